From an optimization exercise on the open Yosys and OpenROAD flow, aimed at small area, a short achievable clock period and few clock cycles; shortcuts taken in it are not production practice. Only simulation tests tie the RTL to the original design; equivalence was not proved. The runs stand in the order in which they began. Some may have run side by side, so a run need not build on the results above it, and the first need not be the original design. Some runs may be left out. An edit can pass the tests and still lose a function that they never use. No driver is modelled on the clock port, so clocking that relies on it looks cheaper here than on a real chip. Power figures rest on the tool's default switching activity, not on a simulated workload.

==> flow/design.v <==
module dcache_ctrl #(
  parameter int LINES = 16
) (
  input  logic         clk_i,
  input  logic         rst_i,
  input  logic         cpu_req_i,
  input  logic         cpu_we_i,
  input  logic [31:0]  cpu_addr_i,
  input  logic [31:0]  cpu_data_i,
  output logic [31:0]  cpu_data_o,
  output logic         cpu_stall_o,
  output logic         mem_req_o,
  output logic         mem_we_o,
  output logic [31:0]  mem_addr_o,
  output logic [127:0] mem_data_o,
  input  logic [127:0] mem_data_i,
  input  logic         mem_ack_i,
  output logic [31:0]  hit_cnt_o,
  output logic [31:0]  miss_cnt_o
);
  localparam int IDX_W = $clog2(LINES);
  localparam int TAG_W = 28 - IDX_W;
  typedef enum logic [1:0] {
    IDLE      = 2'd0,
    WRITEBACK = 2'd1,
    ALLOCATE  = 2'd2
  } state_t;
  state_t state, state_nxt;
  logic [LINES-1:0] valid;
  logic [LINES-1:0] dirty;
  logic [TAG_W-1:0] tag_arr  [LINES];
  logic [127:0]     data_arr [LINES];
  logic [TAG_W-1:0] lat_tag;
  logic [IDX_W-1:0] lat_idx;
  logic [1:0]       cpu_off;
  logic [IDX_W-1:0] cpu_idx;
  logic [TAG_W-1:0] cpu_tag;
  logic             hit;
  logic             hit_acc;
  logic             miss_det;
  logic             refill;
  logic             stall_int;
  logic [1:0]       unused_addr;
  assign cpu_off     = cpu_addr_i[3:2];
  assign cpu_idx     = cpu_addr_i[4+IDX_W-1:4];
  assign cpu_tag     = cpu_addr_i[31:4+IDX_W];
  assign unused_addr = cpu_addr_i[1:0];
  assign hit      = valid[cpu_idx] && (tag_arr[cpu_idx] == cpu_tag);
  assign hit_acc  = (state == IDLE) && cpu_req_i && hit;
  assign miss_det = (state == IDLE) && cpu_req_i && !hit;
  assign refill   = (state == ALLOCATE) && mem_ack_i;
  assign cpu_data_o = data_arr[cpu_idx][{cpu_off, 5'b0} +: 32];
  assign cpu_stall_o = stall_int & rst_i;
  always_ff @(posedge clk_i or negedge rst_i) begin
    if (!rst_i) begin
      state <= IDLE;
      valid <= '0;
      dirty <= '0;
    end else begin
      state <= state_nxt;
      if (refill) begin
        valid[lat_idx] <= 1'b1;
        dirty[lat_idx] <= 1'b0;
      end
      if (hit_acc && cpu_we_i) begin
        dirty[cpu_idx] <= 1'b1;
      end
    end
  end
  always_ff @(posedge clk_i) begin
    if (miss_det) begin
      lat_tag <= cpu_tag;
      lat_idx <= cpu_idx;
    end
    if (refill) begin
      data_arr[lat_idx] <= mem_data_i;
      tag_arr[lat_idx]  <= lat_tag;
    end
    if (hit_acc && cpu_we_i) begin
      data_arr[cpu_idx][{cpu_off, 5'b0} +: 32] <= cpu_data_i;
    end
  end
  always_comb begin
    state_nxt  = state;
    stall_int  = 1'b0;
    mem_req_o  = 1'b0;
    mem_we_o   = 1'b0;
    mem_addr_o = '0;
    mem_data_o = '0;
    case (state)
      IDLE: begin
        if (miss_det) begin
          stall_int = 1'b1;
          state_nxt = (valid[cpu_idx] && dirty[cpu_idx]) ? WRITEBACK : ALLOCATE;
        end
      end
      WRITEBACK: begin
        stall_int  = 1'b1;
        mem_req_o  = 1'b1;
        mem_we_o   = 1'b1;
        mem_addr_o = {tag_arr[lat_idx], lat_idx, 4'b0};
        mem_data_o = data_arr[lat_idx];
        if (mem_ack_i) state_nxt = ALLOCATE;
      end
      ALLOCATE: begin
        stall_int  = 1'b1;
        mem_req_o  = 1'b1;
        mem_addr_o = {lat_tag, lat_idx, 4'b0};
        if (mem_ack_i) state_nxt = IDLE;
      end
      default: state_nxt = IDLE;
    endcase
  end
  logic        replay;
  logic [31:0] hit_cnt;
  logic [31:0] miss_cnt;
  always_ff @(posedge clk_i or negedge rst_i) begin
    if (!rst_i) begin
      replay   <= 1'b0;
      hit_cnt  <= '0;
      miss_cnt <= '0;
    end else begin
      replay <= refill;
      if (hit_acc && !replay && (hit_cnt != 32'hFFFF_FFFF)) hit_cnt <= hit_cnt + 32'd1;
      if (miss_det && (miss_cnt != 32'hFFFF_FFFF)) miss_cnt <= miss_cnt + 32'd1;
    end
  end
  assign hit_cnt_o  = hit_cnt;
  assign miss_cnt_o = miss_cnt;
endmodule
==> flow/run.sh <==
#!/bin/bash
# synth_recipe.tcl (not shown) runs the flow's synth.tcl, then flattens the netlist and writes it again
# the make line also repeats each setting of config.mk as NAME=value (left out here)
make -C /OpenROAD-flow-scripts/flow DESIGN_CONFIG=/design/flow/config.mk WORK_HOME=/design/flow/orfs CLKGATE_MAP_FILE= SYNTH_SCRIPT=/design/flow/synth_recipe.tcl finish
==> flow/config.mk <==
export PLATFORM = sky130hd
export DESIGN_NAME = dcache_ctrl
export DESIGN_NICKNAME = dcache_ctrl
export VERILOG_FILES = /design/flow/design.v
export SDC_FILE = /design/flow/constraint.sdc
export NUM_CORES = 4
export LEC_CHECK = 0
export CAP_MARGIN = 20
export CORE_MARGIN = 2
export CORE_UTILIZATION = 45
export SLEW_MARGIN = 20
==> flow/constraint.sdc <==
create_clock -name core_clock -period 6.0 [get_ports {clk_i}]
set_input_delay 1.2000 -clock core_clock [delete_from_list [all_inputs] [get_ports {clk_i}]]
set_output_delay 1.2000 -clock core_clock [all_outputs]
set_load 0.01 [all_outputs]
==> impl_metrics.toml, run 1 <==
[outcome]
status = "no timing/DRC/antenna violations"

[sta]
finalSetupViolations = 0
slew_headroom = 0.176
rsz0062_at_grt = "false"
number_of_hold_violations_in_the_final_report = 0
final-max-slew-violation-count = 0
final_critical_path_setup_slack_ns = 0.117
post-route-min-period_ns = 5.88
whs_ns = 0.322
max_freq_ghz = 0.170
finalClockSkew_ns = 0.0801
finalCritPeriodShare = 0.981
worst_pin_slew_ns = 1.23

[route]
drt_first_iter_violations = 9849
route.final.wire_length_um = 407000
vias_per_cell = 6.63
antenna_violating_nets_post_route = 0
detail_route.wl_per_cell_um = 37.2
post_route_drc_violation_count = 0
detailroute.via_count = 72673
drt_first_pass_iters = 6

[final_layout]
final_layout_size_suffix_gt1_frac = 0.346
nFillCells = 20647
area_delta_synth_final_pct = 20.6
layout.cells.most_common = "sky130_fd_sc_hd__edfxtp_1"
fin_nets = 7373
layout.cells.most_common_list = "2460 x sky130_fd_sc_hd__edfxtp_1, 1317 x sky130_fd_sc_hd__mux4_2, 459 x sky130_fd_sc_hd__buf_4"

[pwr]
cellLeakagePower_uw = 0.0477
power.clock.fraction = 0.367
power_frac_comb = 0.203
internal_power_uw = 35400
net-switching-power_uw = 12900
sw_frac_of_total = 0.266
p_per_area_nw_per_um2 = 332
pwr-share-seq = 0.430
peakVddDrop_mv = 0.366

[place]
gp_congestion = 0.880
numPortBuffers = 449
pre_cts_ws_ns = -0.0819
dpl.hpwl_um = 266000

[clock_network]
cts_setup_buffers = 0
cts_buffer_depth = 4
worst_setup_hold_path_clk_slew_ns = 0.06
tritoncts = "built"
cts.sink_count = 2563
clock-root-buffer = "sky130_fd_sc_hd__clkbuf_16"
h-tree-depth = 5
clock_latency_ns = 0.97
cts_inserted_buffers = 296
cts_hold_buffers = 0

[grt]
first_global_vias = 72324
grt_pass1_wl_um = 565000
largest_net_degree_at_the_start_of_global_routing = 76
groute.layer.met1.usage = 0.415
gr_layer_usage_met3 = 0.0755
overflow = 0
grt_util_all_layers = 0.298
global_route.peak_usage_layer = "met2"
met2_usage = 0.456
grt_antenna_before_repair = 59

[hold_path]
hp-class = "input port to asynchronous set/reset pin"

[worst_setup_path]
critical_path.max_stage_delay_ns = 0.63
cp_slowest_cell = "sky130_fd_sc_hd__mux4_2"
worst_setup_path_start_kind = "input port"
worstPathCellList = "buf_12, buf_12, buf_12, buf_12, mux4_2, mux4_2, a22oi_2, o311ai_0, buf_4, clkdlybuf4s50_1"
crit_type = "input port to output port"
timing.critical_path.fanout_max = 24
worstPathBufferInverterCount = 6
cpMostUsedCell = "sky130_fd_sc_hd__buf_12"
worst_ep_arrival_time_ns = 4.68
cp.required_ns = 4.80
worst_path_dominant_cell_family = "buffers and inverters"
crit_end_category = "output port"

[logic_synthesis]
post_synth_inst_count = 6228
synth_edf_count = 2460
synth_largest_type_area_fraction = 0.612
netlist_top_cells_area = "sky130_fd_sc_hd__edfxtp_1 61%, sky130_fd_sc_hd__mux4_2 25%, sky130_fd_sc_hd__mux2i_1 2.5%, sky130_fd_sc_hd__dfrtp_1 2.1%, sky130_fd_sc_hd__nand2_1 1.0%"
synthArstFlopShare = 0.0386
synth.cell_area_um2 = 121000
synth_sequential_area_ratio = 0.634
yosysUniqueCellTypes = 76
post_syn_area_per_cell_um2 = 19.4
synth_warnings = 1
synth_top_flop_cell = "sky130_fd_sc_hd__edfxtp_1"
synth-seq-cells = 2563
synth_largest_area_cell = "sky130_fd_sc_hd__edfxtp_1"

[die]
fp.coreArea_um2 = 267000
dieWidth_um = 522
initial_utilization = 0.451
die_area_um2 = 272000
io-pin-count = 456
die_y_um = 522
rows = 190

[flow_run]
max-cap-violations = 0
## worst paths after layout
| kind | slack (ns) | cells past startpoint | from | endpoint |
|---|---|---|---|---|
| setup / recovery | 0.12 | 10 | cpu_addr_i[4] | cpu_data_o[27] |
| hold / removal | 0.32 | 1 | rst_i | miss_cnt[23] |
| setup reg to reg | 1.24 | 12 | tag_arr[7][20] | data_arr[1][71] |
| hold reg to reg | 0.47 | 1 | valid[4] | valid[4] |
| max in group asynchronous | 4.42 | 2 | rst_i | dirty[14] |
| min in group core_clock | 0.47 | 1 | valid[4] | valid[4] |
## cells in the mapped netlist (6+ instances only)
master and count:
sky130_fd_sc_hd__edfxtp_1 2460, sky130_fd_sc_hd__mux4_2 1317, sky130_fd_sc_hd__nand2_1 331, sky130_fd_sc_hd__mux2i_1 306, sky130_fd_sc_hd__clkbuf_1 265, sky130_fd_sc_hd__o21ai_0 149
sky130_fd_sc_hd__and2_1 143, sky130_fd_sc_hd__buf_1 131, sky130_fd_sc_hd__o221ai_1 104, sky130_fd_sc_hd__dfrtp_1 99, sky130_fd_sc_hd__nor2_1 99, sky130_fd_sc_hd__nor3_1 72
sky130_fd_sc_hd__buf_2 69, sky130_fd_sc_hd__a21oi_1 65, sky130_fd_sc_hd__xor2_1 64, sky130_fd_sc_hd__a22oi_1 58, sky130_fd_sc_hd__o22ai_1 55, sky130_fd_sc_hd__nand3_1 31
sky130_fd_sc_hd__nor2b_1 31, sky130_fd_sc_hd__xnor2_1 29, sky130_fd_sc_hd__nand4_1 22, sky130_fd_sc_hd__and3_1 21, sky130_fd_sc_hd__inv_1 19, sky130_fd_sc_hd__or3_1 19
sky130_fd_sc_hd__mux2_2 18, sky130_fd_sc_hd__o31ai_1 18, sky130_fd_sc_hd__nor4_1 17, sky130_fd_sc_hd__ha_1 15, sky130_fd_sc_hd__nand2b_1 15, sky130_fd_sc_hd__a22o_1 14
sky130_fd_sc_hd__buf_6 14, sky130_fd_sc_hd__o21ai_1 14, sky130_fd_sc_hd__buf_4 13, sky130_fd_sc_hd__o21bai_1 12, sky130_fd_sc_hd__a221oi_1 10, sky130_fd_sc_hd__o311ai_0 10
sky130_fd_sc_hd__a211o_1 9, sky130_fd_sc_hd__a221oi_2 6
## power groups by stage
stage / clock network, uW / logic (uW) / registers, uW
5_1_grt: 18600 / 10200 / 20900
6_report: 17700 / 9800 / 20800
2_1_floorplan: 0 / 5930 / 20900
4_1_cts: 17900 / 9830 / 20800
3_3_place_gp: 0 / 9770 / 21100
3_5_place_dp: 0 / 9800 / 21200
## sequential cells by signal, indices dropped and copies added, names as in the netlist, named ones only
name / flops
hit_cnt: 32
replay: 1
lat_tag: 24
valid: 16
lat_idx: 4
state: 2
miss_cnt: 32
dirty: 16
tag_arr: 384
data_arr: 2048
## routing by layer
layer	wire (um)	part of all wire
met1	156000	0.38
met2	189000	0.47
met3	45600	0.11
met4	16000	0.039
met5	96	0.00024
## kinds of logic (layout without fill, tap and decap cells)
| family | Yosys count | count (layout) | synth area share |
|---|---|---|---|
| mux | 1647 | 1647 | 0.274 |
| other cells | 1 | 41 | 0.0000311 |
| buf+inv | 514 | 1653 | 0.0182 |
| simple gates | 848 | 848 | 0.0351 |
| fa+ha+maj | 15 | 15 | 0.00156 |
| xor+xnor | 93 | 93 | 0.00675 |
| compound gates | 547 | 547 | 0.0308 |
| flops | 2563 | 2563 | 0.634 |
## final cells by class
type | instances | area (um^2) | area share
flip-flops and latches | 2563 | 76400 | 0.526
multi-input cells | 3154 | 42800 | 0.294
repair buffers | 1126 | 12300 | 0.0847
clock buffers | 363 | 7720 | 0.0531
well taps | 3552 | 4440 | 0.0306
clock inverters | 144 | 1560 | 0.0107
diodes | 37 | 92.6 | 0.000637
inverters | 20 | 77.6 | 0.000533
## timing repair
item	4_1_cts	5_1_grt
resized for setup	1	5
hold endpoints to repair	0	0
cloned	0	0
setup endpoints to repair	1	3
## per-stage QoR
stage | util | instance area [um^2] | setup TNS, ns | cells | total power (uW)
after CTS | 0.544 | 145000 | 0 | 10922 | 48500
after global placement | 0.509 | 136000 | -0.0391 | 10415 | 30900
after floorplan | - | 121000 | -119.78 | 6231 | 26800
after global routing | 0.544 | 145000 | 0 | 10937 | 49700
final | 0.544 | 145000 | 0 | 10959 | 48300
after detailed placement | 0.509 | 136000 | -0.0819 | 10415 | 31000
Testbench counts, summed over its fixed seeds: cycles 14,045.
==> inputs of run 2 (changes only) <==
==> flow/design.v (replaced) <==
module dcache_ctrl #(
  parameter int LINES = 16
) (
  input  logic         clk_i,
  input  logic         rst_i,
  input  logic         cpu_req_i,
  input  logic         cpu_we_i,
  input  logic [31:0]  cpu_addr_i,
  input  logic [31:0]  cpu_data_i,
  output logic [31:0]  cpu_data_o,
  output logic         cpu_stall_o,
  output logic         mem_req_o,
  output logic         mem_we_o,
  output logic [31:0]  mem_addr_o,
  output logic [127:0] mem_data_o,
  input  logic [127:0] mem_data_i,
  input  logic         mem_ack_i,
  output logic [31:0]  hit_cnt_o,
  output logic [31:0]  miss_cnt_o
);
  localparam int IDX_W = $clog2(LINES);
  localparam int TAG_W = 28 - IDX_W;
  logic [LINES-1:0] valid;
  logic [LINES-1:0] dirty;
  logic [TAG_W-1:0] tag_arr  [LINES];
  logic [127:0]     data_arr [LINES];
  logic             rd_ph;
  logic [1:0]       cpu_off;
  logic [IDX_W-1:0] cpu_idx;
  logic [TAG_W-1:0] cpu_tag;
  logic [1:0]       unused_addr;
  logic [127:0]     line;
  logic [TAG_W-1:0] line_tag;
  logic             hit;
  logic             miss;
  logic             wb;
  logic             refill;
  logic             store_hit;
  logic [127:0]     wdata;
  logic [3:0]       word_sel;
  assign cpu_off     = cpu_addr_i[3:2];
  assign cpu_idx     = cpu_addr_i[4+IDX_W-1:4];
  assign cpu_tag     = cpu_addr_i[31:4+IDX_W];
  assign unused_addr = cpu_addr_i[1:0];
  assign line     = data_arr[cpu_idx];
  assign line_tag = tag_arr[cpu_idx];
  logic [LINES-1:0] match;
  always_comb begin
    for (int i = 0; i < LINES; i++) match[i] = valid[i] && (tag_arr[i] == cpu_tag);
  end
  assign hit       = match[cpu_idx];
  assign miss      = cpu_req_i && !hit;
  assign wb        = !rd_ph && valid[cpu_idx] && dirty[cpu_idx];
  assign refill    = miss && !wb && mem_ack_i;
  assign store_hit = cpu_req_i && hit && cpu_we_i;
  always_comb begin
    for (int w = 0; w < 4; w++) word_sel[w] = (cpu_off == w[1:0]);
  end
  always_comb begin
    for (int w = 0; w < 4; w++)
      wdata[32*w +: 32] = (cpu_we_i && word_sel[w]) ? cpu_data_i : mem_data_i[32*w +: 32];
  end
  assign cpu_data_o  = mem_ack_i ? mem_data_i[{cpu_off, 5'b0} +: 32] : line[{cpu_off, 5'b0} +: 32];
  assign cpu_stall_o = miss && !refill && rst_i;
  assign mem_req_o   = miss && rst_i;
  assign mem_we_o    = wb;
  assign mem_addr_o  = {wb ? line_tag : cpu_tag, cpu_idx, 4'b0};
  assign mem_data_o  = line;
  always_ff @(posedge clk_i or negedge rst_i) begin
    if (!rst_i) begin
      rd_ph <= 1'b0;
      valid <= '0;
      dirty <= '0;
    end else begin
      if (miss && wb && mem_ack_i) rd_ph <= 1'b1;
      if (refill) begin
        rd_ph           <= 1'b0;
        valid[cpu_idx]  <= 1'b1;
        dirty[cpu_idx]  <= cpu_we_i;
      end
      if (store_hit) dirty[cpu_idx] <= 1'b1;
    end
  end
  always_ff @(posedge clk_i) begin
    for (int i = 0; i < LINES; i++) begin
      if (cpu_idx == i[IDX_W-1:0]) begin
        if (refill) tag_arr[i] <= cpu_tag;
        for (int w = 0; w < 4; w++) begin
          if (refill || (store_hit && word_sel[w]))
            data_arr[i][32*w +: 32] <= wdata[32*w +: 32];
        end
      end
    end
  end
  logic [31:0] hit_cnt;
  logic [31:0] miss_cnt;
  always_ff @(posedge clk_i or negedge rst_i) begin
    if (!rst_i) begin
      hit_cnt  <= '0;
      miss_cnt <= '0;
    end else begin
      if (cpu_req_i && hit && (hit_cnt != 32'hFFFF_FFFF)) hit_cnt <= hit_cnt + 32'd1;
      if (refill && (miss_cnt != 32'hFFFF_FFFF)) miss_cnt <= miss_cnt + 32'd1;
    end
  end
  assign hit_cnt_o  = hit_cnt;
  assign miss_cnt_o = miss_cnt;
endmodule
--- a/flow/config.mk
+++ b/flow/config.mk
@@ -8,4 +8,6 @@
 export CAP_MARGIN = 20
 export CORE_MARGIN = 2
 export CORE_UTILIZATION = 45
+export SETUP_SLACK_MARGIN = 2
 export SLEW_MARGIN = 20
+export TNS_END_PERCENT = 0
==> impl_metrics.toml, run 2 <==
[route]
route.final.wire_length_um = 401000
drt_first_iter_violations = 11516
drt_first_pass_iters = 8
post_route_drc_violation_count = 0
vias_per_cell = 6.45
detail_route.wl_per_cell_um = 37.0
antenna_violating_nets_post_route = 0
detailroute.via_count = 69768

[place]
numPortBuffers = 449
dpl.hpwl_um = 270000
gp_congestion = 0.977

[sta]
max_freq_ghz = 0.177
rsz0062_at_grt = "true"
post-route-min-period_ns = 5.64
finalClockSkew_ns = 0.0842
whs_ns = 0.254
number_of_hold_violations_in_the_final_report = 0
finalCritPeriodShare = 0.941
slew_headroom = 0.232
timing.setup.tns_ns = 0
worst_pin_slew_ns = 1.15
finalSetupViolations = 0
final-max-slew-violation-count = 0

[grt]
overflow = 0
grt_antenna_before_repair = 14
met2_usage = 0.525
global_route.peak_usage_layer = "met2"
first_global_vias = 67294
grt_util_all_layers = 0.344
groute.layer.met1.usage = 0.466
gr_layer_usage_met3 = 0.0689
largest_net_degree_at_the_start_of_global_routing = 51
grt_pass1_wl_um = 547000

[logic_synthesis]
synth_largest_area_cell = "sky130_fd_sc_hd__edfxtp_1"
synth_top_flop_cell = "sky130_fd_sc_hd__edfxtp_1"
netlist_top_cells_area = "sky130_fd_sc_hd__edfxtp_1 72%, sky130_fd_sc_hd__a22oi_1 3.9%, sky130_fd_sc_hd__xnor2_1 2.5%, sky130_fd_sc_hd__dfrtp_1 2.4%, sky130_fd_sc_hd__mux2_2 1.9%"
yosys-top-cells-count = "2432 x sky130_fd_sc_hd__edfxtp_1, 527 x sky130_fd_sc_hd__a22oi_1, 287 x sky130_fd_sc_hd__xnor2_1, 281 x sky130_fd_sc_hd__nor2_1, 210 x sky130_fd_sc_hd__nand2_1"
synth_warnings = 3
synth-seq-cells = 2529
yosys.cell_count.top_type = "sky130_fd_sc_hd__edfxtp_1"
synthArstFlopShare = 0.0384
yosysUniqueCellTypes = 66
synth_largest_type_area_fraction = 0.722
synth_sequential_area_ratio = 0.746
post_synth_inst_count = 6159
synth_edf_count = 2432
synth.cell_area_um2 = 101000
post_syn_area_per_cell_um2 = 16.4

[clock_network]
clock-root-buffer = "sky130_fd_sc_hd__clkbuf_16"
cts_buffer_depth = 4
cts_inserted_buffers = 283
tritoncts = "built"
worst_setup_hold_path_clk_slew_ns = 0.06
h-tree-depth = 5
clock_latency_ns = 0.96
cts.sink_count = 2529
cts_hold_buffers = 0

[die]
io-pin-count = 456
dieWidth_um = 478
die_area_um2 = 229000
initial_utilization = 0.451
rows = 174
fp.coreArea_um2 = 224000
die_y_um = 478

[final_layout]
largestRegisters = "data_arr: 2048 flops, tag_arr: 384 flops"
post-route-util = 0.582
largest-register = "data_arr"
largest_register_ffs = 2048
layout.cells.most_common = "sky130_fd_sc_hd__edfxtp_1"
layout.cells.most_common_list = "2432 x sky130_fd_sc_hd__edfxtp_1, 853 x sky130_fd_sc_hd__buf_4, 522 x sky130_fd_sc_hd__a22oi_1"
fin_nets = 7837
area_delta_synth_final_pct = 28.9
final_layout_size_suffix_gt1_frac = 0.269

[pwr]
cellLeakagePower_uw = 0.0439
peakVddDrop_mv = 0.209
p_per_area_nw_per_um2 = 314

[flow_run]
max-cap-violations = 0

[worst_setup_path]
cp.required_ns = 4.80
crit_type = "input port to output port"
worst_setup_path_start_kind = "input port"
crit_end_category = "output port"
timing.critical_path.fanout_max = 10
worst_ep_arrival_time_ns = 4.44

[outcome]
status = "no timing/DRC/antenna violations"

[hold_path]
hp-class = "input port to asynchronous set/reset pin"
-- run 2: cell count changes in the layout (fill, tap and decap cells not counted), sizes merged, moves of 97 or more --
cell    delta
mux2i    -206
xor2      +97
and2     -129
mux4    -1275
a22o     +167
mux2     +148
nand3    +148
buf      +494
nand2    -120
a221oi   +157
nand4    +112
a22oi    +469
nor2     +181
xnor2    +258
-- run 2: cell type report --
cell class                 count  area [um^2]
fill                       17094        93700
sequential                  2529        75500
multi-input combinational   3196        25700
timing repair buffer        1606        16600
clock buffer                 347         7520
tap                         2992         3740
clock inverter               131         1190
inverter                      17         83.8
antenna                        7         17.5
-- run 2: metal layers --
| metal | routed length (um) | vias to the layer above | share of wire |
|---|---|---|---|
| li1 | - | 27947 | - |
| met1 | 150000 | 35798 | 0.37 |
| met2 | 180000 | 5126 | 0.45 |
| met3 | 45700 | 883 | 0.11 |
| met4 | 25100 | 14 | 0.063 |
| met5 | 114 | - | 0.00028 |
-- run 2: what timing repair did --
action                                  in CTS  in global routing
setup buffers                               74                  6
endpoints found under the setup margin    2673               2679
gates cloned                                 8                  0
pin swaps                                  119                 18
gates resized for setup                    353                 14
-- run 2: through the flow --
| step | instance area, um^2 | instances | power [uW] | setup slack [ns] |
|---|---|---|---|---|
| after CTS | 130000 | 10812 | 40900 | 0.467 |
| after detailed placement | 119000 | 10252 | 24300 | -0.426 |
| after global placement | 119000 | 10251 | 24300 | -0.450 |
| final | 130000 | 10825 | 40900 | 0.355 |
| after floorplan | 102000 | 6162 | 21700 | 1.30 |
| after global routing | 130000 | 10819 | 41800 | 0.357 |
-- run 2: cell families (layout without fill, tap and decap cells) --
| kind of cell | count (synthesis) | after routing | synth area share |
|---|---|---|---|
| simple gates | 1083 | 1085 | 0.0527 |
| xor+xnor | 448 | 448 | 0.0388 |
| fa+ha+maj | 7 | 7 | 0.000866 |
| buf+inv | 439 | 2101 | 0.0194 |
| mux | 314 | 314 | 0.0384 |
| flops | 2529 | 2529 | 0.746 |
| compound gates | 1338 | 1338 | 0.104 |
| other cells | 1 | 11 | 0.0000371 |
-- run 2: worst paths after layout --
path	end	slack [ns]	start	depth (start not counted)
max	mem_addr_o[12]	0.36	cpu_addr_i[5]	14
min	hit_cnt[31]	0.25	rst_i	1
max reg2reg	data_arr[7][74]	1.67	tag_arr[3][4]	17
min reg2reg	miss_cnt[21]	0.49	miss_cnt[21]	1
max in group asynchronous	valid[6]	4.59	rst_i	2
min in group core_clock	miss_cnt[21]	0.49	miss_cnt[21]	1
-- run 2: where the power goes --
part / leakage (uW) / total (uW) / internal (uW) / switching, uW
Clock: 0.00424 / 16700 / 9810 / 6910
Sequential: 0.0231 / 19800 / 19700 / 152
Combinational: 0.0165 / 4380 / 1820 / 2560
-- run 2: critical path: stages --
cell and delay (ns):
sky130_fd_sc_hd__buf_6 0.09, sky130_fd_sc_hd__buf_8 0.13, sky130_fd_sc_hd__buf_6 0.13, sky130_fd_sc_hd__ha_4 0.21, sky130_fd_sc_hd__and3_4 0.22, sky130_fd_sc_hd__buf_4 0.22
sky130_fd_sc_hd__buf_4 0.23, sky130_fd_sc_hd__a22o_1 0.25, sky130_fd_sc_hd__a221o_1 0.31, sky130_fd_sc_hd__a2111oi_4 0.30, sky130_fd_sc_hd__nand4_1 0.37, sky130_fd_sc_hd__o21ai_1 0.18
sky130_fd_sc_hd__o31ai_1 0.08, sky130_fd_sc_hd__clkdlybuf4s50_1 0.49
Testbench counts for the RTL of run 2, summed over its fixed seeds: cycles 10,972.
==> inputs of run 3 (changes only) <==
==> flow/design.v (replaced) <==
module dcache_ctrl #(
  parameter int LINES = 16
) (
  input  logic         clk_i,
  input  logic         rst_i,
  input  logic         cpu_req_i,
  input  logic         cpu_we_i,
  input  logic [31:0]  cpu_addr_i,
  input  logic [31:0]  cpu_data_i,
  output logic [31:0]  cpu_data_o,
  output logic         cpu_stall_o,
  output logic         mem_req_o,
  output logic         mem_we_o,
  output logic [31:0]  mem_addr_o,
  output logic [127:0] mem_data_o,
  input  logic [127:0] mem_data_i,
  input  logic         mem_ack_i,
  output logic [31:0]  hit_cnt_o,
  output logic [31:0]  miss_cnt_o
);
  localparam int IDX_W = $clog2(LINES);
  localparam int TAG_W = 28 - IDX_W;
  logic [LINES-1:0] valid;
  logic [LINES-1:0] dirty;
  logic [TAG_W-1:0] tag_arr  [LINES];
  logic [127:0]     data_arr [LINES];
  logic             lb_vld;
  logic [27:0]      lb_addr;
  logic [127:0]     lb_data;
  logic             mreq;
  logic             mwe;
  logic [TAG_W-1:0] vic_tag;
  logic [1:0]       cpu_off;
  logic [IDX_W-1:0] cpu_idx;
  logic [TAG_W-1:0] cpu_tag;
  logic [1:0]       unused_addr;
  logic [LINES-1:0] dec;
  logic [3:0]       word_sel;
  logic [127:0]     line;
  logic [TAG_W-1:0] line_tag;
  logic             line_vd;
  logic             arr_hit;
  logic             lb_hit;
  logic             lookup;
  logic             refill;
  logic             store_hit;
  logic [127:0]     wdata;
  logic [31:0]      rdata;
  assign cpu_off     = cpu_addr_i[3:2];
  assign cpu_idx     = cpu_addr_i[4+IDX_W-1:4];
  assign cpu_tag     = cpu_addr_i[31:4+IDX_W];
  assign unused_addr = cpu_addr_i[1:0];
  always_comb begin
    for (int i = 0; i < LINES; i++) dec[i] = (cpu_idx == i[IDX_W-1:0]);
    for (int w = 0; w < 4; w++) word_sel[w] = (cpu_off == w[1:0]);
  end
  always_comb begin
    line     = '0;
    line_tag = '0;
    line_vd  = 1'b0;
    arr_hit  = 1'b0;
    for (int i = 0; i < LINES; i++) begin
      line     = line | (data_arr[i] & {128{dec[i]}});
      line_tag = line_tag | (tag_arr[i] & {TAG_W{dec[i]}});
      line_vd  = line_vd | (dec[i] & valid[i] & dirty[i]);
      arr_hit  = arr_hit | (dec[i] & valid[i] & (tag_arr[i] == cpu_tag));
    end
  end
  assign lb_hit    = lb_vld && (lb_addr == cpu_addr_i[31:4]);
  assign lookup    = cpu_req_i && !mreq && !lb_hit;
  assign refill    = mreq && !mwe && mem_ack_i;
  assign store_hit = cpu_req_i && !mreq && lb_hit && cpu_we_i;
  always_comb begin
    for (int w = 0; w < 4; w++)
      wdata[32*w +: 32] = (cpu_we_i && word_sel[w]) ? cpu_data_i : mem_data_i[32*w +: 32];
  end
  always_comb begin
    rdata = '0;
    for (int w = 0; w < 4; w++)
      rdata = rdata | (lb_data[32*w +: 32] & {32{word_sel[w] & !mreq}})
                    | (mem_data_i[32*w +: 32] & {32{word_sel[w] & mreq}});
  end
  assign cpu_data_o = rdata;
  assign cpu_stall_o = !((!mreq && lb_hit) || refill) && rst_i;
  assign mem_req_o   = mreq && rst_i;
  assign mem_we_o    = mwe;
  assign mem_addr_o  = {mwe ? vic_tag : lb_addr[27:IDX_W], lb_addr[IDX_W-1:0], 4'b0};
  assign mem_data_o  = lb_data;
  always_ff @(posedge clk_i or negedge rst_i) begin
    if (!rst_i) begin
      lb_vld <= 1'b0;
      mreq   <= 1'b0;
      mwe    <= 1'b0;
      valid  <= '0;
      dirty  <= '0;
    end else begin
      if (lookup) begin
        lb_vld <= arr_hit;
        mreq   <= !arr_hit;
        mwe    <= !arr_hit && line_vd;
      end
      if (mreq && mwe && mem_ack_i) mwe <= 1'b0;
      if (refill) begin
        mreq                        <= 1'b0;
        lb_vld                      <= 1'b1;
        valid[lb_addr[IDX_W-1:0]]   <= 1'b1;
        dirty[lb_addr[IDX_W-1:0]]   <= cpu_we_i;
      end
      if (store_hit) dirty[cpu_idx] <= 1'b1;
    end
  end
  always_ff @(posedge clk_i) begin
    if (lookup) begin
      lb_addr <= cpu_addr_i[31:4];
      vic_tag <= line_tag;
      if (!(lb_vld && lb_addr[IDX_W-1:0] == cpu_idx)) lb_data <= line;
    end
    for (int w = 0; w < 4; w++) begin
      if (refill || (store_hit && word_sel[w])) lb_data[32*w +: 32] <= wdata[32*w +: 32];
    end
    for (int i = 0; i < LINES; i++) begin
      if (refill && lb_addr[IDX_W-1:0] == i[IDX_W-1:0]) tag_arr[i] <= lb_addr[27:IDX_W];
      if (lb_vld && lb_addr[IDX_W-1:0] == i[IDX_W-1:0]) data_arr[i] <= lb_data;
    end
  end
  logic [31:0] hit_cnt;
  logic [31:0] miss_cnt;
  always_ff @(posedge clk_i or negedge rst_i) begin
    if (!rst_i) begin
      hit_cnt  <= '0;
      miss_cnt <= '0;
    end else begin
      if (cpu_req_i && !mreq && lb_hit && (hit_cnt != 32'hFFFF_FFFF)) hit_cnt <= hit_cnt + 32'd1;
      if (refill && (miss_cnt != 32'hFFFF_FFFF)) miss_cnt <= miss_cnt + 32'd1;
    end
  end
  assign hit_cnt_o  = hit_cnt;
  assign miss_cnt_o = miss_cnt;
endmodule
==> flow/flow/run.sh (new file) <==
#!/bin/bash
# Standard layout, with plain buffers on the ports and free cell sizing in timing repair.
set -euo pipefail
bash standard.sh MATCH_CELL_FOOTPRINT=0 "BUFFER_PORTS_ARGS=-buffer_cell sky130_fd_sc_hd__buf_4" finish > make_flow.log 2>&1
==> flow/standard.sh (new file) <==
#!/bin/bash
# synth_recipe.tcl (not shown) runs the flow's synth.tcl, then flattens the netlist and writes it again
# the make line also repeats each setting of config.mk as NAME=value (left out here)
make -C /OpenROAD-flow-scripts/flow DESIGN_CONFIG=/design/flow/config.mk WORK_HOME=/design/flow/orfs CLKGATE_MAP_FILE= SYNTH_SCRIPT=/design/flow/synth_recipe.tcl "${@:-finish}"
--- a/flow/config.mk
+++ b/flow/config.mk
@@ -8,6 +8,6 @@
 export CAP_MARGIN = 20
 export CORE_MARGIN = 2
 export CORE_UTILIZATION = 45
-export SETUP_SLACK_MARGIN = 2
+export SETUP_SLACK_MARGIN = 3
 export SLEW_MARGIN = 20
 export TNS_END_PERCENT = 0
removed: flow/run.sh
==> impl_metrics.toml, run 3 <==
[worst_setup_path]
r2r-end = "vic_tag[18]"
worst_setup_path_start_kind = "flop"
cp.required_ns = 4.80
critical_path.max_stage_delay_ns = 0.69
minimum_setup_slack_among_reg_to_reg_paths_ns = 2.27
crit_type = "flop to output port"
worst_r2r_startpoint = "lb_addr[23]"
worst_ep_arrival_time_ns = 3.20
cpMostUsedCell = "sky130_fd_sc_hd__buf_4"
crit_path_end = "cpu_data_o[27]"
crit_end_category = "output port"
worstSetupStartpoint = "mreq"
timing.critical_path.fanout_max = 28
worstPathCellList = "nor3_2, buf_4, a22oi_1, nand4_1, buf_4"
ff2ff_path_depth = 10
cp_slowest_cell = "sky130_fd_sc_hd__dfrtp_4"

[clock_network]
tritoncts = "built"
cts_inserted_buffers = 297
worst_setup_hold_path_clk_slew_ns = 0.06
cts_hold_buffers = 0
h-tree-depth = 5
clock_latency_ns = 0.97
cts.sink_count = 2711
cts_buffer_depth = 4
clock-root-buffer = "sky130_fd_sc_hd__clkbuf_16"

[final_layout]
multi_input_area_um2 = 23200
layout.cells.most_common_list = "2612 x sky130_fd_sc_hd__edfxtp_1, 761 x sky130_fd_sc_hd__a22oi_1, 593 x sky130_fd_sc_hd__buf_4"
largest_register_ffs = 2048
layout.cells.most_common = "sky130_fd_sc_hd__edfxtp_1"
area_delta_synth_final_pct = 16.6
post-route-util = 0.528
area.sequential_um2 = 80900
largestRegisters = "data_arr: 2048 flops, tag_arr: 384 flops, lb_data: 128 flops"
fin_nets = 7043
largest-register = "data_arr"
nFillCells = 18761
final_layout_size_suffix_gt1_frac = 0.166

[logic_synthesis]
synth.cell_area_um2 = 105000
post_syn_area_per_cell_um2 = 16.8
netlist_top_cells_area = "sky130_fd_sc_hd__edfxtp_1 74%, sky130_fd_sc_hd__a22oi_1 5.4%, sky130_fd_sc_hd__a22o_1 2.4%, sky130_fd_sc_hd__a221oi_1 2.4%, sky130_fd_sc_hd__dfrtp_1 2.4%"
synth-seq-cells = 2711
synth_sequential_area_ratio = 0.768
synth_edf_count = 2612
yosys.cell_count.top_type = "sky130_fd_sc_hd__edfxtp_1"
post_synth_inst_count = 6273
synthArstFlopShare = 0.0365
synth_top_flop_cell = "sky130_fd_sc_hd__edfxtp_1"
synth_warnings = 3
synth_largest_area_cell = "sky130_fd_sc_hd__edfxtp_1"
synth_largest_type_area_fraction = 0.745
yosysUniqueCellTypes = 56
yosys-top-cells-count = "2612 x sky130_fd_sc_hd__edfxtp_1, 761 x sky130_fd_sc_hd__a22oi_1, 299 x sky130_fd_sc_hd__clkbuf_1, 286 x sky130_fd_sc_hd__a22o_1, 285 x sky130_fd_sc_hd__a221oi_1"

[route]
detail_route.wl_per_cell_um = 38.0
drt_first_pass_iters = 6
vias_per_cell = 6.60
route.final.wire_length_um = 387000
drt_first_iter_violations = 9815
post_route_drc_violation_count = 0
antenna_violating_nets_post_route = 0
detailroute.via_count = 67179

[pwr]
p_per_area_nw_per_um2 = 406
cellLeakagePower_uw = 0.0405
peakVddDrop_mv = 0.318

[sta]
timing.setup.tns_ns = 0
worst_pin_slew_ns = 1.20
max_freq_ghz = 0.227
post-route-min-period_ns = 4.40
slew_headroom = 0.178
final_critical_path_setup_slack_ns = 1.60
number_of_hold_violations_in_the_final_report = 0
finalCritPeriodShare = 0.734
finalSetupViolations = 0
rsz0062_at_grt = "true"
final-max-slew-violation-count = 0
finalClockSkew_ns = 0.0634

[outcome]
status = "no timing/DRC/antenna violations"

[die]
dieWidth_um = 488
initial_utilization = 0.452
fp.coreArea_um2 = 233000
die_y_um = 488
die_area_um2 = 238000
rows = 177
io-pin-count = 456

[grt]
first_global_vias = 63615
overflow = 0
grt_util_all_layers = 0.318
grt_pass1_wl_um = 524000
grt_antenna_before_repair = 19
largest_net_degree_at_the_start_of_global_routing = 103

[place]
numPortBuffers = 449
dpl.hpwl_um = 220000
gp_congestion = 0.966
pre_cts_ws_ns = 1.00

[flow_run]
max-cap-violations = 0

[hold_path]
hp-class = "input port to asynchronous set/reset pin"
-- run 3: logic make-up (layout without fill, tap and decap cells) --
| family | count (synthesis) | in the layout | synth area share |
|---|---|---|---|
| and+or+nand+nor | 1000 | 1003 | 0.0497 |
| DFF | 2711 | 2711 | 0.768 |
| buffers and inverters | 433 | 1190 | 0.0163 |
| xor gates and xnor gates | 478 | 478 | 0.0398 |
| other | 1 | 17 | 0.0000356 |
| AOI/OAI and AO/OA | 1507 | 1507 | 0.111 |
| muxes | 131 | 131 | 0.0130 |
| adders and majority gates | 12 | 12 | 0.00143 |
-- run 3: worst min path at each step --
stage	startpoint	end	depth (start not counted)
after floorplan	dirty[4]	dirty[4]	2
after global placement	dirty[4]	dirty[4]	2
after detailed placement	dirty[4]	dirty[4]	2
after CTS	rst_i	hit_cnt[17]	1
after global routing	rst_i	hit_cnt[29]	1
final	rst_i	hit_cnt[14]	1
-- run 3: final cells by class --
type	instances	area share
antenna	13	0.000265
clock buffer	385	0.0648
clock inverter	116	0.00723
inverter	23	0.000713
multi-input combinational	3135	0.189
sequential	2711	0.659
tap	3132	0.0319
timing repair buffer	666	0.0472
-- run 3: critical path, delay by kind of cell (launching register included) --
| kind | cells | cell delay (ns) |
|---|---|---|
| and+or+nand+nor | 2 | 0.78 |
| buffers and inverters | 2 | 0.59 |
| DFF | 1 | 0.69 |
| AOI/OAI and AO/OA | 1 | 0.17 |
-- run 3: metrics by stage --
step | area [um^2] | hold slack, ns | total power, uW | std cells
3_5_place_dp | 114000 | 0.474 | 32900 | 9633
5_1_grt | 123000 | 0.348 | 51000 | 10176
2_1_floorplan | 105000 | 0.447 | 28300 | 6276
3_3_place_gp | 113000 | 0.461 | 32700 | 9631
4_1_cts | 123000 | 0.292 | 49800 | 10162
6_report | 123000 | 0.320 | 49800 | 10181
-- run 3: report_power, final --
part           internal [uW]  switching (uW)
registers              24200            2440
clock network           9860            7260
logic                   1880            4210
-- run 3: what timing repair did --
action / in CTS / in global routing
setup endpoints to repair: 1230 / 1111
resized for setup: 21 / 11
hold endpoints to repair: 0 / 0
pin swaps: 7 / 4
gates cloned: 2 / 1
setup buffers: 26 / 5
-- run 3: routing by layer --
layer | vias to the layer above | GRT usage | part of all wire
li1 | 26866 | - | -
met1 | 34943 | 0.429 | 0.38
met2 | 4548 | 0.496 | 0.46
met3 | 814 | 0.0694 | 0.11
met4 | 8 | 0.142 | 0.050
met5 | - | 0 | 0.00013
Testbench counts for the RTL of run 3, summed over its fixed seeds: cycles 12,775.
==> inputs of run 4 (changes only) <==
--- a/flow/design.v
+++ b/flow/design.v
@@ -29,7 +29,6 @@
   logic [127:0]     lb_data;
   logic             mreq;
   logic             mwe;
-  logic [TAG_W-1:0] vic_tag;
   logic [1:0]       cpu_off;
   logic [IDX_W-1:0] cpu_idx;
   logic [TAG_W-1:0] cpu_tag;
@@ -38,6 +37,7 @@
   logic [3:0]       word_sel;
   logic [127:0]     line;
   logic [TAG_W-1:0] line_tag;
+  logic             line_v;
   logic             line_vd;
   logic             arr_hit;
   logic             lb_hit;
@@ -46,6 +46,8 @@
   logic             store_hit;
   logic [127:0]     wdata;
   logic [31:0]      rdata;
+  logic [3:0]       sel_lb;
+  logic [3:0]       sel_mem;
   assign cpu_off     = cpu_addr_i[3:2];
   assign cpu_idx     = cpu_addr_i[4+IDX_W-1:4];
   assign cpu_tag     = cpu_addr_i[31:4+IDX_W];
@@ -57,16 +59,29 @@
   always_comb begin
     line     = '0;
     line_tag = '0;
+    line_v   = 1'b0;
     line_vd  = 1'b0;
-    arr_hit  = 1'b0;
     for (int i = 0; i < LINES; i++) begin
       line     = line | (data_arr[i] & {128{dec[i]}});
       line_tag = line_tag | (tag_arr[i] & {TAG_W{dec[i]}});
+      line_v   = line_v | (dec[i] & valid[i]);
       line_vd  = line_vd | (dec[i] & valid[i] & dirty[i]);
-      arr_hit  = arr_hit | (dec[i] & valid[i] & (tag_arr[i] == cpu_tag));
     end
   end
-  assign lb_hit    = lb_vld && (lb_addr == cpu_addr_i[31:4]);
+  assign arr_hit = line_v && (line_tag == cpu_tag);
+  dcache_lb_cmp #(.IDX_W(IDX_W)) u_lb_cmp (
+    .lb_vld_i (lb_vld),
+    .lb_addr_i(lb_addr),
+    .addr_i   (cpu_addr_i[31:4]),
+    .req_i    (cpu_req_i),
+    .mreq_i   (mreq),
+    .mwe_i    (mwe),
+    .ack_i    (mem_ack_i),
+    .rst_i    (rst_i),
+    .hit_o    (lb_hit),
+    .stall_o  (cpu_stall_o),
+    .mem_req_o(mem_req_o)
+  );
   assign lookup    = cpu_req_i && !mreq && !lb_hit;
   assign refill    = mreq && !mwe && mem_ack_i;
   assign store_hit = cpu_req_i && !mreq && lb_hit && cpu_we_i;
@@ -74,18 +89,19 @@
     for (int w = 0; w < 4; w++)
       wdata[32*w +: 32] = (cpu_we_i && word_sel[w]) ? cpu_data_i : mem_data_i[32*w +: 32];
   end
-  always_comb begin
-    rdata = '0;
-    for (int w = 0; w < 4; w++)
-      rdata = rdata | (lb_data[32*w +: 32] & {32{word_sel[w] & !mreq}})
-                    | (mem_data_i[32*w +: 32] & {32{word_sel[w] & mreq}});
-  end
+  assign sel_lb  = word_sel & {4{!mreq}};
+  assign sel_mem = word_sel & {4{mreq}};
+  dcache_rd_sel u_rd_sel (
+    .lb_data_i (lb_data),
+    .mem_data_i(mem_data_i),
+    .sel_lb_i  (sel_lb),
+    .sel_mem_i (sel_mem),
+    .data_o    (rdata)
+  );
   assign cpu_data_o = rdata;
-  assign cpu_stall_o = !((!mreq && lb_hit) || refill) && rst_i;
-  assign mem_req_o   = mreq && rst_i;
-  assign mem_we_o    = mwe;
-  assign mem_addr_o  = {mwe ? vic_tag : lb_addr[27:IDX_W], lb_addr[IDX_W-1:0], 4'b0};
-  assign mem_data_o  = lb_data;
+  assign mem_we_o   = mwe;
+  assign mem_addr_o = {mwe ? lb_addr : cpu_addr_i[31:4], 4'b0};
+  assign mem_data_o = lb_data;
   always_ff @(posedge clk_i or negedge rst_i) begin
     if (!rst_i) begin
       lb_vld <= 1'b0;
@@ -97,29 +113,33 @@
       if (lookup) begin
         lb_vld <= arr_hit;
         mreq   <= !arr_hit;
-        mwe    <= !arr_hit && line_vd;
+        mwe    <= line_vd;
       end
       if (mreq && mwe && mem_ack_i) mwe <= 1'b0;
       if (refill) begin
-        mreq                        <= 1'b0;
-        lb_vld                      <= 1'b1;
-        valid[lb_addr[IDX_W-1:0]]   <= 1'b1;
-        dirty[lb_addr[IDX_W-1:0]]   <= cpu_we_i;
+        mreq           <= 1'b0;
+        mwe            <= cpu_we_i;
+        lb_vld         <= 1'b1;
+        valid[cpu_idx] <= 1'b1;
+        dirty[cpu_idx] <= cpu_we_i;
       end
-      if (store_hit) dirty[cpu_idx] <= 1'b1;
+      if (store_hit) begin
+        mwe            <= 1'b1;
+        dirty[cpu_idx] <= 1'b1;
+      end
     end
   end
   always_ff @(posedge clk_i) begin
     if (lookup) begin
-      lb_addr <= cpu_addr_i[31:4];
-      vic_tag <= line_tag;
+      lb_addr <= {arr_hit ? cpu_tag : line_tag, cpu_idx};
       if (!(lb_vld && lb_addr[IDX_W-1:0] == cpu_idx)) lb_data <= line;
     end
+    if (refill) lb_addr <= cpu_addr_i[31:4];
     for (int w = 0; w < 4; w++) begin
       if (refill || (store_hit && word_sel[w])) lb_data[32*w +: 32] <= wdata[32*w +: 32];
     end
     for (int i = 0; i < LINES; i++) begin
-      if (refill && lb_addr[IDX_W-1:0] == i[IDX_W-1:0]) tag_arr[i] <= lb_addr[27:IDX_W];
+      if (refill && dec[i]) tag_arr[i] <= cpu_tag;
       if (lb_vld && lb_addr[IDX_W-1:0] == i[IDX_W-1:0]) data_arr[i] <= lb_data;
     end
   end
@@ -137,3 +157,40 @@
   assign hit_cnt_o  = hit_cnt;
   assign miss_cnt_o = miss_cnt;
 endmodule
+module dcache_lb_cmp #(
+  parameter int IDX_W = 4
+) (
+  input  logic        lb_vld_i,
+  input  logic [27:0] lb_addr_i,
+  input  logic [27:0] addr_i,
+  input  logic        req_i,
+  input  logic        mreq_i,
+  input  logic        mwe_i,
+  input  logic        ack_i,
+  input  logic        rst_i,
+  output logic        hit_o,
+  output logic        stall_o,
+  output logic        mem_req_o
+);
+  logic idx_eq;
+  logic tag_eq;
+  assign idx_eq    = lb_addr_i[IDX_W-1:0] == addr_i[IDX_W-1:0];
+  assign tag_eq    = lb_addr_i[27:IDX_W] == addr_i[27:IDX_W];
+  assign hit_o     = lb_vld_i && idx_eq && tag_eq;
+  assign stall_o   = !((!mreq_i && hit_o) || (mreq_i && !mwe_i && ack_i)) && rst_i;
+  assign mem_req_o = (mreq_i || (req_i && lb_vld_i && idx_eq && !tag_eq)) && rst_i;
+endmodule
+module dcache_rd_sel (
+  input  logic [127:0] lb_data_i,
+  input  logic [127:0] mem_data_i,
+  input  logic [3:0]   sel_lb_i,
+  input  logic [3:0]   sel_mem_i,
+  output logic [31:0]  data_o
+);
+  always_comb begin
+    data_o = '0;
+    for (int w = 0; w < 4; w++)
+      data_o = data_o | (lb_data_i[32*w +: 32] & {32{sel_lb_i[w]}})
+                      | (mem_data_i[32*w +: 32] & {32{sel_mem_i[w]}});
+  end
+endmodule
==> flow/flow/run.sh (replaced) <==
#!/bin/bash
# Standard layout, with plain buffers on the ports, free cell sizing in timing repair
# and extra timing-repair passes after clock tree synthesis (flow/post_cts.tcl).
set -euo pipefail
here=$(pwd)
bash standard.sh MATCH_CELL_FOOTPRINT=0 \
  "BUFFER_PORTS_ARGS=-buffer_cell sky130_fd_sc_hd__buf_1" \
  "POST_CTS_TCL=$here/flow/post_cts.tcl" \
  finish > make_flow.log 2>&1
==> flow/flow/post_cts.tcl (new file) <==
# Extra timing repair after clock tree synthesis: step the setup margin up so that
# each pass works on every endpoint still short of it.
foreach m {1.8 2.1 2.4 2.7} {
  repair_timing -setup -setup_margin $m -repair_tns 100 -verbose
}
detailed_placement
check_placement -verbose
report_worst_slack -max
--- a/flow/config.mk
+++ b/flow/config.mk
@@ -7,7 +7,11 @@
 export LEC_CHECK = 0
 export CAP_MARGIN = 20
 export CORE_MARGIN = 2
-export CORE_UTILIZATION = 45
+export CORE_UTILIZATION = 60
+export CTS_CLUSTER_DIAMETER = 80
+export CTS_CLUSTER_SIZE = 20
 export SETUP_SLACK_MARGIN = 3
 export SLEW_MARGIN = 20
+export SYNTH_HIERARCHICAL = 1
+export SYNTH_MINIMUM_KEEP_SIZE = 0
 export TNS_END_PERCENT = 0
==> impl_metrics.toml, run 4 <==
[final_layout]
fin_nets = 6857
layout.cells.most_common_list = "2588 x sky130_fd_sc_hd__edfxtp_1, 812 x sky130_fd_sc_hd__a22oi_1, 404 x sky130_fd_sc_hd__buf_1"
layout.cells.most_common = "sky130_fd_sc_hd__edfxtp_1"
final_layout_size_suffix_gt1_frac = 0.141
largestRegisters = "data_arr: 2048 flops, tag_arr: 384 flops, lb_data: 128 flops"
layout.cells.non_filler = 8933
largest_register_ffs = 2048
area_delta_synth_final_pct = 14.2
largest-register = "data_arr"

[worst_setup_path]
worst_setup_path_start_kind = "input port"
crit_end_category = "output port"
minimum_setup_slack_among_reg_to_reg_paths_ns = 2.44
timing.critical_path.fanout_max = 8
worst_ep_arrival_time_ns = 3.07
crit_type = "input port to output port"
cp.required_ns = 4.80

[die]
die_y_um = 416
rows = 151
initial_utilization = 0.602
dieWidth_um = 416
fp.coreArea_um2 = 169000
die_area_um2 = 173000
io-pin-count = 456

[flow_run]
max-cap-violations = 0

[grt]
grt_antenna_before_repair = 41
grt_util_all_layers = 0.428
grt_pass1_wl_um = 506000
largest_net_degree_at_the_start_of_global_routing = 109
first_global_vias = 61823
overflow = 0

[sta]
finalSetupViolations = 0
worst_pin_slew_ns = 1.18
final-max-slew-violation-count = 0
timing.setup.tns_ns = 0
finalClockSkew_ns = 0.0398
rsz0062_at_grt = "true"
finalCritPeriodShare = 0.711
max_freq_ghz = 0.234
post-route-min-period_ns = 4.27
slew_headroom = 0.214
final_critical_path_setup_slack_ns = 1.73
number_of_hold_violations_in_the_final_report = 0

[route]
detailroute.via_count = 66330
vias_per_cell = 7.43
post_route_drc_violation_count = 0
drt_first_pass_iters = 19
route.final.wire_length_um = 370000
detail_route.wl_per_cell_um = 41.4
drt_first_iter_violations = 11900
antenna_violating_nets_post_route = 0

[place]
pre_cts_ws_ns = 0.467
dpl.hpwl_um = 189000
dp.cells = 8507
gp_congestion = 0.869
numPortBuffers = 449

[logic_synthesis]
yosys.area_share.xor_xnor = 0.0103
synthArstFlopShare = 0.0368
synth_compound_area_frac = 0.117
yosysUniqueCellTypes = 78
post_synth_inst_count = 5987
post_syn_area_per_cell_um2 = 17.0
share_of_synthesized_area_spent_on_multiplexers = 0.0130
synth_largest_area_cell = "sky130_fd_sc_hd__edfxtp_1"
netlist_top_cells_area = "sky130_fd_sc_hd__edfxtp_1 76%, sky130_fd_sc_hd__a22oi_1 6.1%, sky130_fd_sc_hd__dfrtp_1 2.4%, sky130_fd_sc_hd__a221oi_1 1.5%, sky130_fd_sc_hd__nand2_1 1.4%"
post_synth_fa_ha_maj_area_fraction = 0.000861
synth_edf_count = 2588
synth_top_flop_cell = "sky130_fd_sc_hd__edfxtp_1"
synth_sequential_area_ratio = 0.789
synth_comb_area_leader = "compound AO/OA/AOI/OAI gates"
synth_largest_type_area_fraction = 0.764
synth.cell_area_um2 = 102000
yosys-top-cells-count = "2588 x sky130_fd_sc_hd__edfxtp_1, 830 x sky130_fd_sc_hd__a22oi_1, 379 x sky130_fd_sc_hd__nand2_1, 251 x sky130_fd_sc_hd__clkbuf_1, 244 x sky130_fd_sc_hd__nand3_1"
yosys.cell_count.top_type = "sky130_fd_sc_hd__edfxtp_1"
synth_warnings = 10
synth_simple_gate_area_share = 0.0522
synth-seq-cells = 2687

[clock_network]
worst_setup_hold_path_clk_slew_ns = 0.08
cts.sink_count = 2687
tritoncts = "built"
clock_latency_ns = 0.86

[pwr]
peakVddDrop_mv = 0.376
cellLeakagePower_uw = 0.0371
p_per_area_nw_per_um2 = 387

[outcome]
status = "no timing/DRC/antenna violations"

[hold_path]
hp-class = "input port to asynchronous set/reset pin"
==> run 4: cell types whose count changed in the layout (fill, tap and decap cells not counted), sizes merged, moves of 107 or more <==
cell / delta
xor2: -234
nand2: +229
buf: +174
clkbuf: -149
xnor2: -125
a22o: -124
a221oi: -107
==> run 4: power breakdown <==
part           internal, uW  switching, uW  leakage [uW]
clock                  4870           5920       0.00208
combinational          2470           5570        0.0103
sequential            24100           2060        0.0248
total                 31400          13600        0.0371
==> run 4: kinds of logic (layout without fill, tap and decap cells) <==
logic type,after synthesis,count (layout)
flops,2687,2687
simple gates,1094,1095
compound gates,1552,1552
fa+ha+maj,7,7
xor+xnor,119,119
other cells,1,32
buf+inv,412,1108
mux,115,115
==> run 4: worst max-delay path, cell delays in order <==
cell and delay [ns]:
sky130_fd_sc_hd__buf_4 0.18, sky130_fd_sc_hd__nor2_2 0.08, sky130_fd_sc_hd__and2_4 0.18, sky130_fd_sc_hd__buf_6 0.13, sky130_fd_sc_hd__a22oi_2 0.60, sky130_fd_sc_hd__nand4_1 0.41, sky130_fd_sc_hd__buf_2 0.26
==> run 4: stage by stage <==
step | power [uW] | hold WS, ns | cell area [um^2] | util
6_report | 45000 | 0.422 | 116000 | 0.688
3_5_place_dp | 32400 | 0.481 | 107000 | 0.636
3_3_place_gp | 32200 | 0.473 | 107000 | 0.635
5_1_grt | 45700 | 0.449 | 116000 | 0.687
2_1_floorplan | 28400 | 0.449 | 102000 | -
==> run 4: final cells by class <==
class	instances	area, um^2
multi-input cells	2892	21200
well taps	2218	2780
clock buffers	178	4110
clock inverters	12	134
flip-flops and latches	2687	80200
fillers	11279	52800
diodes	28	70.1
repair buffers	898	7550
inverters	20	88.8
==> run 4: modules after synthesis, one instance, submodules excluded, excerpt <==
module         cells  times used  flops+latches  area [um^2]
dcache_ctrl     5754           1           2687       100000
dcache_rd_sel    184           1              0         1320
==> run 4: path summary, 6_finish.rpt <==
path,to,start,depth (start not counted)
setup / recovery,cpu_data_o[30],cpu_addr_i[2],7
hold / removal,hit_cnt[12],rst_i,1
setup reg to reg,hit_cnt[27],lb_addr[9],16
hold reg to reg,miss_cnt[20],miss_cnt[20],1
max in group asynchronous,miss_cnt[12],rst_i,2
min in group core_clock,miss_cnt[20],miss_cnt[20],1
==> run 4: routing by layer <==
| metal | track usage | share of wire | vias up |
|---|---|---|---|
| li1 | - | - | 25916 |
| met1 | 0.576 | 0.34 | 33715 |
| met2 | 0.638 | 0.45 | 5611 |
| met3 | 0.103 | 0.14 | 1066 |
| met4 | 0.262 | 0.074 | 22 |
| met5 | 0 | 0.00040 | - |
Testbench counts for the RTL of run 4, summed over its fixed seeds: cycles 12,282.
==> inputs of run 5 (changes only) <==
--- a/flow/design.v
+++ b/flow/design.v
@@ -89,8 +89,8 @@
     for (int w = 0; w < 4; w++)
       wdata[32*w +: 32] = (cpu_we_i && word_sel[w]) ? cpu_data_i : mem_data_i[32*w +: 32];
   end
-  assign sel_lb  = word_sel & {4{!mreq}};
-  assign sel_mem = word_sel & {4{mreq}};
+  assign sel_lb  = word_sel & {4{!mem_ack_i}};
+  assign sel_mem = word_sel & {4{mem_ack_i}};
   dcache_rd_sel u_rd_sel (
     .lb_data_i (lb_data),
     .mem_data_i(mem_data_i),
==> flow/flow/run.sh (replaced) <==
#!/bin/bash
# Standard layout, with plain buffers on the ports, free cell sizing in timing repair
# and each data bit's ports placed together (flow/io.tcl).
set -euo pipefail
here=$(pwd)
bash standard.sh MATCH_CELL_FOOTPRINT=0 \
  "BUFFER_PORTS_ARGS=-buffer_cell sky130_fd_sc_hd__buf_1" \
  "PRE_IO_PLACEMENT_TCL=$here/flow/io.tcl" \
  finish > make_flow.log 2>&1
==> flow/flow/io.tcl (new file) <==
# Keep each data bit's ports together: the CPU word bit, its four line bits on both
# memory buses and the store bit, so the short read and write paths stay short.
for {set i 0} {$i < 32} {incr i} {
  set pins [list "cpu_data_o\[$i\]" "cpu_data_i\[$i\]"]
  for {set w 0} {$w < 4} {incr w} {
    set b [expr {32 * $w + $i}]
    lappend pins "mem_data_i\[$b\]" "mem_data_o\[$b\]"
  }
  set_io_pin_constraint -group -order -pin_names $pins
}
removed: flow/flow/post_cts.tcl
==> impl_metrics.toml, run 5 <==
[final_layout]
fin_nets = 6696
largest_register_ffs = 2048
nFillCells = 11609
layout.cells.most_common_list = "2588 x sky130_fd_sc_hd__edfxtp_1, 826 x sky130_fd_sc_hd__a22oi_1, 438 x sky130_fd_sc_hd__buf_1"
final_layout_size_suffix_gt1_frac = 0.102
largest-register = "data_arr"
layout.cells.most_common = "sky130_fd_sc_hd__edfxtp_1"
area_delta_synth_final_pct = 10.7
largestRegisters = "data_arr: 2048 flops, tag_arr: 384 flops, lb_data: 128 flops"

[route]
route.final.wire_length_um = 335000
detail_route.wl_per_cell_um = 38.2
vias_per_cell = 7.35
detailroute.via_count = 64318
drt_first_iter_violations = 10717
antenna_violating_nets_post_route = 0
drt_first_pass_iters = 6
post_route_drc_violation_count = 0

[grt]
grt_pass1_wl_um = 463000
first_global_vias = 60280
largest_net_degree_at_the_start_of_global_routing = 108
grt_util_all_layers = 0.383
overflow = 0
grt_antenna_before_repair = 17

[sta]
finalClockSkew_ns = 0.0305
slew_headroom = 0.248
timing.setup.tns_ns = 0
final-max-slew-violation-count = 0
worst_pin_slew_ns = 1.13
finalCritPeriodShare = 0.668
finalSetupViolations = 0
post-route-min-period_ns = 4.01
number_of_hold_violations_in_the_final_report = 0
rsz0062_at_grt = "true"
max_freq_ghz = 0.249

[hold_path]
hp-class = "input port to asynchronous set/reset pin"

[logic_synthesis]
yosys.cell_count.top_type = "sky130_fd_sc_hd__edfxtp_1"
synth_edf_count = 2588
post_syn_area_per_cell_um2 = 17.0
netlist_top_cells_area = "sky130_fd_sc_hd__edfxtp_1 76%, sky130_fd_sc_hd__a22oi_1 6.1%, sky130_fd_sc_hd__dfrtp_1 2.4%, sky130_fd_sc_hd__a221oi_1 1.5%, sky130_fd_sc_hd__nand2_1 1.4%"
synth_warnings = 10
synth_top_flop_cell = "sky130_fd_sc_hd__edfxtp_1"
yosysUniqueCellTypes = 80
synth-seq-cells = 2687
yosys-top-cells-count = "2588 x sky130_fd_sc_hd__edfxtp_1, 830 x sky130_fd_sc_hd__a22oi_1, 379 x sky130_fd_sc_hd__nand2_1, 246 x sky130_fd_sc_hd__nand3_1, 241 x sky130_fd_sc_hd__clkbuf_1"
post_synth_inst_count = 5986
synth_largest_type_area_fraction = 0.764
synthArstFlopShare = 0.0368
synth_sequential_area_ratio = 0.789
synth.cell_area_um2 = 102000
synth_largest_area_cell = "sky130_fd_sc_hd__edfxtp_1"

[die]
io-pin-count = 456
fp.coreArea_um2 = 169000
rows = 151
die_area_um2 = 173000
initial_utilization = 0.602
dieWidth_um = 416
die_y_um = 416

[clock_network]
cts.sink_count = 2687
cts_buffer_depth = 3
cts_inserted_buffers = 155
worst_setup_hold_path_clk_slew_ns = 0.08
clock-root-buffer = "sky130_fd_sc_hd__clkbuf_16"
cts_hold_buffers = 0
tritoncts = "built"
h-tree-depth = 4
clock_latency_ns = 0.85

[pwr]
power.clock.fraction = 0.252
cellLeakagePower_uw = 0.0355
power_frac_comb = 0.126
p_per_area_nw_per_um2 = 379
peakVddDrop_mv = 0.342
pwr-share-seq = 0.621
sw_frac_of_total = 0.287
internal_power_uw = 30400
net-switching-power_uw = 12200
total_power_uw = 42700

[worst_setup_path]
ff2ff_path_depth = 10
worst_setup_path_start_kind = "input port"
crit_end_category = "output port"
cp.required_ns = 4.80
worst_ep_arrival_time_ns = 2.81
r2r-end = "lb_data[107]"
worst_r2r_startpoint = "lb_addr[23]"
timing.critical_path.fanout_max = 7
minimum_setup_slack_among_reg_to_reg_paths_ns = 2.29
crit_type = "input port to output port"

[outcome]
status = "no timing/DRC/antenna violations"

[place]
dpl.hpwl_um = 177000
numPortBuffers = 449
gp_congestion = 0.896

[flow_run]
max-cap-violations = 0
## run 5: cell types whose count changed after synthesis, sizes merged
cell / previous run / this run
or3: 0 / 1
nand3: 244 / 246
buf: 141 / 150
nand2b: 22 / 21
nand4: 137 / 133
and3: 18 / 17
nor2: 68 / 67
or2: 2 / 4
xnor2: 79 / 81
xor2: 40 / 38
a31o: 0 / 1
nor4: 13 / 14
clkbuf: 251 / 241
## run 5: worst max-delay path, cell delays in order
cell                        delay, ns
sky130_fd_sc_hd__buf_4           0.23
sky130_fd_sc_hd__buf_6           0.20
sky130_fd_sc_hd__nor3_4          0.07
sky130_fd_sc_hd__clkbuf_16       0.19
sky130_fd_sc_hd__a22oi_1         0.22
sky130_fd_sc_hd__nand4_1         0.40
sky130_fd_sc_hd__buf_2           0.29
## run 5: routing by layer
metal	wire, um	part of all wire	GRT usage	vias to the layer above
li1	-	-	-	25560
met1	122000	0.37	0.539	32937
met2	153000	0.46	0.590	4965
met3	43600	0.13	0.0851	830
met4	15800	0.047	0.155	26
met5	128	0.00038	0	-
## run 5: through the flow
step	util	cell area, um^2	hold slack (ns)	std cells	setup slack [ns]
2_1_floorplan	-	102000	0.449	5989	1.50
3_3_place_gp	0.636	107000	0.470	8506	0.451
3_5_place_dp	0.636	107000	0.480	8506	0.428
4_1_cts	0.665	112000	0.405	8744	2.10
5_1_grt	0.666	113000	0.460	8752	2.03
6_report	0.666	113000	0.427	8754	1.99
## run 5: cell families (layout without fill, tap and decap cells)
kind of cell | after synthesis | count (layout) | synth area share
AOI/OAI and AO/OA | 1553 | 1553 | 0.117
xor gates and xnor gates | 119 | 119 | 0.0103
adders and majority gates | 7 | 7 | 0.000861
buffers and inverters | 411 | 954 | 0.0174
DFF | 2687 | 2687 | 0.789
muxes | 115 | 115 | 0.0130
other | 1 | 8 | 0.0000369
and+or+nand+nor | 1093 | 1093 | 0.0522
## run 5: timing repair
| action | in CTS | in global routing |
|---|---|---|
| resized for setup | 71 | 27 |
| endpoints found under the hold margin | 0 | 0 |
| pin swaps | 13 | 7 |
| setup buffers | 41 | 6 |
| setup endpoints to repair | 935 | 885 |
## run 5: worst max path at each step
stage | from | end | slack, ns | depth (start not counted)
after global routing | mem_ack_i | cpu_data_o[14] | 2.03 | 7
after floorplan | lb_addr[1] | data_arr[0][0] | 1.50 | 2
final | mem_ack_i | cpu_data_o[14] | 1.99 | 7
after global placement | cpu_addr_i[4] | lb_addr[16] | 0.45 | 14
after CTS | cpu_addr_i[5] | lb_addr[19] | 2.10 | 16
after detailed placement | cpu_addr_i[4] | lb_addr[19] | 0.43 | 14
## run 5: power by group through the flow
stage	sequential (uW)	clock, uW	combinational (uW)
6_report	26500	10800	5390
5_1_grt	26700	11400	5530
4_1_cts	26400	10800	5230
3_5_place_dp	26800	0	5120
3_3_place_gp	26700	0	5090
2_1_floorplan	25900	0	2270
## run 5: layout make-up
| class | count | area [um^2] | area share |
|---|---|---|---|
| Antenna cell | 4 | 10.0 | 0.0000889 |
| Clock buffer | 180 | 4100 | 0.0364 |
| Inverter | 20 | 82.6 | 0.000734 |
| Timing Repair Buffer | 737 | 4730 | 0.0421 |
| Multi-Input combinational cell | 2891 | 20500 | 0.182 |
| Sequential cell | 2687 | 80200 | 0.713 |
| Clock inverter | 17 | 190 | 0.00169 |
| Tap cell | 2218 | 2780 | 0.0247 |
## run 5: per-module statistics from Yosys (local to each module, per instance), excerpt
module | area (um^2) | copies in the design | cells inside
dcache_rd_sel | 1320 | 1 | 184
dcache_ctrl | 100000 | 1 | 5753
Testbench counts for the RTL of run 5, summed over its fixed seeds: cycles 12,282.
==> inputs of run 6 (changes only) <==
--- a/flow/config.mk
+++ b/flow/config.mk
@@ -7,7 +7,7 @@
 export LEC_CHECK = 0
 export CAP_MARGIN = 20
 export CORE_MARGIN = 2
-export CORE_UTILIZATION = 60
+export CORE_UTILIZATION = 50
 export CTS_CLUSTER_DIAMETER = 80
 export CTS_CLUSTER_SIZE = 20
 export SETUP_SLACK_MARGIN = 3
==> impl_metrics.toml, run 6 <==
[route]
vias_per_cell = 6.90
route.final.wire_length_um = 348000
detail_route.wl_per_cell_um = 37.3
drt_first_pass_iters = 8
antenna_violating_nets_post_route = 0
post_route_drc_violation_count = 0
detailroute.via_count = 64284
drt_first_iter_violations = 10912

[sta]
finalCritPeriodShare = 0.637
number_of_hold_violations_in_the_final_report = 0
slew_headroom = 0.201
finalSetupViolations = 0
whs_ns = 0.383
worst_pin_slew_ns = 1.20
final-max-slew-violation-count = 0
max_freq_ghz = 0.262
post-route-min-period_ns = 3.82
rsz0062_at_grt = "true"
finalClockSkew_ns = 0.0405
timing.setup.tns_ns = 0

[clock_network]
cts_buffer_depth = 3
clock-root-buffer = "sky130_fd_sc_hd__clkbuf_16"
tritoncts = "built"
cts.sink_count = 2687
worst_setup_hold_path_clk_slew_ns = 0.08
clock_latency_ns = 0.85
h-tree-depth = 4
cts_inserted_buffers = 156

[place]
numPortBuffers = 449
dpl.hpwl_um = 176000
gp_congestion = 0.842

[die]
io-pin-count = 456
initial_utilization = 0.503
die_y_um = 455
rows = 165
dieWidth_um = 455
die_area_um2 = 207000
fp.coreArea_um2 = 202000

[pwr]
cellLeakagePower_uw = 0.0364
peakVddDrop_mv = 0.313
p_per_area_nw_per_um2 = 378

[worst_setup_path]
cp_slowest_cell = "sky130_fd_sc_hd__o21ai_0"
worst_ep_arrival_time_ns = 2.62
crit_type = "input port to output port"
worst_setup_path_start_kind = "input port"
critical_path.max_stage_delay_ns = 0.56
crit_end_category = "output port"
cp.required_ns = 4.80
timing.critical_path.fanout_max = 18
worstPathCellList = "clkbuf_2, buf_4, inv_1, o21ai_0, buf_1"
minimum_setup_slack_among_reg_to_reg_paths_ns = 2.39

[logic_synthesis]
synth_largest_area_cell = "sky130_fd_sc_hd__edfxtp_1"
yosys.cell_count.top_type = "sky130_fd_sc_hd__edfxtp_1"
post_syn_area_per_cell_um2 = 17.0
yosysUniqueCellTypes = 80
synth-seq-cells = 2687
synth_warnings = 10
synthArstFlopShare = 0.0368
synth_sequential_area_ratio = 0.789
synth_top_flop_cell = "sky130_fd_sc_hd__edfxtp_1"
netlist_top_cells_area = "sky130_fd_sc_hd__edfxtp_1 76%, sky130_fd_sc_hd__a22oi_1 6.1%, sky130_fd_sc_hd__dfrtp_1 2.4%, sky130_fd_sc_hd__a221oi_1 1.5%, sky130_fd_sc_hd__nand2_1 1.4%"
yosys-top-cells-count = "2588 x sky130_fd_sc_hd__edfxtp_1, 830 x sky130_fd_sc_hd__a22oi_1, 379 x sky130_fd_sc_hd__nand2_1, 246 x sky130_fd_sc_hd__nand3_1, 241 x sky130_fd_sc_hd__clkbuf_1"
synth.cell_area_um2 = 102000
synth_edf_count = 2588
synth_largest_type_area_fraction = 0.764
post_synth_inst_count = 5986

[final_layout]
layout.cells.most_common_list = "2588 x sky130_fd_sc_hd__edfxtp_1, 824 x sky130_fd_sc_hd__a22oi_1, 425 x sky130_fd_sc_hd__buf_1"
final_layout_size_suffix_gt1_frac = 0.124
fin_nets = 6792
area_delta_synth_final_pct = 13.1
largestRegisters = "data_arr: 2048 flops, tag_arr: 384 flops, lb_data: 128 flops"
layout.cells.most_common = "sky130_fd_sc_hd__edfxtp_1"
largest_register_ffs = 2048
largest-register = "data_arr"

[grt]
grt_antenna_before_repair = 22
grt_pass1_wl_um = 476000
largest_net_degree_at_the_start_of_global_routing = 100
grt_util_all_layers = 0.328
overflow = 0
first_global_vias = 60854

[hold_path]
hp-class = "input port to asynchronous set/reset pin"

[outcome]
status = "no timing/DRC/antenna violations"

[flow_run]
max-cap-violations = 0
## run 6: changes by cell type in the layout (fill, tap and decap cells not counted), moves of 5 or more
cell                        previous run  this run
sky130_fd_sc_hd__buf_4               217       241
sky130_fd_sc_hd__buf_1               438       425
sky130_fd_sc_hd__buf_6                 9        41
sky130_fd_sc_hd__a221oi_1            176       170
sky130_fd_sc_hd__xnor2_4               0         5
sky130_fd_sc_hd__xnor2_1              73        61
sky130_fd_sc_hd__buf_8                 2        14
sky130_fd_sc_hd__buf_16                2         7
sky130_fd_sc_hd__buf_12               60        68
sky130_fd_sc_hd__clkbuf_16           162       180
sky130_fd_sc_hd__clkbuf_2              2         8
sky130_fd_sc_hd__xnor2_2               8        15
sky130_fd_sc_hd__diode_2               4         9
## run 6: timing repair
action | 4_1_cts | 5_1_grt
gates resized for setup | 190 | 83
endpoints found under the setup margin | 828 | 828
cloned | 17 | 10
setup buffers | 77 | 39
hold buffers | 0 | 0
pin swaps | 36 | 36
## run 6: worst max-delay path: cells and delay by family
| kind | cells | cell delay (ns) |
|---|---|---|
| AOI/OAI and AO/OA | 1 | 0.56 |
| buffers and inverters | 4 | 0.85 |
## run 6: per-stage QoR
step                      total power [uW]  cells   util  cell area (um^2)  setup slack [ns]
after floorplan                      28200   5989      -            102000              1.50
after CTS                            43100   9255  0.565            114000              2.26
after detailed placement             32000   8959  0.534            108000             0.492
after global placement               31800   8959  0.534            108000             0.502
final                                43400   9313  0.569            115000              2.18
after global routing                 44500   9308  0.569            115000              2.15
## run 6: kinds of logic (layout without fill, tap and decap cells)
kind of cell               count (synthesis)  count (layout)  synth area share
and+or+nand+nor                         1093            1094            0.0522
AOI/OAI and AO/OA                       1553            1553             0.117
adders and majority gates                  7               7          0.000861
DFF                                     2687            2687             0.789
xor gates and xnor gates                 119             119            0.0103
buffers and inverters                    411            1053            0.0174
muxes                                    115             115            0.0130
other                                      1              13         0.0000369
## run 6: worst paths after layout
check,startpoint,endpoint,cells past startpoint
max reg2reg,lb_addr[20],lb_data[102],13
max,cpu_addr_i[26],mem_addr_o[26],5
min,rst_i,dirty[9],1
min in group core_clock,dirty[10],dirty[10],2
max in group asynchronous,rst_i,hit_cnt[24],2
min reg2reg,dirty[10],dirty[10],2
## run 6: layout make-up
class / instances / area, um^2
Multi-Input combinational cell: 2892 / 20800
Timing Repair Buffer: 831 / 6170
Fill cell: 15482 / 87100
Inverter: 20 / 87.6
Sequential cell: 2687 / 80200
Tap cell: 2672 / 3340
Clock buffer: 180 / 4120
Clock inverter: 22 / 260
Antenna cell: 9 / 22.5
## run 6: report_power, final
group          leakage [uW]  switching, uW  internal [uW]
combinational       0.00946           4180           1790
clock               0.00215           5940           5030
sequential           0.0248           2420          24100
## run 6: routing by layer
metal | part of all wire | track usage | vias up
li1 | - | - | 25777
met1 | 0.37 | 0.457 | 33362
met2 | 0.47 | 0.518 | 4455
met3 | 0.11 | 0.0579 | 674
met4 | 0.045 | 0.130 | 16
met5 | 0.00033 | 0 | -
## run 6: per-module statistics from Yosys, one instance, submodules excluded, a selection
module | cell area [um^2] | flops+latches
dcache_ctrl | 100000 | 2687
dcache_rd_sel | 1320 | 0

-- afterwards: timing with drivers on the ports --
Ports are ideal in the flow. The routed layouts listed here were re-timed in OpenROAD.
Step 1 assumes that a clkbuf_16 drives the clock port and a buf_2 every other input.
Step 2 adds t to the input delays and takes it off the output delays; t is the mean of the earliest and latest rising clock arrival at the registers after step 1. Input paths then give back, and output paths get back, about the clock's delay inside the block.
a / b / c = ideal ports / drivers / drivers and shift; a / b = the first two.
| run | t, ns | setup slack, ns | hold slack, ns |
|---|---|---|---|
| run 1 | 1.040 | 0.117 / 0.054 / 0.038 | 0.322 / 0.242 / 0.473 |
| run 2 | 1.024 | 0.355 / 0.316 / 0.183 | 0.254 / 0.180 / 0.485 |
| run 3 | 1.026 | 1.599 / 1.500 / 1.289 | 0.320 / 0.247 / 0.481 |
| run 4 | 0.936 | 1.735 / 1.574 / 1.210 | 0.422 / 0.361 / 0.497 |
| run 5 | 0.913 | 1.990 / 1.759 / 1.221 | 0.427 / 0.370 / 0.496 |
| run 6 | 0.921 | 2.177 / 2.009 / 1.302 | 0.383 / 0.342 / 0.493 |
After both steps every run listed still meets setup and hold. For run 6, which loses most, drivers alone change the setup slack by -0.168 ns; drivers and shift together by -0.875 ns.
